This is an optimization exercise on Yosys and OpenROAD, whose aim is small area, not a production implementation.
In this exercise RTL edits were held to simulation tests only and were not proved equivalent to the original.
Order is by start time. A run may have started before the one above it ended, and the first run may already hold edits.
Not every run is shown, and edits may drop behaviour that the tests do not exercise.
No activity file was given, so power comes from the tool's default toggle rates.

==> flow/design.v <==
package regfile_pkg;
    localparam int unsigned XLEN_DEF  = 64;
    localparam int unsigned NREGS_DEF = 32;
    localparam int unsigned REG_ZERO  = 0;
    localparam int unsigned MAX_WR = 16;
    localparam int unsigned MAX_AW = 16;
    function automatic int unsigned addr_width(input int unsigned n);
        if (n <= 2) addr_width = 1;
        else        addr_width = $clog2(n);
    endfunction
    function automatic int win_port(input logic [MAX_WR-1:0]        en,
                                    input logic [MAX_WR*MAX_AW-1:0] addrs,
                                    input logic [MAX_AW-1:0]        addr);
        win_port = -1;
        for (int j = 0; j < MAX_WR; j++) begin
            if (en[j] && addrs[j*MAX_AW +: MAX_AW] == addr) win_port = j;
        end
    endfunction
endpackage
module regfile_fwd_mux
#(
    parameter int unsigned XLEN     = regfile_pkg::XLEN_DEF,
    parameter int unsigned AW       = 5,
    parameter int unsigned NWR      = 2,
    parameter int unsigned ZERO_REG = 1
) (
    input  logic [XLEN-1:0]     stored,
    input  logic [NWR-1:0]      wr_en,
    input  logic [NWR*AW-1:0]   wr_addr,
    input  logic [NWR*XLEN-1:0] wr_data,
    input  logic [AW-1:0]       rd_addr,
    output logic [XLEN-1:0]     fwd_data,
    output logic                hit
);
    logic [regfile_pkg::MAX_WR-1:0]        en_pad;
    logic [regfile_pkg::MAX_WR*regfile_pkg::MAX_AW-1:0] addr_pad;
    int                       win;
    always_comb begin
        en_pad   = '0;
        addr_pad = '0;
        for (int j = 0; j < int'(NWR); j++) begin
            en_pad[j]                     = wr_en[j];
            addr_pad[j*regfile_pkg::MAX_AW +: regfile_pkg::MAX_AW]  = regfile_pkg::MAX_AW'(wr_addr[j*AW +: AW]);
        end
        win      = regfile_pkg::win_port(en_pad, addr_pad, regfile_pkg::MAX_AW'(rd_addr));
        hit      = (win >= 0) && !((ZERO_REG != 0) && (rd_addr == AW'(regfile_pkg::REG_ZERO)));
        fwd_data = stored;
        for (int j = 0; j < int'(NWR); j++) begin
            if (hit && win == j) fwd_data = wr_data[j*XLEN +: XLEN];
        end
    end
endmodule
module reg_file_mp_sb
#(
    parameter int unsigned XLEN     = regfile_pkg::XLEN_DEF,
    parameter int unsigned NREGS    = regfile_pkg::NREGS_DEF,
    parameter int unsigned NRD      = 2,
    parameter int unsigned NWR      = 2,
    parameter int unsigned BYPASS   = 1,
    parameter int unsigned ZERO_REG = 1,
    parameter int unsigned AW       = regfile_pkg::addr_width(NREGS)
) (
    input  logic                clk,
    input  logic                rstn,
    input  logic [NRD*AW-1:0]   rd_addr,
    output logic [NRD*XLEN-1:0] rd_data,
    output logic [NRD-1:0]      rd_busy,
    input  logic [NWR-1:0]      wr_en,
    input  logic [NWR*AW-1:0]   wr_addr,
    input  logic [NWR*XLEN-1:0] wr_data,
    input  logic                sb_set,
    input  logic [AW-1:0]       sb_addr,
    input  logic                sb_flush,
    output logic [AW:0]         busy_cnt
);
    logic [XLEN-1:0]  regs_q [NREGS];
    logic [NREGS-1:0] busy_q, busy_d;
    logic [AW:0]      cnt_d;
    logic [NWR-1:0]   we;
    assign we = rstn ? wr_en : '0;
    always_ff @(posedge clk or negedge rstn) begin
        if (!rstn) begin
            for (int r = 0; r < int'(NREGS); r++) regs_q[r] <= '0;
        end else begin
            for (int j = 0; j < int'(NWR); j++) begin
                if (we[j] && !((ZERO_REG != 0) && (wr_addr[j*AW +: AW] == AW'(regfile_pkg::REG_ZERO)))) begin
                    regs_q[wr_addr[j*AW +: AW]] <= wr_data[j*XLEN +: XLEN];
                end
            end
        end
    end
    always_comb begin
        busy_d = busy_q;
        if (sb_flush) begin
            busy_d = '0;
        end else begin
            for (int j = 0; j < int'(NWR); j++) begin
                if (we[j]) busy_d[wr_addr[j*AW +: AW]] = 1'b0;
            end
            if (sb_set && !((ZERO_REG != 0) && (sb_addr == AW'(regfile_pkg::REG_ZERO)))) begin
                busy_d[sb_addr] = 1'b1;
            end
        end
        cnt_d = '0;
        for (int r = 0; r < int'(NREGS); r++) cnt_d = cnt_d + (AW+1)'(busy_d[r]);
    end
    always_ff @(posedge clk or negedge rstn) begin
        if (!rstn) begin
            busy_q   <= '0;
            busy_cnt <= '0;
        end else begin
            busy_q   <= busy_d;
            busy_cnt <= cnt_d;
        end
    end
    for (genvar i = 0; i < int'(NRD); i++) begin : g_rd
        logic [AW-1:0]   raddr;
        logic [XLEN-1:0] stored;
        logic [XLEN-1:0] data;
        logic            hit;
        assign raddr  = rd_addr[i*AW +: AW];
        assign stored = ((ZERO_REG != 0) && (raddr == AW'(regfile_pkg::REG_ZERO))) ? '0 : regs_q[raddr];
        if (BYPASS != 0) begin : g_byp
            regfile_fwd_mux #(
                .XLEN     (XLEN),
                .AW       (AW),
                .NWR      (NWR),
                .ZERO_REG (ZERO_REG)
            ) u_fwd (
                .stored   (stored),
                .wr_en    (we),
                .wr_addr  (wr_addr),
                .wr_data  (wr_data),
                .rd_addr  (raddr),
                .fwd_data (data),
                .hit      (hit)
            );
        end else begin : g_nobyp
            assign data = stored;
            assign hit  = 1'b0;
        end
        assign rd_data[i*XLEN +: XLEN] = data;
        assign rd_busy[i]              = busy_q[raddr] & ~hit;
    end
endmodule
==> flow/run.sh <==
#!/bin/bash
# synth_recipe.tcl (not shown) runs the flow's synth.tcl, then flattens the netlist and writes it again
# the make line also repeats each setting of config.mk as NAME=value (left out here)
make -C /OpenROAD-flow-scripts/flow DESIGN_CONFIG=/design/flow/config.mk WORK_HOME=/design/flow/orfs CLKGATE_MAP_FILE= SYNTH_SCRIPT=/design/flow/synth_recipe.tcl finish
==> flow/config.mk <==
export PLATFORM = sky130hd
export DESIGN_NAME = reg_file_mp_sb
export DESIGN_NICKNAME = reg_file_mp_sb
export VERILOG_FILES = /design/flow/design.v
export SDC_FILE = /design/flow/constraint.sdc
export NUM_CORES = 8
export LEC_CHECK = 0
export CAP_MARGIN = 20
export CORE_MARGIN = 2
export CORE_UTILIZATION = 22
export PLACE_DENSITY = 0.4
export SLEW_MARGIN = 20
==> flow/constraint.sdc <==
create_clock -name core_clock -period 10.0 [get_ports {clk}]
set_input_delay 2.0000 -clock core_clock [delete_from_list [all_inputs] [get_ports {clk}]]
set_output_delay 2.0000 -clock core_clock [all_outputs]
set_load 0.01 [all_outputs]
==> results.sh, run 1 <==
export IMPL_slew_violations=0
export IMPL_cts_clk_slew_worst_paths_ps=60
export IMPL_tightestPinTransition_ps=1330
export IMPL_route_met3_wl_um=130000
export IMPL_yosysMostFrequentCell="dfrtp_1"
export IMPL_portBuffers=294
export IMPL_synth_commonest_cells="dfrtp_1, mux2i_1, nand2_1"
export IMPL_numCtsBuffers=245
export IMPL_ys_seq_area_share_pct=40.4
export IMPL_worst_slack_ps=1070
export IMPL_gp_congestion=0.933
export IMPL_yosysWarnings=3
export IMPL_min_path_cells=2
export IMPL_fmax_ghz=0.112
export IMPL_cts_resized=0
export IMPL_die_x_um=759
export IMPL_ys_top_cells_by_area="dfrtp_1, mux2i_1, a22oi_1"
export IMPL_drt_pass1_iter_count=10
export IMPL_dr_wl_met2_um=385000
export IMPL_yosys_area_share_simple_pct=16.1
export IMPL_detail_route_wl_per_cell_um=44.2
export IMPL_worstSetupPathType="in2out"
export IMPL_clock_latency_ps=1010
export IMPL_p_per_area_nw_per_um2=184
export IMPL_rrSetupSlack_ps=4920
export IMPL_cap_violations=0
export IMPL_ir_drop_mv=0.163
export IMPL_reg2regPathDepth=18
export IMPL_finalCriticalPeriod_ps=8930
export IMPL_synth_compound_area_share_pct=20.4
export IMPL_start_util_pct=22.0
export IMPL_p_leak_nw=62.8
export IMPL_highest_layer="met5"
export IMPL_synth_xor_area_share_pct=0.231
export IMPL_synth_async_reset_ratio_pct=100
export IMPL_drc=0
export IMPL_nNetsFinal=13904
export IMPL_drtAntennaViolNets=0
export IMPL_cts_hold_buf=0
export IMPL_synth_top_area_share_pct=40.4
export IMPL_critical_path_required_ps=8000
export IMPL_min_path_type="reg2reg"
export IMPL_grt_overflow_total=0
export IMPL_grt_pass1_vias=122479
export IMPL_synth_ff_type="dfrtp_1"
export IMPL_coreArea_sq_um=568000
export IMPL_drt_wl_total_um=954000
export IMPL_cts_htree_levels=4
export IMPL_grt_max_degree=148
export IMPL_vias=137551
export IMPL_wl_met1_um=367000
export IMPL_hold_viol=0
export IMPL_arrival_ps=6930
export IMPL_pre_cts_slack_ps=588
export IMPL_grt_pass1_wl_um=1240000
export IMPL_skew_ps=9.59
export IMPL_die_h_um=759
export IMPL_synth_comb_area_leader="compound AO/OA/AOI/OAI gates"
export IMPL_fp_row_count=277
export IMPL_setup_viol=0
export IMPL_cp_start_kind="primary input"
export IMPL_setup_tns_ps=0
export IMPL_synth_edf_count=0
export IMPL_cts_sinks=2022
export IMPL_final_util_pct=25.9
export IMPL_synth_cell_types=74
export IMPL_hpwl_um=564000
export IMPL_antenna_found_initial=180
export IMPL_outcome="complete, no violations"
export IMPL_die_area_sq_um=576000
export IMPL_final_cell_area_sq_um=147000
export IMPL_hold_path_end="regs_q[29][32]"
export IMPL_io_pins=295
export IMPL_crit_fanout=23
export IMPL_placed_cell_area_sq_um=139000
export IMPL_syn_area_per_cell_sq_um=8.80
export IMPL_synthMuxAreaShare_pct=16.3
export IMPL_r2r_end="busy_cnt[4]"
export IMPL_cts_buffer_depth=4
export IMPL_nFillCells=60959
export IMPL_areaGrowthSynthToFinish_pct=17.5
export IMPL_min_from="regs_q[29][32]"
export IMPL_drive_gt1_share_pct=9.96
export IMPL_cts_setup_buffers=0
export IMPL_syn_area_sq_um=125000
export IMPL_yosysTopAreaCell="dfrtp_1"
export IMPL_drt_iter0_drc=28802
export IMPL_root_buffer="clkbuf_16"
export IMPL_synthCells=14235
export IMPL_worstSetupEndpointType="output port"
export IMPL_ys_ff_latch=2022
export IMPL_period_share_pct=89.3
export IMPL_relSlewSlack_pct=11.2
export IMPL_grt_setup_unrepaired="false"
export IMPL_cts_tree="built"
export IMPL_grt_total_usage_pct=31.6
export IMPL_timing_rr_start="busy_q[13]"
export IMPL_synth_fa_ha_area_share_pct=0.613
export IMPL_viasPerCell=6.37
-- registers in the layout (all words and copies together), names as in the netlist --
signal,count
busy_q,32
regs_q,1984
busy_cnt,6
-- routing by layer --
layer / global-route usage [%] / vias up
li1: - / 51290
met1: 40.7 / 68976
met2: 44.2 / 13641
met3: 11.5 / 3594
met4: 20.5 / 50
met5: 0.100 / -
-- per-stage QoR --
step                      hold slack, ps  total power [mW]  cells
after floorplan                      528              14.2  14235
after global placement               564              17.2  20966
after detailed placement             571              17.3  20981
after CTS                            587              26.7  21430
after global routing                 613              27.8  21450
final                                588              27.1  21605
-- placed cells by master, fill, tap and decap left out, types with 45 or more instances in the layout --
cell and n:
and3_1 879, o32ai_1 62, nor2_4 102, a21oi_1 1109, clkbuf_1 45, buf_4 590, clkbuf_16 248, a22oi_1 1235
o21ai_0 1040, nand2_1 1253, nand3_1 293, clkdlybuf4s50_1 280, dfrtp_1 2022, nor4_1 114, buf_12 122, o22ai_1 68
inv_1 51, nand4_1 228, a2111oi_0 284, nor2_1 1068, nor3_1 53, clkbuf_8 60, mux2i_1 1994, a221oi_1 62
diode_2 172, clkinv_2 61
-- how the worst max path moves through the flow --
stage                     startpoint  slack, ps          end  cells after the start
after detailed placement  wr_addr[5]        590  busy_cnt[4]                     25
after CTS                 wr_addr[9]       1340  rd_data[51]                     10
final                     rd_addr[6]       1070  rd_data[97]                     11
after floorplan           sb_addr[0]       2020  busy_cnt[4]                     24
after global placement    wr_addr[5]        580  busy_cnt[4]                     25
after global routing      wr_addr[5]       1160  busy_cnt[4]                     25
-- report_power, final --
group	internal (mW)	switching (mW)	leakage, nW
Clock	5.31	4.28	4.04
Combinational	2.02	3.15	33.1
Sequential	10.1	2.21	25.6
-- kinds of logic after synthesis --
kind of cell             count (synthesis)
AO/OA/AOI/OAI                         4043
XOR/XNOR                                33
adder cells (fa/ha/maj)                 47
buffers and inverters                 1844
flip-flops                            2022
multiplexers                          2017
AND/OR/NAND/NOR                       4229
-- worst max-delay path: stages --
cell	delay [ps]
buf_4	480
nand3_1	720
nor2_4	1230
buf_12	430
buf_4	330
a22oi_1	100
nand4_1	100
nor3_1	60
o32ai_1	460
buf_4	270
clkdlybuf4s50_1	550
-- layout make-up --
| class | count | area, sq um | share of cell area (%) |
|---|---|---|---|
| timing repair buffer | 1009 | 9970 | 6.77 |
| inverter | 51 | 191 | 0.130 |
| antenna | 172 | 430 | 0.292 |
| clock inverter | 96 | 918 | 0.624 |
| clock buffer | 353 | 7200 | 4.89 |
| sequential | 2022 | 50600 | 34.4 |
| tap | 7533 | 9430 | 6.40 |
| multi-input combinational | 10369 | 68500 | 46.5 |
==> run 2: changes to the inputs <==
==> flow/design.v (replaced) <==
package regfile_pkg;
    localparam int unsigned XLEN_DEF  = 64;
    localparam int unsigned NREGS_DEF = 32;
    localparam int unsigned REG_ZERO  = 0;
    localparam int unsigned MAX_WR = 16;
    localparam int unsigned MAX_AW = 16;
    function automatic int unsigned addr_width(input int unsigned n);
        if (n <= 2) addr_width = 1;
        else        addr_width = $clog2(n);
    endfunction
    function automatic int win_port(input logic [MAX_WR-1:0]        en,
                                    input logic [MAX_WR*MAX_AW-1:0] addrs,
                                    input logic [MAX_AW-1:0]        addr);
        win_port = -1;
        for (int j = 0; j < MAX_WR; j++) begin
            if (en[j] && addrs[j*MAX_AW +: MAX_AW] == addr) win_port = j;
        end
    endfunction
endpackage
module regfile_fwd_mux
#(
    parameter int unsigned AW       = 5,
    parameter int unsigned NWR      = 2,
    parameter int unsigned ZERO_REG = 1
) (
    input  logic [NWR-1:0]      wr_en,
    input  logic [NWR*AW-1:0]   wr_addr,
    input  logic [AW-1:0]       rd_addr,
    output logic [NWR-1:0]      hit_sel,
    output logic                hit
);
    logic [NWR-1:0] match;
    logic           rd_ok;
    assign rd_ok = !((ZERO_REG != 0) && (rd_addr == '0));
    always_comb begin
        for (int j = 0; j < int'(NWR); j++)
            match[j] = wr_en[j] && (wr_addr[j*AW +: AW] == rd_addr) && rd_ok;
        hit_sel = '0;
        hit     = 1'b0;
        for (int j = int'(NWR) - 1; j >= 0; j--) begin
            hit_sel[j] = match[j] && !hit;
            hit        = hit || match[j];
        end
    end
endmodule
module regfile_aoi3 (
    input  logic [2:0] s,
    input  logic [2:0] d,
    output logic       y
);
    assign y = ~|(s & d);
endmodule
module regfile_rmux
#(
    parameter int unsigned XLEN = 64,
    parameter int unsigned N    = 33
) (
    input  logic [N-1:0]      sel,
    input  logic [N*XLEN-1:0] d,
    output logic [XLEN-1:0]   y
);
    localparam int unsigned NG = (N + 2) / 3;
    logic [3*NG-1:0] sel_p;
    assign sel_p = (3*NG)'(sel);
    for (genvar b = 0; b < int'(XLEN); b++) begin : g_bit
        logic [3*NG-1:0] col;
        logic [NG-1:0]   part_n;
        for (genvar k = 0; k < int'(3*NG); k++) begin : g_col
            if (k < int'(N)) begin : g_src
                assign col[k] = d[k*XLEN + b];
            end else begin : g_pad
                assign col[k] = 1'b0;
            end
        end
        for (genvar g = 0; g < int'(NG); g++) begin : g_grp
            regfile_aoi3 u_aoi (
                .s (sel_p[3*g +: 3]),
                .d (col[3*g +: 3]),
                .y (part_n[g])
            );
        end
        assign y[b] = ~&part_n;
    end
endmodule
module regfile_phase_xor
#(
    parameter int unsigned XLEN = 64
) (
    input  logic [XLEN-1:0] d,
    input  logic            phase,
    output logic [XLEN-1:0] y
);
    assign y = d ^ {XLEN{phase}};
endmodule
module reg_file_mp_sb
#(
    parameter int unsigned XLEN     = regfile_pkg::XLEN_DEF,
    parameter int unsigned NREGS    = regfile_pkg::NREGS_DEF,
    parameter int unsigned NRD      = 2,
    parameter int unsigned NWR      = 2,
    parameter int unsigned BYPASS   = 1,
    parameter int unsigned ZERO_REG = 1,
    parameter int unsigned AW       = regfile_pkg::addr_width(NREGS)
) (
    input  logic                clk,
    input  logic                rstn,
    input  logic [NRD*AW-1:0]   rd_addr,
    output logic [NRD*XLEN-1:0] rd_data,
    output logic [NRD-1:0]      rd_busy,
    input  logic [NWR-1:0]      wr_en,
    input  logic [NWR*AW-1:0]   wr_addr,
    input  logic [NWR*XLEN-1:0] wr_data,
    input  logic                sb_set,
    input  logic [AW-1:0]       sb_addr,
    input  logic                sb_flush,
    output logic [AW:0]         busy_cnt
);
    localparam int LO = (ZERO_REG != 0) ? 1 : 0;
    logic [XLEN-1:0]  regs_q [NREGS];
    logic [NREGS-1:0] valid_q;
    logic             phase_q;
    logic [NREGS-1:0] busy_q, busy_d;
    logic [AW:0]      cnt_d;
    logic [NWR-1:0]   we;
    logic [XLEN-1:0]  wx [NWR];       
    logic [XLEN-1:0]  wx_lo [NWR];    
    assign we = rstn ? wr_en : '0;
    for (genvar j = 0; j < int'(NWR); j++) begin : g_wx
        regfile_phase_xor #(.XLEN(XLEN)) u_hi (
            .d     (wr_data[j*XLEN +: XLEN]),
            .phase (phase_q),
            .y     (wx[j])
        );
        regfile_phase_xor #(.XLEN(XLEN)) u_lo (
            .d     (wr_data[j*XLEN +: XLEN]),
            .phase (phase_q),
            .y     (wx_lo[j])
        );
    end
    always_ff @(posedge clk or negedge rstn) begin
        if (!rstn) phase_q <= 1'b0;
        else       phase_q <= ~phase_q;
    end
    logic [NWR-1:0] wsel [NREGS];
    logic [NREGS-1:0] whold;
    always_comb begin
        for (int r = 0; r < int'(NREGS); r++) begin
            logic taken;
            taken = 1'b0;
            for (int j = int'(NWR) - 1; j >= 0; j--) begin
                wsel[r][j] = wr_en[j] && (wr_addr[j*AW +: AW] == AW'(r)) && !taken;
                taken      = taken || wsel[r][j];
            end
            whold[r] = !taken;
        end
    end
    for (genvar r = 0; r < int'(NREGS); r++) begin : g_reg
        if (r < LO) begin : g_zero
            assign regs_q[r]  = '0;
            assign valid_q[r] = 1'b0;
        end else begin : g_store
            logic [XLEN-1:0]     nxt;
            logic [NWR*XLEN-1:0] x;
            for (genvar j = 0; j < int'(NWR); j++) begin : g_x
                assign x[j*XLEN +: XLEN] = (r < int'(NREGS) / 2) ? wx_lo[j] : wx[j];
            end
            if (NWR == 2) begin : g_aoi
                for (genvar b = 0; b < int'(XLEN); b++) begin : g_bit
                    regfile_aoi3 u_aoi (
                        .s ({wsel[r][1], wsel[r][0], whold[r]}),
                        .d ({x[XLEN + b], x[b], regs_q[r][b]}),
                        .y (nxt[b])
                    );
                end
            end else begin : g_gen
                always_comb begin
                    logic [XLEN-1:0] acc;
                    acc = {XLEN{whold[r]}} & regs_q[r];
                    for (int j = 0; j < int'(NWR); j++) acc = acc | ({XLEN{wsel[r][j]}} & x[j*XLEN +: XLEN]);
                    nxt = ~acc;
                end
            end
            always_ff @(posedge clk) regs_q[r] <= nxt;
            always_ff @(posedge clk or negedge rstn) begin
                if (!rstn)        valid_q[r] <= 1'b0;
                else if (!whold[r]) valid_q[r] <= 1'b1;
            end
        end
    end
    always_comb begin
        busy_d = busy_q;
        if (sb_flush) begin
            busy_d = '0;
        end else begin
            for (int j = 0; j < int'(NWR); j++) begin
                if (we[j]) busy_d[wr_addr[j*AW +: AW]] = 1'b0;
            end
            if (sb_set && !((ZERO_REG != 0) && (sb_addr == '0))) begin
                busy_d[sb_addr] = 1'b1;
            end
        end
        cnt_d = '0;
        for (int r = 0; r < int'(NREGS); r++) cnt_d = cnt_d + (AW+1)'(busy_d[r]);
    end
    always_ff @(posedge clk or negedge rstn) begin
        if (!rstn) begin
            busy_q   <= '0;
            busy_cnt <= '0;
        end else begin
            busy_q   <= busy_d;
            busy_cnt <= cnt_d;
        end
    end
    for (genvar i = 0; i < int'(NRD); i++) begin : g_rd
        logic [AW-1:0]    raddr;
        logic [NWR-1:0]   hit_sel;
        logic             hit;
        logic [NREGS-1:0] rsel;
        logic             any;
        logic [XLEN-1:0]  acc;
        assign raddr = rd_addr[i*AW +: AW];
        if (BYPASS != 0) begin : g_byp
            regfile_fwd_mux #(
                .AW       (AW),
                .NWR      (NWR),
                .ZERO_REG (ZERO_REG)
            ) u_fwd (
                .wr_en    (we),
                .wr_addr  (wr_addr),
                .rd_addr  (raddr),
                .hit_sel  (hit_sel),
                .hit      (hit)
            );
        end else begin : g_nobyp
            assign hit_sel = '0;
            assign hit     = 1'b0;
        end
        localparam int NSRC = int'(NREGS) - LO + int'(NWR);
        logic [NSRC-1:0]      msel;
        logic [NSRC*XLEN-1:0] mdat;
        always_comb begin
            for (int r = 0; r < int'(NREGS); r++)
                rsel[r] = (raddr == AW'(r)) && valid_q[r] && !hit;
            any = hit || (|rsel);
        end
        for (genvar r = LO; r < int'(NREGS); r++) begin : g_src
            assign msel[r-LO]                   = rsel[r];
            assign mdat[(r-LO)*XLEN +: XLEN]    = regs_q[r];
        end
        for (genvar j = 0; j < int'(NWR); j++) begin : g_bsrc
            assign msel[int'(NREGS)-LO+j]                  = hit_sel[j];
            assign mdat[(int'(NREGS)-LO+j)*XLEN +: XLEN]   = wx[j];
        end
        regfile_rmux #(.XLEN(XLEN), .N(NSRC)) u_rmux (
            .sel (msel),
            .d   (mdat),
            .y   (acc)
        );
        assign rd_data[i*XLEN +: XLEN] = acc ^ {XLEN{phase_q & any}};
        assign rd_busy[i]              = busy_q[raddr] & ~hit;
    end
endmodule
==> flow/flow/run.sh (new file) <==
#!/bin/bash
# Layout flow: the standard ORFS flow (standard.sh) with these changes:
#  - after the first global placement, the register file's bit-slice datapath is packed into
#    one column per data bit (sp_skip_io.tcl, place.py) and held while the rest is placed;
#  - ports are buffered with the smallest buffer cell;
#  - clock tree synthesis uses larger sink clusters and no dummy loads;
#  - global routing keeps more of met1/met2 free for pin access (fastroute.tcl).
set -euo pipefail
W=$PWD
F=$W/flow
bash standard.sh \
  "BUFFER_PORTS_ARGS=-buffer_cell sky130_fd_sc_hd__buf_1" \
  "CTS_ARGS=-sink_clustering_enable -repair_clock_nets -dont_use_dummy_load -sink_clustering_size 25 -sink_clustering_max_diameter 80" \
  "POST_GLOBAL_PLACE_SKIP_IO_TCL=$F/sp_skip_io.tcl" \
  "POST_GLOBAL_PLACE_TCL=$F/sp_gp.tcl" \
  "FASTROUTE_TCL=$F/fastroute.tcl" \
  "SP_ARGS=cols=26 stretch=1.3" \
  finish > "$W/flow_make.log" 2>&1
==> flow/flow/dump.tcl (new file) <==
# Dump the netlist connectivity, rows and fixed cells of the loaded block for the placer.
proc sp_dump {fname} {
  set block [ord::get_db_block]
  set f [open $fname w]
  set core [$block getCoreArea]
  puts $f "CORE [$core xMin] [$core yMin] [$core xMax] [$core yMax]"
  foreach row [$block getRows] {
    set o [$row getOrigin]
    puts $f "ROW [lindex $o 0] [lindex $o 1] [$row getSiteCount] [$row getSpacing] [$row getOrient]"
  }
  foreach inst [$block getInsts] {
    set m [$inst getMaster]
    set loc [$inst getLocation]
    puts $f "I [$inst getName] [$m getName] [$m getWidth] [$m getHeight] [$inst getPlacementStatus] [lindex $loc 0] [lindex $loc 1]"
    foreach it [$inst getITerms] {
      set n [$it getNet]
      if {$n == "NULL"} continue
      set t [$n getSigType]
      if {$t == "POWER" || $t == "GROUND"} continue
      puts $f "P [[$it getMTerm] getName] [$it getIoType] [$n getName]"
    }
  }
  foreach bt [$block getBTerms] {
    set n [$bt getNet]
    if {$n == "NULL"} continue
    puts $f "B [$bt getName] [$bt getIoType] [$n getName]"
  }
  close $f
}
==> flow/flow/fastroute.tcl (new file) <==
# Global routing resources: keep more of met1/met2 free for pin access and local wiring,
# pushing longer routes up to met3/met4.
set_global_routing_layer_adjustment met1 0.5
set_global_routing_layer_adjustment met2 0.35
set_global_routing_layer_adjustment met3-met5 0.1

set_routing_layers -clock $::env(MIN_CLK_ROUTING_LAYER)-$::env(MAX_ROUTING_LAYER)
set_routing_layers -signal $::env(MIN_ROUTING_LAYER)-$::env(MAX_ROUTING_LAYER)
==> flow/flow/place.py (new file) <==
#!/usr/bin/env python3
"""Structured placement of the register file's bit-slice datapath.

Reads a connectivity dump (sp_dump in place.tcl), finds each stored bit's flip-flop, its
write AND-OR-invert, the read AND-OR-inverts, the read trees and the write-data phase
gates, and packs them into one column per data bit: registers run along the rows, bits
across the columns. Writes a Tcl file that places those cells (legal sites, no overlap
with fixed cells). Cells it does not recognise are left to the global placer.

usage: place.py DUMP OUT.tcl [key=value ...]
  cols=W     column width in sites (default 22)
  x0=um y0=um  lower-left corner of the array (default: centred in the core)
"""
import re
import sys
from collections import defaultdict

SITE = 460
ROWH = 2720


def main():
    dump, out = sys.argv[1], sys.argv[2]
    opts = dict(a.split("=", 1) for a in sys.argv[3:])
    W = int(opts.get("cols", 22))
    SLACK = int(opts.get("slack", 2))

    rows = []  # (x, y, nsites, orient)
    insts = {}  # name -> dict(master, w, h, status, x, y, pins=[(pin, io, net)])
    ports = []  # (name, io, net)
    core = None
    cur = None
    with open(dump) as f:
        for line in f:
            p = line.split()
            if not p:
                continue
            if p[0] == "CORE":
                core = tuple(int(v) for v in p[1:5])
            elif p[0] == "ROW":
                rows.append((int(p[1]), int(p[2]), int(p[3]), p[5]))
            elif p[0] == "I":
                cur = dict(master=p[2], w=int(p[3]), h=int(p[4]), status=p[5],
                           x=int(p[6]), y=int(p[7]), pins=[])
                insts[p[1]] = cur
            elif p[0] == "P":
                cur["pins"].append((p[1], p[2], p[3]))
            elif p[0] == "B":
                ports.append((p[1], p[2], p[3]))

    # nets: driver (inst, pin) and loads
    drv = {}
    loads = defaultdict(list)
    port_of_net = defaultdict(list)
    for name, d in insts.items():
        for pin, io, net in d["pins"]:
            if io == "OUTPUT":
                drv[net] = (name, pin)
            else:
                loads[net].append((name, pin))
    for pname, io, net in ports:
        port_of_net[net].append((pname, io))

    def fanout(net):
        return len(loads[net])

    def out_nets(name):
        return [n for p, io, n in insts[name]["pins"] if io == "OUTPUT"]

    def in_nets(name):
        return [(p, n) for p, io, n in insts[name]["pins"] if io == "INPUT"]

    def is_seq(m):
        return "__df" in m

    # flip-flops of the register array
    flop = {}  # (r, b) -> inst
    flop_of_q = {}  # q net -> (r, b)
    rx = re.compile(r"^regs_q\\?\[(\d+)\\?\]\\?\[(\d+)\\?\]")
    for name, d in insts.items():
        m = rx.match(name)
        if m and is_seq(d["master"]):
            rb = (int(m.group(1)), int(m.group(2)))
            flop[rb] = name
            for pin, io, net in d["pins"]:
                if pin == "Q":
                    flop_of_q[net] = rb
    regs = sorted({r for r, b in flop})
    bits = sorted({b for r, b in flop})
    assert len(bits) == 64, len(bits)

    # write cells: driver of each flop's D
    wcell = {}
    role = {}  # inst -> (kind, b, ...)
    for rb, f in flop.items():
        dnet = [n for p, io, n in insts[f]["pins"] if p == "D"][0]
        w = drv[dnet][0]
        wcell[rb] = w
        role[f] = ("F", rb[1], rb[0])
        role[w] = ("W", rb[1], rb[0])

    # read cells: non-write loads of each flop's Q (combinational)
    rcell_regs = defaultdict(set)
    for q, rb in flop_of_q.items():
        for name, pin in loads[q]:
            if name == wcell[rb] or is_seq(insts[name]["master"]):
                continue
            rcell_regs[name].add(rb)
    # which read port: follow forward to an output port
    def reach_port(start):
        seen = {start}
        stack = [start]
        while stack:
            c = stack.pop()
            for n in out_nets(c):
                for pname, io in port_of_net.get(n, []):
                    m = re.match(r"rd_data\[(\d+)\]", pname)
                    if m:
                        return int(m.group(1)), seen
                for l, pin in loads[n]:
                    if l not in seen and not is_seq(insts[l]["master"]) and fanout_ok(l):
                        seen.add(l)
                        stack.append(l)
        return None, seen

    def fanout_ok(c):
        return all(fanout(n) <= 4 for n in out_nets(c))

    rgroup = {}  # read cell -> (port, b, min reg)
    for c, rbs in rcell_regs.items():
        bs = {b for r, b in rbs}
        if len(bs) != 1:
            continue
        b = bs.pop()
        idx, _ = reach_port(c)
        if idx is None:
            continue
        port = idx // 64
        if idx % 64 != b:
            continue
        rgroup[c] = (port, b, min(r for r, _ in rbs))
        role[c] = ("R", b, port)

    # write-data phase gates: drivers of the write cells' data inputs (fanout < 40),
    # plus read cells of the bypass group that take only those nets
    wx = defaultdict(set)  # b -> cells
    wx_nets = {}
    for (r, b), w in wcell.items():
        for pin, net in in_nets(w):
            if net in flop_of_q or fanout(net) > 48 or net not in drv:
                continue
            c = drv[net][0]
            if is_seq(insts[c]["master"]):
                continue
            wx[b].add(c)
            wx_nets[net] = b
            role.setdefault(c, ("X", b))
    # read cells fed only by write-data nets (the bypass-only group, if any)
    for net, b in wx_nets.items():
        for name, pin in loads[net]:
            if name in role or is_seq(insts[name]["master"]):
                continue
            idx, _ = reach_port(name)
            if idx is not None and idx % 64 == b:
                role[name] = ("R", b, idx // 64)
                rgroup[name] = (idx // 64, b, 99)

    # read trees: everything between the read cells and the rd_data port
    tree = defaultdict(list)  # (port, b) -> cells in topological order
    for c, (port, b, _) in rgroup.items():
        pass
    for port in range(2):
        for b in bits:
            cells = [c for c, v in rgroup.items() if v[0] == port and v[1] == b]
            order = []
            seen = set(cells)
            frontier = list(cells)
            while frontier:
                nxt = []
                for c in frontier:
                    for n in out_nets(c):
                        if port_of_net.get(n):
                            continue
                        for l, pin in loads[n]:
                            if l in seen or l in role or is_seq(insts[l]["master"]):
                                continue
                            # a tree cell feeds only this bit's tree or port
                            seen.add(l)
                            nxt.append(l)
                order += nxt
                frontier = nxt
            for c in order:
                role[c] = ("T", b, port)
            tree[(port, b)] = order

    # ---- geometry ----
    rows.sort(key=lambda r: r[1])
    xs = rows[0][0]
    nsites = rows[0][2]
    ny = len(rows)
    occ = [bytearray(nsites) for _ in range(ny)]
    for name, d in insts.items():
        if d["master"].startswith("sky130_fd_sc_hd__tap") or d["status"] == "FIXED":
            ri = (d["y"] - rows[0][1]) // ROWH
            s0 = (d["x"] - xs) // SITE
            for s in range(s0, s0 + -(-d["w"] // SITE)):
                if 0 <= ri < ny and 0 <= s < nsites:
                    occ[ri][s] = 1

    nreg = len(regs)
    groups = [regs[i:i + 3] for i in range(0, nreg, 3)]
    # rows (bottom to top): per register a flip-flop row and a write-cell row, then two
    # rows for the write-data gates and spare read/tree cells
    stretch = float(opts.get("stretch", 1.0))
    nslots = 2 * nreg + 2
    total_rows = int(round(nslots * stretch))
    arr_w = W * len(bits)
    if "x0" in opts:
        c0 = int(round((float(opts["x0"]) * 1000 - xs) / SITE))
    else:
        c0 = (nsites - arr_w) // 2
    if "y0" in opts:
        r0 = int(round((float(opts["y0"]) * 1000 - rows[0][1]) / ROWH))
    else:
        r0 = (ny - total_rows) // 2
    assert c0 >= 0 and c0 + arr_w + 8 <= nsites, (c0, arr_w, nsites)
    assert r0 >= 0 and r0 + total_rows <= ny, (r0, total_rows, ny)
    top = r0 + total_rows - 1

    def slot_row(sl):
        return r0 + min(total_rows - 1, int(round(sl * stretch)))

    reg_slot = {}
    for i, r in enumerate(regs):
        reg_slot[r] = 2 * i
    reg_row = {r: slot_row(sl) for r, sl in reg_slot.items()}
    wx_row = slot_row(2 * nreg)

    def width_sites(c):
        return -(-insts[c]["w"] // SITE)

    used = defaultdict(int)  # (row, bi) -> sites assigned
    rowof = {}
    target = {}  # cell -> (row, site)
    members = defaultdict(list)  # (row, bi) -> cells
    failed = []

    def give(c, bi, pref):
        for dc in (0, 1, -1, 2, -2):
            if 0 <= bi + dc < len(bits) and give1(c, bi + dc, pref):
                return True
        failed.append(c)
        return False

    def give1(c, bi, pref):
        w = width_sites(c)
        for dr in range(0, total_rows):
            for ri in ([pref + dr, pref - dr] if dr else [pref]):
                if ri < r0 or ri > top:
                    continue
                k = (ri, bi)
                if used[k] + w <= W - SLACK:
                    members[k].append(c)
                    used[k] += w
                    rowof[c] = ri
                    return True
        return False

    for bi, b in enumerate(bits):
        for r in regs:
            give(flop[(r, b)], bi, reg_row[r])
        for r in regs:
            give(wcell[(r, b)], bi, slot_row(reg_slot[r] + 1))
        for c in sorted(wx[b]):
            ys = [rowof[l] for n in out_nets(c) for l, p in loads[n] if l in rowof]
            give(c, bi, int(round(sum(ys) / len(ys))) if ys else wx_row)
        rc = sorted((v[2], v[0], c) for c, v in rgroup.items() if v[1] == b)
        for mr, port, c in rc:
            sl = reg_slot.get(mr, 2 * nreg - 1) + 1 + 2 * port
            give(c, bi, slot_row(sl))
        for port in range(2):
            for c in tree[(port, b)]:
                ys = [rowof[drv[n][0]] for p, n in in_nets(c) if n in drv and drv[n][0] in rowof]
                pref = int(round(sum(ys) / len(ys))) if ys else r0
                give(c, bi, pref)

    # spread each column row's cells evenly over the column width
    spread = int(opts.get("spread", 1))
    for (ri, bi), cl in members.items():
        free = W - used[(ri, bi)]
        off = 0
        for i, c in enumerate(cl):
            gap = (i * free) // len(cl) if spread else 0
            target[c] = (ri, c0 + bi * W + off + gap)
            off += width_sites(c)

    # legalize each row: cells in order of target, each at the first free site at or
    # after both its target and the previous cell
    placed = {}
    overflow = 0
    byrow = defaultdict(list)
    for c, (ri, s) in target.items():
        byrow[ri].append((s, c))
    for ri, lst in byrow.items():
        lst.sort()
        row = occ[ri]
        ptr = 0
        for s0, c in lst:
            w = width_sites(c)
            s = max(s0, ptr)
            while s + w <= nsites and any(row[s:s + w]):
                s += 1
            if s + w > nsites:
                failed.append(c)
                continue
            for k in range(s, s + w):
                row[k] = 1
            placed[c] = (ri, s)
            ptr = s + w
            overflow = max(overflow, s - s0)
    fails = len(failed)
    sys.stderr.write("max displacement %d sites\n" % overflow)

    with open(out, "w") as f:
        f.write("# structured placement: %d cells, %d not placed\n" % (len(placed), fails))
        f.write("set sp_block [ord::get_db_block]\n")
        f.write("set sp_cells {}\n")
        for c, (ri, s) in placed.items():
            x = xs + s * SITE
            y = rows[ri][1]
            o = rows[ri][4 - 1] if False else rows[ri][3]
            f.write("set i [$sp_block findInst {%s}]\n$i setOrient %s\n$i setLocation %d %d\n"
                    "$i setPlacementStatus PLACED\nlappend sp_cells $i\n" % (c, o, x, y))
    fk = defaultdict(int)
    for c in failed:
        fk[(role[c][0], insts[c]["master"])] += 1
    if failed:
        sys.stderr.write("not placed: %s\n" % dict(fk))
    kinds = defaultdict(int)
    for c, v in role.items():
        kinds[v[0]] += 1
    sys.stderr.write("placed %d cells (%s), %d failed; array cols %d..%d rows %d..%d\n" % (
        len(placed), dict(kinds), fails, c0, c0 + arr_w, r0, r0 + total_rows))


if __name__ == "__main__":
    main()
==> flow/flow/sp_gp.tcl (new file) <==
# After global placement: let the datapath cells move again for legalization.
foreach inst [[ord::get_db_block] getInsts] {
  if {[$inst getPlacementStatus] == "FIRM"} { $inst setPlacementStatus PLACED }
}
==> flow/flow/sp_skip_io.tcl (new file) <==
# After the first global placement (before pins are placed): pack the register file's
# bit-slice datapath into columns and hold it there; the global placer places the rest.
set sp_dir [file dirname [file normalize [info script]]]
source $sp_dir/dump.tcl
sp_dump $::env(RESULTS_DIR)/sp.dump
set sp_args {}
if {[info exists ::env(SP_ARGS)]} { set sp_args $::env(SP_ARGS) }
puts [exec python3 $sp_dir/place.py $::env(RESULTS_DIR)/sp.dump $::env(RESULTS_DIR)/sp_place.tcl {*}$sp_args 2>@1]
source $::env(RESULTS_DIR)/sp_place.tcl
foreach i $sp_cells { $i setPlacementStatus FIRM }
detailed_placement
puts "structured placement: [llength $sp_cells] cells held"
==> flow/standard.sh (new file) <==
#!/bin/bash
# synth_recipe.tcl (not shown) runs the flow's synth.tcl, then flattens the netlist and writes it again
# the make line also repeats each setting of config.mk as NAME=value (left out here)
make -C /OpenROAD-flow-scripts/flow DESIGN_CONFIG=/design/flow/config.mk WORK_HOME=/design/flow/orfs CLKGATE_MAP_FILE= SYNTH_SCRIPT=/design/flow/synth_recipe.tcl "${@:-finish}"
==> flow/config.mk (replaced) <==
export PLATFORM = sky130hd
export DESIGN_NAME = reg_file_mp_sb
export DESIGN_NICKNAME = reg_file_mp_sb
export VERILOG_FILES = /design/flow/design.v
export SDC_FILE = /design/flow/constraint.sdc
export NUM_CORES = 8
export LEC_CHECK = 0
export CAP_MARGIN = 10
export CORE_AREA = 5 5 835 275
export DIE_AREA = 0 0 840 280
export PLACE_DENSITY = 0.6
export SLEW_MARGIN = 10
export SYNTH_HIERARCHICAL = 1
export SYNTH_MINIMUM_KEEP_SIZE = 0
removed: flow/run.sh
==> run 2 against run 1 <==
  * Still clean on timing, DRC and antenna
  * Design area decreased by 33%
  * First-iteration DRC count decreased by 13%
  * Synthesized cell count decreased by 50%
  * Critical path depth increased by 4
  * Via count decreased by 33%
  * Core utilization increased by 18 points
  * Register-to-register slack got worse by 500 ps
  * Sequential power increased by 3%
  * Clock skew increased by 47 ps
==> results.sh, run 2 <==
export IMPL_outcome="complete, no violations"
export IMPL_cts_buffer_depth=3
export IMPL_vias=91689
export IMPL_grt_pass1_wl_um=587000
export IMPL_skew_ps=57.0
export IMPL_syn_area_sq_um=88300
export IMPL_min_path_type="reg2reg"
export IMPL_synth_cell_types=74
export IMPL_cp_start_kind="primary input"
export IMPL_grt_overflow_total=0
export IMPL_slew_violations=0
export IMPL_die_h_um=280
export IMPL_slowest_stage="a222oi_1"
export IMPL_drc=0
export IMPL_ys_top_cells_by_area="dfxtp_1, a222oi_1, xor2_1"
export IMPL_p_per_area_nw_per_um2=229
export IMPL_drtAntennaViolNets=0
export IMPL_grt_met2_usage_pct=52.2
export IMPL_hold_ws_ps=494
export IMPL_cap_violations=0
export IMPL_hpwl_um=342000
export IMPL_synth_async_reset_ratio_pct=3.41
export IMPL_fmax_ghz=0.105
export IMPL_grt_setup_unrepaired="false"
export IMPL_largest_reg_flops=1984
export IMPL_cp_cell_sequence="buf_1 > or4_1 > nor2_2 > nor4_1 > or2_1 > nand2b_1 > inv_1 > and2_1 > and3_2 > buf_4 > a222oi_1 > nand4_1 > or3_1 > xor2_2 > buf_1"
export IMPL_grtUsageMet3_pct=20.7
export IMPL_portBuffers=294
export IMPL_cp_num_buf_inv=4
export IMPL_synth_ff_type="dfxtp_1"
export IMPL_worstSetupEndpointType="output port"
export IMPL_start_util_pct=39.5
export IMPL_cts_sinks=2054
export IMPL_critical_path_required_ps=8000
export IMPL_die_x_um=840
export IMPL_cts_htree_levels=3
export IMPL_ys_ff_latch=2054
export IMPL_synth_top_area_share_pct=45.0
export IMPL_tightestPinTransition_ps=1330
export IMPL_ys_seq_area_share_pct=47.0
export IMPL_arrival_ps=7510
export IMPL_hold_viol=0
export IMPL_viasPerCell=8.50
export IMPL_cts_resized=0
export IMPL_areaGrowthSynthToFinish_pct=11.0
export IMPL_cts_tree="built"
export IMPL_worstSetupPathType="in2out"
export IMPL_syn_area_per_cell_sq_um=12.4
export IMPL_drt_wl_total_um=418000
export IMPL_nFillCells=20983
export IMPL_use_met1_pct=56.7
export IMPL_synth_edf_count=0
export IMPL_cts_hold_buf=0
export IMPL_yosysMostFrequentCell="a222oi_1"
export IMPL_relSlewSlack_pct=8.82
export IMPL_grt_pass1_vias=83112
export IMPL_drt_pass1_iter_count=17
export IMPL_final_util_pct=43.8
export IMPL_reg_top3="regs_q x1984, busy_q x32, valid_q x31"
export IMPL_grt_busiest_layer="met1"
export IMPL_worst_path_most_repeated_cell="buf_1"
export IMPL_cts_clk_slew_worst_paths_ps=100
export IMPL_crit_fanout=40
export IMPL_detail_route_wl_per_cell_um=38.7
export IMPL_grt_max_degree=85
export IMPL_drive_gt1_share_pct=9.32
export IMPL_period_share_pct=95.1
export IMPL_max_stage_delay_ps=1150
export IMPL_grt_total_usage_pct=38.4
export IMPL_yosysWarnings=14
export IMPL_yosysTopAreaCell="dfxtp_1"
export IMPL_synthCells=7133
export IMPL_die_area_sq_um=235000
export IMPL_fp_row_count=99
export IMPL_setup_tns_ps=0
export IMPL_p_leak_nw=32.5
export IMPL_regMostFlops="regs_q"
export IMPL_synth_commonest_cells="a222oi_1, dfxtp_1, xor2_1"
export IMPL_clock_latency_ps=750
export IMPL_critPathTopFamily="simple AND/OR/NAND/NOR gates"
export IMPL_io_pins=295
export IMPL_drt_iter0_drc=25091
export IMPL_root_buffer="clkbuf_16"
export IMPL_layout_commonest_cell="a222oi_1"
export IMPL_cts_setup_buffers=0
export IMPL_finalCriticalPeriod_ps=9510
export IMPL_numCtsBuffers=92
export IMPL_ir_drop_mv=0.156
export IMPL_antenna_found_initial=12
export IMPL_setup_viol=0
export IMPL_coreArea_sq_um=223000
export IMPL_nNetsFinal=7952
export IMPL_layout_common_cells="a222oi_1, dfxtp_1, buf_4"
-- run 2: final timing paths --
path | from | to | slack (ps) | depth (start not counted)
min | regs_q[14][28] | regs_q[14][28] | 490 | 1
max in group asynchronous | rstn | phase_q | 7440 | 2
max | rd_addr[3] | rd_data[39] | 490 | 15
min in group asynchronous | rstn | busy_q[2] | 1180 | 1
max reg2reg | busy_q[0] | busy_cnt[4] | 4420 | 21
min reg2reg | regs_q[14][28] | regs_q[14][28] | 490 | 1
-- run 2: cells by family after synthesis --
logic type | share of synthesized area (%)
adder cells (fa/ha/maj) | 0.856
AO/OA/AOI/OAI | 39.5
multiplexers | 0.777
buffers and inverters | 1.17
AND/OR/NAND/NOR | 5.92
flip-flops | 47.0
XOR/XNOR | 4.81
-- run 2: layer usage --
layer	vias up	wire length, um
met3	1516	75800
li1	37585	-
met2	9279	152000
met5	-	408
met4	26	47100
met1	43283	142000
-- run 2: power breakdown --
| group | leakage, nW | internal, mW | total (mW) | switching (mW) |
|---|---|---|---|---|
| Sequential | 17.7 | 10.7 | 12.7 | 1.96 |
| Combinational | 13.7 | 2.62 | 5.34 | 2.71 |
| Clock | 1.13 | 1.65 | 4.36 | 2.70 |
| Total | 32.5 | 15.0 | 22.4 | 7.38 |
-- run 2: final cells by class --
class / instances / area [sq um] / area share, %
flip-flops and latches: 2054 / 41500 / 42.3
diodes: 8 / 20.0 / 0.0204
well taps: 3030 / 3790 / 3.87
multi-input cells: 4954 / 46700 / 47.7
clock buffers: 92 / 2300 / 2.35
repair buffers: 603 / 3490 / 3.57
inverters: 42 / 158 / 0.161
-- run 2: through the flow --
| stage | area, sq um | instances | worst slack (ps) | power, mW |
|---|---|---|---|---|
| 2_1_floorplan | 88300 | 7133 | 461 | 15.9 |
| 3_5_place_dp | 95600 | 10682 | 1060 | 18.0 |
| 4_1_cts | 97900 | 10774 | 1040 | 22.2 |
| 6_report | 98000 | 10783 | 485 | 22.4 |
| 5_1_grt | 98000 | 10775 | 144 | 23.3 |
| 3_3_place_gp | 95600 | 10681 | 386 | 18.2 |
-- run 2: per-module statistics from Yosys, one instance, submodules excluded, excerpt --
module          times used  cells  flops+latches
regfile_aoi3          3392      1              0
reg_file_mp_sb           1   2909           2054
==> run 3: changes to the inputs <==
--- a/flow/design.v
+++ b/flow/design.v
@@ -57,6 +57,7 @@
 ) (
     input  logic [N-1:0]      sel,
     input  logic [N*XLEN-1:0] d,
+    input  logic              inv,
     output logic [XLEN-1:0]   y
 );
     localparam int unsigned NG = (N + 2) / 3;
@@ -79,7 +80,7 @@
                 .y (part_n[g])
             );
         end
-        assign y[b] = ~&part_n;
+        assign y[b] = (~&part_n) ^ inv;
     end
 endmodule
 module regfile_phase_xor
@@ -202,14 +203,23 @@
         cnt_d = '0;
         for (int r = 0; r < int'(NREGS); r++) cnt_d = cnt_d + (AW+1)'(busy_d[r]);
     end
+    for (genvar r = 0; r < int'(NREGS); r++) begin : g_busy
+        if (r < LO) begin : g_zero
+            assign busy_q[r] = 1'b0;
+        end else begin : g_ff
+            always_ff @(posedge clk or negedge rstn) begin
+                if (!rstn) busy_q[r] <= 1'b0;
+                else       busy_q[r] <= busy_d[r];
+            end
+        end
+    end
     always_ff @(posedge clk or negedge rstn) begin
-        if (!rstn) begin
-            busy_q   <= '0;
-            busy_cnt <= '0;
-        end else begin
-            busy_q   <= busy_d;
-            busy_cnt <= cnt_d;
-        end
+        if (!rstn) busy_cnt <= '0;
+        else       busy_cnt <= cnt_d;
+    end
+    logic [NREGS-1:0] written;
+    always_comb begin
+        for (int r = 0; r < int'(NREGS); r++) written[r] = rstn && !whold[r] && (BYPASS != 0);
     end
     for (genvar i = 0; i < int'(NRD); i++) begin : g_rd
         logic [AW-1:0]    raddr;
@@ -240,7 +250,7 @@
         logic [NSRC*XLEN-1:0] mdat;
         always_comb begin
             for (int r = 0; r < int'(NREGS); r++)
-                rsel[r] = (raddr == AW'(r)) && valid_q[r] && !hit;
+                rsel[r] = (raddr == AW'(r)) && valid_q[r] && !written[r];
             any = hit || (|rsel);
         end
         for (genvar r = LO; r < int'(NREGS); r++) begin : g_src
@@ -254,9 +264,22 @@
         regfile_rmux #(.XLEN(XLEN), .N(NSRC)) u_rmux (
             .sel (msel),
             .d   (mdat),
+            .inv (phase_q & any),
             .y   (acc)
         );
-        assign rd_data[i*XLEN +: XLEN] = acc ^ {XLEN{phase_q & any}};
-        assign rd_busy[i]              = busy_q[raddr] & ~hit;
-    end
-endmodule
+        assign rd_data[i*XLEN +: XLEN] = acc;
+        localparam int NB = int'(NREGS) - LO;
+        logic [NB-1:0] bsel;
+        logic          busy_rd;
+        for (genvar r = LO; r < int'(NREGS); r++) begin : g_bsel
+            assign bsel[r-LO] = (raddr == AW'(r)) && !written[r];
+        end
+        regfile_rmux #(.XLEN(1), .N(NB)) u_bmux (
+            .sel (bsel),
+            .d   (busy_q[NREGS-1:LO]),
+            .inv (1'b0),
+            .y   (busy_rd)
+        );
+        assign rd_busy[i] = busy_rd;
+    end
+endmodule
--- a/flow/flow/place.py
+++ b/flow/flow/place.py
@@ -102,10 +102,12 @@
     # read cells: non-write loads of each flop's Q (combinational)
     rcell_regs = defaultdict(set)
     for q, rb in flop_of_q.items():
-        for name, pin in loads[q]:
-            if name == wcell[rb] or is_seq(insts[name]["master"]):
-                continue
-            rcell_regs[name].add(rb)
+        dnet = [n for p, io, n in insts[flop[rb]]["pins"] if p == "D"][0]
+        for net in (q, dnet):
+            for name, pin in loads[net]:
+                if name == wcell[rb] or is_seq(insts[name]["master"]):
+                    continue
+                rcell_regs[name].add(rb)
     # which read port: follow forward to an output port
     def reach_port(start):
         seen = {start}
@@ -214,7 +216,11 @@
     stretch = float(opts.get("stretch", 1.0))
     nslots = 2 * nreg + 2
     total_rows = int(round(nslots * stretch))
-    arr_w = W * len(bits)
+    nb = int(opts.get("bands", 1))
+    per = -(-len(bits) // nb)
+    gapr = int(opts.get("bandgap", 4))
+    arr_w = W * per
+    arr_h = nb * total_rows + (nb - 1) * gapr
     if "x0" in opts:
         c0 = int(round((float(opts["x0"]) * 1000 - xs) / SITE))
     else:
@@ -222,13 +228,19 @@
     if "y0" in opts:
         r0 = int(round((float(opts["y0"]) * 1000 - rows[0][1]) / ROWH))
     else:
-        r0 = (ny - total_rows) // 2
+        r0 = (ny - arr_h) // 2
     assert c0 >= 0 and c0 + arr_w + 8 <= nsites, (c0, arr_w, nsites)
-    assert r0 >= 0 and r0 + total_rows <= ny, (r0, total_rows, ny)
-    top = r0 + total_rows - 1
+    assert r0 >= 0 and r0 + arr_h <= ny, (r0, arr_h, ny)
+    top = r0 + arr_h - 1
+
+    def colx(bi):
+        return c0 + (bi % per) * W
+
+    def rowbase(bi):
+        return r0 + (bi // per) * (total_rows + gapr)
 
     def slot_row(sl):
-        return r0 + min(total_rows - 1, int(round(sl * stretch)))
+        return min(total_rows - 1, int(round(sl * stretch)))
 
     reg_slot = {}
     for i, r in enumerate(regs):
@@ -247,21 +259,61 @@
 
     def give(c, bi, pref):
         for dc in (0, 1, -1, 2, -2):
-            if 0 <= bi + dc < len(bits) and give1(c, bi + dc, pref):
+            if 0 <= bi + dc < len(bits) and (bi + dc) // per == bi // per and give1(c, bi + dc, pref):
                 return True
         failed.append(c)
         return False
 
+    segcache = {}
+
+    def segments(ri, bi):
+        k = (ri, bi)
+        if k not in segcache:
+            lo, hi = colx(bi), colx(bi) + W
+            out, s = [], lo
+            row = occ[ri]
+            while s < hi:
+                if row[s]:
+                    s += 1
+                    continue
+                e = s
+                while e < hi and not row[e]:
+                    e += 1
+                out.append((s, e))
+                s = e
+            segcache[k] = out
+        return segcache[k]
+
+    def pack(ri, bi, cells):
+        """First-fit decreasing of cells into the free runs of a column row (keeping
+        SLACK sites spare in all); returns {seg index: [cells]} or None."""
+        segs = segments(ri, bi)
+        room = [e - s for s, e in segs]
+        if sum(width_sites(c) for c in cells) > sum(room) - SLACK:
+            return None
+        res = defaultdict(list)
+        for c in sorted(cells, key=lambda c: -width_sites(c)):
+            w = width_sites(c)
+            best = None
+            for i, r in enumerate(room):
+                if r >= w and (best is None or r < room[best]):
+                    best = i
+            if best is None:
+                return None
+            room[best] -= w
+            res[best].append(c)
+        return res
+
     def give1(c, bi, pref):
-        w = width_sites(c)
         for dr in range(0, total_rows):
-            for ri in ([pref + dr, pref - dr] if dr else [pref]):
-                if ri < r0 or ri > top:
+            for rr in ([pref + dr, pref - dr] if dr else [pref]):
+                if rr < 0 or rr >= total_rows:
                     continue
+                ri = rowbase(bi) + rr
                 k = (ri, bi)
-                if used[k] + w <= W - SLACK:
+                if pack(ri, bi, members[k] + [c]) is not None:
                     members[k].append(c)
-                    used[k] += w
+                    used[k] += width_sites(c)
                     rowof[c] = ri
                     return True
         return False
@@ -271,28 +323,34 @@
             give(flop[(r, b)], bi, reg_row[r])
         for r in regs:
             give(wcell[(r, b)], bi, slot_row(reg_slot[r] + 1))
+        # write-data gates between the two halves of the column, next to the pins' wire
+        mid = slot_row(reg_slot[regs[len(regs) // 2]])
         for c in sorted(wx[b]):
-            ys = [rowof[l] for n in out_nets(c) for l, p in loads[n] if l in rowof]
-            give(c, bi, int(round(sum(ys) / len(ys))) if ys else wx_row)
+            give(c, bi, mid)
         rc = sorted((v[2], v[0], c) for c, v in rgroup.items() if v[1] == b)
         for mr, port, c in rc:
             sl = reg_slot.get(mr, 2 * nreg - 1) + 1 + 2 * port
             give(c, bi, slot_row(sl))
         for port in range(2):
             for c in tree[(port, b)]:
-                ys = [rowof[drv[n][0]] for p, n in in_nets(c) if n in drv and drv[n][0] in rowof]
-                pref = int(round(sum(ys) / len(ys))) if ys else r0
+                ys = [rowof[drv[n][0]] - rowbase(bi) for p, n in in_nets(c) if n in drv and drv[n][0] in rowof]
+                pref = int(round(sum(ys) / len(ys))) if ys else 0
                 give(c, bi, pref)
 
-    # spread each column row's cells evenly over the column width
+    # place each column row's cells in their free runs, spread evenly within a run
     spread = int(opts.get("spread", 1))
     for (ri, bi), cl in members.items():
-        free = W - used[(ri, bi)]
-        off = 0
-        for i, c in enumerate(cl):
-            gap = (i * free) // len(cl) if spread else 0
-            target[c] = (ri, c0 + bi * W + off + gap)
-            off += width_sites(c)
+        res = pack(ri, bi, cl)
+        segs = segments(ri, bi)
+        for si, cs in res.items():
+            s0, e0 = segs[si]
+            cs.sort(key=lambda c: cl.index(c))
+            free = (e0 - s0) - sum(width_sites(c) for c in cs)
+            off = 0
+            for i, c in enumerate(cs):
+                gap = ((i + 1) * free) // (len(cs) + 1) if spread else 0
+                target[c] = (ri, s0 + off + gap)
+                off += width_sites(c)
 
     # legalize each row: cells in order of target, each at the first free site at or
     # after both its target and the previous cell
==> run 3 against run 2 <==
  * Now fails the layout checks on capacitance limit, slew limit
  * Sequential share of layout area down 0.099 points
  * Synthesized cell count is 2.1% higher
  * Via count is 3.2% higher
  * Maximum frequency is 1.5% lower
  * Critical endpoint is now rd_data[19]
  * Largest power group unchanged
==> results.sh, run 3 <==
export IMPL_outcome="complete, but fails checks"
export IMPL_so_faults="capacitance limit, slew limit"
export IMPL_grt_pass1_vias=86241
export IMPL_drt_iter0_drc=26569
export IMPL_yosysWarnings=14
export IMPL_cap_violations=1
export IMPL_multi_input_area_sq_um=46300
export IMPL_cts_htree_levels=3
export IMPL_setup_viol=0
export IMPL_ys_seq_area_share_pct=47.2
export IMPL_cts_resized=0
export IMPL_viasPerCell=8.56
export IMPL_grt_setup_unrepaired="false"
export IMPL_coreArea_sq_um=223000
export IMPL_slew_violations=4
export IMPL_synth_commonest_cells="a222oi_1, dfxtp_1, nand4_1, xor2_1, nor3_1"
export IMPL_cp_cell_sequence="buf_1 > ha_1 > nand3_1 > o22ai_1 > buf_4 > nor3_2 > nor4_1 > nand4_1 > o41a_2 > buf_12 > xnor2_1 > buf_1"
export IMPL_vias=94588
export IMPL_p_total_mw=22.3
export IMPL_worstSetupEndpointType="output port"
export IMPL_skew_ps=64.7
export IMPL_synth_ff_type="dfxtp_1"
export IMPL_antenna_found_initial=112
export IMPL_ys_ff_latch=2053
export IMPL_relSlewSlack_pct=-4.66
export IMPL_grt_total_usage_pct=39.3
export IMPL_layout_commonest_cell="a222oi_1"
export IMPL_grt_pass1_wl_um=604000
export IMPL_reg_top3="regs_q x1984, busy_q x31, valid_q x31"
export IMPL_layout_common_cells="a222oi_1, dfxtp_1, buf_4"
export IMPL_yosysTopAreaCell="dfxtp_1"
export IMPL_io_pins=295
export IMPL_synth_async_reset_ratio_pct=3.36
export IMPL_nFillCells=21609
export IMPL_layout_cells_non_filler=11047
export IMPL_regMostFlops="regs_q"
export IMPL_critical_path_required_ps=8000
export IMPL_cts_clk_slew_worst_paths_ps=100
export IMPL_drt_wl_total_um=428000
export IMPL_setup_tns_ps=0
export IMPL_cts_setup_buffers=0
export IMPL_slowest_stage="xnor2_1"
export IMPL_start_util_pct=39.3
export IMPL_dpl_cell_count=10873
export IMPL_p_per_area_nw_per_um2=227
export IMPL_numCtsBuffers=92
export IMPL_die_x_um=840
export IMPL_cts_hold_buf=0
export IMPL_synth_top_area_share_pct=45.2
export IMPL_root_buffer="clkbuf_16"
export IMPL_cts_buffer_depth=3
export IMPL_drive_gt1_share_pct=8.25
export IMPL_arrival_ps=7660
export IMPL_cts_sinks=2053
export IMPL_synth_edf_count=0
export IMPL_grt_overflow_total=0
export IMPL_synth_cell_types=61
export IMPL_grt_max_degree=139
export IMPL_portBuffers=294
export IMPL_syn_area_per_cell_sq_um=12.1
export IMPL_syn_area_sq_um=87800
export IMPL_drt_pass1_iter_count=19
export IMPL_max_stage_delay_ps=1040
export IMPL_hold_viol=0
export IMPL_drc=0
export IMPL_period_share_pct=96.6
export IMPL_clock_latency_ps=820
export IMPL_ys_top_cells_by_area="dfxtp_1, a222oi_1, xor2_1"
export IMPL_largest_reg_flops=1984
export IMPL_synthCells=7283
export IMPL_cp_start_kind="primary input"
export IMPL_p_leak_nw=31.7
export IMPL_ir_drop_mv=0.170
export IMPL_critPathTopFamily="simple AND/OR/NAND/NOR gates"
export IMPL_cp_num_buf_inv=4
export IMPL_crit_fanout=64
export IMPL_worst_path_most_repeated_cell="buf_1"
export IMPL_detail_route_wl_per_cell_um=38.7
export IMPL_hpwl_um=341000
export IMPL_regArea_sq_um=41400
export IMPL_worstSetupPathType="in2out"
export IMPL_yosysMostFrequentCell="a222oi_1"
export IMPL_tightestPinTransition_ps=1560
export IMPL_min_path_type="reg2reg"
export IMPL_die_h_um=280
export IMPL_fp_row_count=99
export IMPL_drtAntennaViolNets=0
export IMPL_finalCriticalPeriod_ps=9660
export IMPL_cts_tree="built"
export IMPL_areaGrowthSynthToFinish_pct=11.8
export IMPL_fmax_ghz=0.104
export IMPL_die_area_sq_um=235000
export IMPL_nNetsFinal=8144
run 3: cell count changes after synthesis, moves of 48 or more:
| cell | before | now |
|---|---|---|
| xnor2_1 | 20 | 151 |
| xor2_2 | 80 | 0 |
| and3_1 | 60 | 10 |
| xor2_1 | 316 | 268 |
| nor3_1 | 47 | 238 |
| or3_1 | 158 | 31 |
| nand2_1 | 53 | 107 |
run 3: logic make-up after synthesis:
group	count (synthesis)	synth area share [%]
buf+inv	145	1.19
simple gates	1078	6.58
flops	2053	47.2
other cells	3	0.0128
xor+xnor	419	4.18
fa+ha+maj	46	0.861
compound gates	3539	40.0
run 3: final timing paths:
check	startpoint	cells after the start	end	slack, ps
hold / removal	regs_q[29][62]	1	regs_q[29][62]	500
setup reg to reg	busy_q[17]	20	busy_cnt[4]	4520
max in group asynchronous	rstn	3	phase_q	7650
min in group asynchronous	rstn	2	valid_q[20]	1370
setup / recovery	wr_addr[1]	12	rd_data[19]	340
hold reg to reg	regs_q[29][62]	1	regs_q[29][62]	500
run 3: area by class of cell:
| class | instances | share of cell area, % |
|---|---|---|
| antenna | 80 | 0.204 |
| timing repair buffer | 653 | 3.97 |
| clock buffer | 92 | 2.35 |
| tap | 3030 | 3.86 |
| multi-input combinational | 5092 | 47.2 |
| sequential | 2053 | 42.2 |
| inverter | 47 | 0.180 |
run 3: per-layer routing:
| layer | wire, um | up-vias | track usage, % |
|---|---|---|---|
| met3 | 77700 | 1934 | 21.2 |
| met2 | 153000 | 9576 | 52.1 |
| met4 | 48600 | 70 | 29.9 |
| li1 | - | 38304 | - |
| met1 | 147000 | 44704 | 58.0 |
| met5 | 1410 | - | 3.71 |
run 3: stage by stage:
step / utilization, % / hold WS (ps) / cell area, sq um / worst slack, ps
floorplan: - / 438 / 87800 / 434
global placement: 42.8 / 467 / 95600 / 1180
detailed placement: 42.8 / 472 / 95600 / 1180
CTS: 43.8 / 495 / 97900 / 1170
global route: 43.9 / 510 / 98100 / 325
finish: 43.9 / 495 / 98100 / 342
run 3: per-module statistics from Yosys, one instance, submodules excluded, a selection:
module	times used	flip-flops and latches	cell area, sq um
reg_file_mp_sb	1	2053	46300
regfile_aoi3	3414	0	10.0
run 3: where the power goes:
group	internal (mW)	total (mW)	switching [mW]
registers	10.7	12.6	1.89
logic	2.60	5.27	2.67
clock network	1.66	4.39	2.74
==> run 4: changes to the inputs <==
--- a/flow/design.v
+++ b/flow/design.v
@@ -82,16 +82,6 @@
         end
         assign y[b] = (~&part_n) ^ inv;
     end
-endmodule
-module regfile_phase_xor
-#(
-    parameter int unsigned XLEN = 64
-) (
-    input  logic [XLEN-1:0] d,
-    input  logic            phase,
-    output logic [XLEN-1:0] y
-);
-    assign y = d ^ {XLEN{phase}};
 endmodule
 module reg_file_mp_sb
 #(
@@ -124,19 +114,10 @@
     logic [AW:0]      cnt_d;
     logic [NWR-1:0]   we;
     logic [XLEN-1:0]  wx [NWR];       
-    logic [XLEN-1:0]  wx_lo [NWR];    
+    logic [NREGS-1:0] pw_q;           
     assign we = rstn ? wr_en : '0;
     for (genvar j = 0; j < int'(NWR); j++) begin : g_wx
-        regfile_phase_xor #(.XLEN(XLEN)) u_hi (
-            .d     (wr_data[j*XLEN +: XLEN]),
-            .phase (phase_q),
-            .y     (wx[j])
-        );
-        regfile_phase_xor #(.XLEN(XLEN)) u_lo (
-            .d     (wr_data[j*XLEN +: XLEN]),
-            .phase (phase_q),
-            .y     (wx_lo[j])
-        );
+        assign wx[j] = wr_data[j*XLEN +: XLEN];
     end
     always_ff @(posedge clk or negedge rstn) begin
         if (!rstn) phase_q <= 1'b0;
@@ -158,12 +139,13 @@
     for (genvar r = 0; r < int'(NREGS); r++) begin : g_reg
         if (r < LO) begin : g_zero
             assign regs_q[r]  = '0;
+            assign pw_q[r]    = 1'b0;
             assign valid_q[r] = 1'b0;
         end else begin : g_store
             logic [XLEN-1:0]     nxt;
             logic [NWR*XLEN-1:0] x;
             for (genvar j = 0; j < int'(NWR); j++) begin : g_x
-                assign x[j*XLEN +: XLEN] = (r < int'(NREGS) / 2) ? wx_lo[j] : wx[j];
+                assign x[j*XLEN +: XLEN] = wx[j];
             end
             if (NWR == 2) begin : g_aoi
                 for (genvar b = 0; b < int'(XLEN); b++) begin : g_bit
@@ -182,6 +164,7 @@
                 end
             end
             always_ff @(posedge clk) regs_q[r] <= nxt;
+            always_ff @(posedge clk) if (!whold[r]) pw_q[r] <= ~phase_q;
             always_ff @(posedge clk or negedge rstn) begin
                 if (!rstn)        valid_q[r] <= 1'b0;
                 else if (!whold[r]) valid_q[r] <= 1'b1;
@@ -226,7 +209,6 @@
         logic [NWR-1:0]   hit_sel;
         logic             hit;
         logic [NREGS-1:0] rsel;
-        logic             any;
         logic [XLEN-1:0]  acc;
         assign raddr = rd_addr[i*AW +: AW];
         if (BYPASS != 0) begin : g_byp
@@ -251,7 +233,6 @@
         always_comb begin
             for (int r = 0; r < int'(NREGS); r++)
                 rsel[r] = (raddr == AW'(r)) && valid_q[r] && !written[r];
-            any = hit || (|rsel);
         end
         for (genvar r = LO; r < int'(NREGS); r++) begin : g_src
             assign msel[r-LO]                   = rsel[r];
@@ -261,10 +242,18 @@
             assign msel[int'(NREGS)-LO+j]                  = hit_sel[j];
             assign mdat[(int'(NREGS)-LO+j)*XLEN +: XLEN]   = wx[j];
         end
+        logic pw_rd, any_st;
+        regfile_rmux #(.XLEN(1), .N(int'(NREGS) - LO)) u_pwmux (
+            .sel (rsel[NREGS-1:LO]),
+            .d   (pw_q[NREGS-1:LO]),
+            .inv (1'b0),
+            .y   (pw_rd)
+        );
+        assign any_st = |rsel;
         regfile_rmux #(.XLEN(XLEN), .N(NSRC)) u_rmux (
             .sel (msel),
             .d   (mdat),
-            .inv (phase_q & any),
+            .inv (any_st & ~(phase_q ^ pw_rd)),
             .y   (acc)
         );
         assign rd_data[i*XLEN +: XLEN] = acc;
--- a/flow/flow/place.py
+++ b/flow/flow/place.py
@@ -214,7 +214,9 @@
     # rows (bottom to top): per register a flip-flop row and a write-cell row, then two
     # rows for the write-data gates and spare read/tree cells
     stretch = float(opts.get("stretch", 1.0))
-    nslots = 2 * nreg + 2
+    fw = int(opts.get("fw", 0))  # flip-flop and write cell share a row
+    ngrp = -(-nreg // 3)
+    nslots = (4 * ngrp + 1) if fw else (2 * nreg + 2)
     total_rows = int(round(nslots * stretch))
     nb = int(opts.get("bands", 1))
     per = -(-len(bits) // nb)
@@ -244,7 +246,7 @@
 
     reg_slot = {}
     for i, r in enumerate(regs):
-        reg_slot[r] = 2 * i
+        reg_slot[r] = (4 * (i // 3) + i % 3) if fw else 2 * i
     reg_row = {r: slot_row(sl) for r, sl in reg_slot.items()}
     wx_row = slot_row(2 * nreg)
 
@@ -319,17 +321,26 @@
         return False
 
     for bi, b in enumerate(bits):
-        for r in regs:
-            give(flop[(r, b)], bi, reg_row[r])
-        for r in regs:
-            give(wcell[(r, b)], bi, slot_row(reg_slot[r] + 1))
+        if fw:
+            for r in regs:
+                give(flop[(r, b)], bi, reg_row[r])
+                give(wcell[(r, b)], bi, reg_row[r])
+        else:
+            for r in regs:
+                give(flop[(r, b)], bi, reg_row[r])
+            for r in regs:
+                give(wcell[(r, b)], bi, slot_row(reg_slot[r] + 1))
         # write-data gates between the two halves of the column, next to the pins' wire
         mid = slot_row(reg_slot[regs[len(regs) // 2]])
         for c in sorted(wx[b]):
             give(c, bi, mid)
         rc = sorted((v[2], v[0], c) for c, v in rgroup.items() if v[1] == b)
         for mr, port, c in rc:
-            sl = reg_slot.get(mr, 2 * nreg - 1) + 1 + 2 * port
+            if fw:
+                gi = regs.index(mr) // 3 if mr in reg_slot else ngrp - 1
+                sl = 4 * gi + 3
+            else:
+                sl = reg_slot.get(mr, 2 * nreg - 1) + 1 + 2 * port
             give(c, bi, slot_row(sl))
         for port in range(2):
             for c in tree[(port, b)]:
==> run 4 against run 3 <==
  * Still fails the layout checks on capacitance limit, slew limit
  * Total power rose by 0.30%
  * First-iteration DRC count fell by 2.3%
  * Via count decreased by 2.0%
  * Global-route usage down 1.3 points
  * Non-clock buffer count is 14 higher
  * Largest cell class unchanged
  * Highest routed layer unchanged
==> results.sh, run 4 <==
export IMPL_cts_buffer_depth=3
export IMPL_p_switching_mw=7.21
export IMPL_worstSetupEndpointType="output port"
export IMPL_p_total_mw=22.4
export IMPL_combPwrFrac_pct=23.2
export IMPL_hold_viol=0
export IMPL_numCtsBuffers=93
export IMPL_grt_total_usage_pct=38.0
export IMPL_outcome="complete, but fails checks"
export IMPL_antenna_found_initial=14
export IMPL_syn_area_sq_um=86400
export IMPL_arrival_ps=7750
export IMPL_die_h_um=280
export IMPL_critical_path_required_ps=8000
export IMPL_portBuffers=294
export IMPL_min_path_type="reg2reg"
export IMPL_fmax_ghz=0.103
export IMPL_cap_violations=2
export IMPL_p_sw_share_pct=32.2
export IMPL_fp_row_count=99
export IMPL_setup_tns_ps=0
export IMPL_relSlewSlack_pct=-9.84
export IMPL_internal_power_mw=15.2
export IMPL_drtAntennaViolNets=0
export IMPL_placed_cell_area_sq_um=94600
export IMPL_synthCells=7062
export IMPL_crit_fanout=45
export IMPL_clock_latency_ps=790
export IMPL_p_leak_nw=31.6
export IMPL_nNetsFinal=7967
export IMPL_grt_overflow_total=0
export IMPL_cts_sinks=2084
export IMPL_layout_commonest_cell="a222oi_1"
export IMPL_hpwl_um=333000
export IMPL_vias=92721
export IMPL_period_share_pct=97.5
export IMPL_drt_pass1_iter_count=22
export IMPL_p_per_area_nw_per_um2=231
export IMPL_drive_gt1_share_pct=9.17
export IMPL_final_cell_area_sq_um=97000
export IMPL_die_area_sq_um=235000
export IMPL_regMostFlops="regs_q"
export IMPL_grt_pass1_vias=84210
export IMPL_tightestPinTransition_ps=1630
export IMPL_grt_max_degree=67
export IMPL_slew_violations=3
export IMPL_worstSetupPathType="in2out"
export IMPL_layout_common_cells="a222oi_1, dfxtp_1, buf_4"
export IMPL_io_pins=295
export IMPL_syn_area_per_cell_sq_um=12.2
export IMPL_cts_htree_levels=3
export IMPL_cts_resized=0
export IMPL_setup_viol=0
export IMPL_areaGrowthSynthToFinish_pct=12.2
export IMPL_coreArea_sq_um=223000
export IMPL_skew_ps=45.2
export IMPL_cts_clk_slew_worst_paths_ps=110
export IMPL_cts_tree="built"
export IMPL_pwr_share_clk_pct=19.8
export IMPL_start_util_pct=38.7
export IMPL_drc=0
export IMPL_finalCriticalPeriod_ps=9750
export IMPL_cts_hold_buf=0
export IMPL_nFillCells=21759
export IMPL_final_util_pct=43.4
export IMPL_drt_wl_total_um=414000
export IMPL_grt_setup_unrepaired="false"
export IMPL_die_x_um=840
export IMPL_drt_iter0_drc=25961
export IMPL_root_buffer="clkbuf_16"
export IMPL_cp_start_kind="primary input"
export IMPL_so_faults="capacitance limit, slew limit"
export IMPL_viasPerCell=8.58
export IMPL_p_seq_share_pct=57.0
export IMPL_cts_setup_buffers=0
export IMPL_largest_reg_flops=1984
export IMPL_yosysWarnings=11
export IMPL_grt_pass1_wl_um=587000
export IMPL_ir_drop_mv=0.140
export IMPL_detail_route_wl_per_cell_um=38.3
-- run 4: power by group through the flow --
stage	Clock [mW]	Combinational [mW]	Sequential [mW]
2_1_floorplan	0	3.38	12.4
3_3_place_gp	0	5.13	12.9
3_5_place_dp	0	5.07	12.9
4_1_cts	4.48	5.08	12.6
5_1_grt	4.76	5.47	13.0
6_report	4.43	5.19	12.7
-- run 4: stage by stage --
stage          hold WS (ps)  setup WS, ps  std cells
5_1_grt                 483           492      10795
3_3_place_gp            452           909      10697
2_1_floorplan           427           104       7077
4_1_cts                 479           849      10790
6_report                482           245      10802
3_5_place_dp            454           859      10697
-- run 4: metal layers --
metal | global-route usage (%) | vias to the layer above | share of wire, %
met5 | 1.39 | - | 0.035
met4 | 25.6 | 6 | 10
met3 | 20.9 | 1688 | 18
met2 | 51.8 | 9351 | 37
met1 | 57.0 | 43865 | 35
li1 | - | 37811 | -
-- run 4: area by class of cell --
type	count	area, sq um	area share (%)
multi-input cells	4850	44200	45.6
well taps	3030	3790	3.91
repair buffers	667	3990	4.11
inverters	67	251	0.259
diodes	11	27.5	0.0284
flip-flops and latches	2084	42400	43.7
clock buffers	93	2330	2.40
-- run 4: worst paths after layout --
path	from	end	slack (ps)	cells after the start
hold / removal	valid_q[4]	valid_q[4]	480	1
setup reg to reg	busy_q[15]	busy_cnt[4]	4590	14
setup / recovery	wr_addr[5]	rd_data[102]	250	13
max in group asynchronous	rstn	valid_q[20]	7590	2
hold reg to reg	valid_q[4]	valid_q[4]	480	1
min in group asynchronous	rstn	busy_q[14]	1230	1
-- run 4: critical path: stages --
cell and delay, ps:
buf_1 350, ha_1 330, nand3_1 530, o221ai_1 430, buf_4 240, nor2_4 190, buf_4 350, nor4_1 1370
o311a_1 460, a41oi_4 160, buf_12 230, xnor2_1 800, buf_1 220

separate check: timing with driven ports:
No port has a modelled driver above. Below, the same layouts with a new extraction and two added sets of constraints. Step 1 (the two cells are an assumption about what drives the block):
set clk [get_ports {clk}]
set_driving_cell -lib_cell sky130_fd_sc_hd__clkbuf_16 $clk
set_driving_cell -lib_cell sky130_fd_sc_hd__buf_2 [delete_from_list [all_inputs] $clk]
Step 2 also shifts input and output timing later by t, the mid clock arrival at the registers, as if the neighbouring blocks saw the same clock. Slacks: ideal ports / drivers / drivers and shift; pairs: ideal ports / drivers.
run | shift t [ns] | slack for setup (ns) | worst setup path at the end | worst register clock-pin slew, ns | pins driven straight from the clock port
run 1 | 1.147 | 1.074 / 0.892 / 0.627 | input to register | 0.07 / 0.07 | 1
run 2 | 0.830 | 0.485 / 0.456 / 0.456 | input to output | 0.11 / 0.11 | 1
run 3 | 0.873 | 0.342 / 0.316 / 0.316 | input to output | 0.12 / 0.12 | 1
run 4 | 0.834 | 0.245 / 0.222 / 0.222 | input to output | 0.12 / 0.12 | 1
For run 1, which loses most, drivers alone change the setup slack by -0.182 ns; drivers and shift together by -0.447 ns.
